This design comes from an exercise in tuning for small area and a short achievable clock period on the open sky130 flow, not from production work. In this exercise RTL edits were held to simulation tests only and were not proved equivalent to the original. The runs stand in the order in which they began. Some may have run side by side, so a run need not build on the results above it, and the first need not be the original design. The series may have gaps, and a smaller design here may also do less where the tests do not look.

File: config.mk
export PLATFORM = sky130hd
export DESIGN_NAME = datapath
export DESIGN_NICKNAME = datapath
export VERILOG_FILES = /design/flow/design.v
export SDC_FILE = /design/flow/constraint.sdc
export NUM_CORES = 4
export LEC_CHECK = 0
export CAP_MARGIN = 20
export CORE_MARGIN = 2
export CORE_UTILIZATION = 45
export SLEW_MARGIN = 20
File: constraint.sdc
create_clock -name core_clock -period 150.0 [get_ports {Clock}]
set_input_delay 30.0000 -clock core_clock [delete_from_list [all_inputs] [get_ports {Clock}]]
set_output_delay 30.0000 -clock core_clock [all_outputs]
set_load 0.01 [all_outputs]
File: design.v
package datapath_pkg;
  localparam int unsigned WIDTH   = 32;
  localparam int unsigned NUM_GPR = 16;
  localparam int unsigned OP_W    = 5;
  localparam int unsigned SH_W    = $clog2(WIDTH);
  localparam int unsigned IMM_W   = 19;
  typedef logic [OP_W-1:0] op_t;
  localparam op_t OP_ADD  = 5'b00011;
  localparam op_t OP_SUB  = 5'b00100;
  localparam op_t OP_AND  = 5'b00101;
  localparam op_t OP_OR   = 5'b00110;
  localparam op_t OP_ROR  = 5'b00111;
  localparam op_t OP_ROL  = 5'b01000;
  localparam op_t OP_SHR  = 5'b01001;
  localparam op_t OP_SHRA = 5'b01010;
  localparam op_t OP_SHL  = 5'b01011;
  localparam op_t OP_MUL  = 5'b01111;
  localparam op_t OP_DIV  = 5'b10000;
  localparam op_t OP_NEG  = 5'b10001;
  localparam op_t OP_NOT  = 5'b10010;
  typedef struct packed {
    logic [WIDTH-1:0] hi;
    logic [WIDTH-1:0] lo;
  } zreg_t;
endpackage
import datapath_pkg::*;
module datapath_alu (
  input  logic [WIDTH-1:0] a,
  input  logic [WIDTH-1:0] b,
  input  logic [OP_W-1:0]  op,
  output logic [2*WIDTH-1:0] result
);
  logic [SH_W-1:0] sh;
  assign sh = b[SH_W-1:0];
  logic signed [2*WIDTH-1:0] prod;
  logic signed [WIDTH-1:0]   quo;
  logic signed [WIDTH-1:0]   rem;
  logic signed [WIDTH-1:0]   sdiv;
  logic signed [WIDTH-1:0]   srem;
  logic                      div_ovf;
  assign prod    = $signed(a) * $signed(b);
  assign sdiv    = $signed(a) / $signed(b);
  assign srem    = $signed(a) % $signed(b);
  assign div_ovf = (a == {1'b1, {(WIDTH-1){1'b0}}}) && (b == '1);
  assign quo     = (b == '0) ? '1 : (div_ovf ? a : sdiv);
  assign rem     = (b == '0) ? a  : (div_ovf ? '0 : srem);
  always_comb begin
    result = '0;
    case (op)
      OP_ADD:  result[WIDTH-1:0] = a + b;
      OP_SUB:  result[WIDTH-1:0] = a - b;
      OP_AND:  result[WIDTH-1:0] = a & b;
      OP_OR:   result[WIDTH-1:0] = a | b;
      OP_ROR:  result[WIDTH-1:0] = (a >> sh) | (a << (7'(WIDTH) - {2'b00, sh}));
      OP_ROL:  result[WIDTH-1:0] = (a << sh) | (a >> (7'(WIDTH) - {2'b00, sh}));
      OP_SHR:  result[WIDTH-1:0] = a >> sh;
      OP_SHRA: result[WIDTH-1:0] = $signed(a) >>> sh;
      OP_SHL:  result[WIDTH-1:0] = a << sh;
      OP_MUL:  result = prod;
      OP_DIV:  result = {rem, quo};
      OP_NEG:  result[WIDTH-1:0] = 32'd0 - b;
      OP_NOT:  result[WIDTH-1:0] = ~b;
      default: result = '0;
    endcase
  end
endmodule
import datapath_pkg::*;
module datapath (
  input  logic             Clock,
  input  logic             clear,
  input  logic [WIDTH-1:0] Mdatain,
  input  logic             Read,
  input  logic             write,
  input  logic R0in,  R1in,  R2in,  R3in,  R4in,  R5in,  R6in,  R7in,
  input  logic R8in,  R9in,  R10in, R11in, R12in, R13in, R14in, R15in,
  input  logic R0out, R1out, R2out, R3out, R4out, R5out, R6out, R7out,
  input  logic R8out, R9out, R10out, R11out, R12out, R13out, R14out, R15out,
  input  logic             PCin,
  input  logic             IRin,
  input  logic             MARin,
  input  logic             MDRin,
  input  logic             Yin,
  input  logic             PCout,
  input  logic             MDRout,
  input  logic             Zlowout,
  input  logic             CSignout,
  input  logic             ZMuxOut,
  input  logic             ZMuxEnbale,
  input  logic             ZSelect,
  input  logic             Zin,
  input  logic             IncPC,
  input  logic             aluin,
  input  logic [OP_W-1:0]  aluControl,
  input  logic             AND,
  output logic [WIDTH-1:0] out
);
  logic [NUM_GPR-1:0][WIDTH-1:0] gpr;
  logic [WIDTH-1:0]   pc, ir, mar, mdr, y, bus;
  logic [2*WIDTH-1:0] z, alu_res;
  logic [NUM_GPR-1:0] r_in, r_out;
  logic [OP_W-1:0]    op_sel;
  assign r_in  = {R15in, R14in, R13in, R12in, R11in, R10in, R9in, R8in,
                  R7in,  R6in,  R5in,  R4in,  R3in,  R2in,  R1in, R0in};
  assign r_out = {R15out, R14out, R13out, R12out, R11out, R10out, R9out, R8out,
                  R7out,  R6out,  R5out,  R4out,  R3out,  R2out,  R1out, R0out};
  assign op_sel = AND ? OP_AND : aluControl;
  datapath_alu u_alu (
    .a      (y),
    .b      (bus),
    .op     (op_sel),
    .result (alu_res)
  );
  always_comb begin
    bus = '0;
    if (ZMuxOut && ZMuxEnbale) bus = ZSelect ? z[2*WIDTH-1:WIDTH] : z[WIDTH-1:0];
    else if (Zlowout)          bus = z[WIDTH-1:0];
    else if (MDRout)           bus = mdr;
    else if (PCout)            bus = pc;
    else if (CSignout)         bus = {{(WIDTH-IMM_W){ir[IMM_W-1]}}, ir[IMM_W-1:0]};
    else begin
      for (int i = NUM_GPR - 1; i >= 0; i--) begin
        if (r_out[i]) bus = gpr[i];
      end
    end
  end
  assign out = bus;
  always_ff @(posedge Clock or posedge clear) begin
    if (clear) begin
      for (int i = 0; i < NUM_GPR; i++) gpr[i] <= '0;
    end else begin
      for (int i = 0; i < NUM_GPR; i++) begin
        if (r_in[i]) gpr[i] <= bus;
      end
    end
  end
  always_ff @(posedge Clock or posedge clear) begin
    if (clear) begin
      pc  <= '0;
      ir  <= '0;
      mar <= '0;
      mdr <= '0;
      y   <= '0;
      z   <= '0;
    end else begin
      if (PCin)  pc  <= bus;
      if (IRin)  ir  <= bus;
      if (MARin) mar <= bus;
      if (MDRin) mdr <= Read ? Mdatain : bus;
      if (Yin)   y   <= bus;
      if (Zin && IncPC) z <= {{WIDTH{1'b0}}, bus + 32'd1};
      else if (aluin)   z <= alu_res;
      else if (Zin)     z <= {{WIDTH{1'b0}}, bus};
    end
  end
  logic unused_sigs;
  assign unused_sigs = ^{write, mar, ir[WIDTH-1:IMM_W]};
endmodule
File: run.sh
#!/bin/bash
# synth_recipe.tcl (not shown) runs the flow's synth.tcl, then flattens the netlist and writes it again
# the make line also repeats each setting of config.mk as NAME=value (left out here)
make -C /OpenROAD-flow-scripts/flow DESIGN_CONFIG=/design/flow/config.mk WORK_HOME=/design/flow/orfs CLKGATE_MAP_FILE= SYNTH_SCRIPT=/design/flow/synth_recipe.tcl finish
==> out/metrics.yaml, run 1 <==
synth_top_area_frac: 0.1895
gr-total-overflow: 0
setup_viol_count_final: 0
start_util: 0.4518
final_util: 0.5115
setup.worst_path.end_class: "register"
ant_nets: 0
crit_required_ps: 150530
drtIter0Drc: 15460
dieArea_mm2: 0.2588
drive_above_1_share: 0.1447
cts_resized: 0
final_cells: 18550
finalSetupTns_ps: 0
cts_made_buffers: 78
vias: 118600
yosys.area.top_type: "fa_1"
clock_skew_ps: 49.75
cts_root_buf: "clkbuf_16"
rr_endpoint: "z[31]$_DFFE_PP0P_"
port_buffers: 118
crit_path_max_fanout: 33
min_from: "z[39]$_DFFE_PP0P_"
worstReg2RegStart: "mdr[3]$_DFFE_PP0P_"
status: "timing/DRC/antenna clean"
place.gp.congestion: 1.104
layout_common_cells: "nand2_1, nor2_1, buf_4"
dp_hpwl_um: 436000
synth_area_mm2: 0.1146
h-tree-depth: 3
max_freq_mhz: 6.914
core_area_mm2: 0.2537
yosys_warnings: 2
yosysUniqueCellTypes: 129
synthArstFlopShare: 1.000
drc_errors: 0
die_h_um: 508.7
seq_area_frac_synth: 0.1509
dpl.cell_count: 18380
fill_cells: 25190
antenna_found_initial: 53
rsz0062_at_grt: "no"
synth.ff_latch_count: 691
grt_pass1_vias: 113000
crit_family: "compound AO/OA/AOI/OAI gates"
finalCritPeriodShare: 0.9643
grt_use_total: 0.4324
cts_tree: "built"
slew_headroom: 0.04877
grt_first_pass_wirelength_um: 812800
r2r_slack_ps: 35750
finalMaxSlewViolations: 0
hp-class: "reg2reg"
critPathLaunchType: "primary input"
synth_edf_count: 0
netlist_instances: 14460
io_pins: 121
cap_viol_max_count: 0
totalWireLength_um: 570600
timing.critical_path.mode_cell: "buf_4"
fin_nets: 17080
min_period_ps: 144640
min_to: "z[39]$_DFFE_PP0P_"
wl_per_cell_um: 30.76
layout_commonest_cell: "nand2_1"
placed_cell_area_mm2: 0.1270
whs_path_depth: 2
syn2layout_area_growth_pct: 13.22
critPathBufInv: 55
crit_path_top_delay_cell: "a2111oi_0"
critPathKind: "in2reg"
fp.dieW_um: 508.7
synthTopCellsByArea: "fa_1, dfrtp_1, ha_1"
tightestPinTransition_ps: 1422
clock_latency_ps: 700
rows: 185
final_hold_viol_count: 0
synth_fp_nets: 16440
max_stage_delay_ps: 1010
clkTransAtPathRegs_ps: 60
fin_area_mm2: 0.1298
rr_worst_depth: 433
post_cts_buffers: 0
via_per_inst: 6.394
cts_hold_buf: 0
ctsLongestPathBuffers: 3
cp.arrival_ps: 145170
drt_pass1_iterations: 6
grt_max_degree: 174
synth-main-ff-cell: "dfrtp_1"
clock_sinks: 691
syn_avg_cell_area_um2: 7.925
[per-layer routing]
| metal | up-vias | GRT usage | wire [µm] |
|---|---|---|---|
| met5 | - | 0.003333 | 287 |
| met4 | 32 | 0.2467 | 39940 |
| met3 | 1636 | 0.1351 | 72310 |
| met2 | 7605 | 0.6181 | 232200 |
| met1 | 58230 | 0.5740 | 225800 |
| li1 | 51110 | - | - |
[cell type report]
class	instances	area, µm²	share of cell area
Sequential cell	691	17320	0.1335
Inverter	1361	5132	0.03955
Clock inverter	33	489.2	0.003770
Tap cell	3366	4212	0.03245
Antenna cell	32	80.08	0.0006171
Clock buffer	103	2197	0.01693
Multi-Input combinational cell	11500	89030	0.6860
Timing Repair Buffer	1468	11310	0.08717
[cell families (layout without fill, tap and decap cells)]
kind of cell	after synthesis	after routing	synth area share
other	0	32	0
and+or+nand+nor	4803	4803	0.1897
buffers and inverters	2275	2965	0.07698
xor gates and xnor gates	604	604	0.04615
DFF	691	691	0.1509
adders and majority gates	1894	1894	0.2777
AOI/OAI and AO/OA	3639	3639	0.2062
muxes	557	557	0.05241
[state kept, by name (all words and copies together), names as in the netlist]
name and flops:
gpr 512, z 64, mdr 32, pc 32, y 32, ir 19
[cells in the mapped netlist (135+ instances only)]
cell type	number
o21a_1	189
nor3_1	299
nand3_1	213
xor2_1	208
a21oi_1	1082
o21ai_0	719
xnor2_1	396
a21o_1	212
ha_1	806
dfrtp_1	691
nor2b_1	139
inv_1	1332
buf_1	135
mux2i_1	221
fa_1	1085
nand2_1	1785
a31oi_1	188
clkbuf_1	644
nor2_1	1565
mux2_2	335
[through the flow]
stage	setup WS, ps	hold slack, ps
2_1_floorplan	21720	448.8
3_3_place_gp	8666	473.1
3_5_place_dp	8666	478.8
4_1_cts	8834	492.4
5_1_grt	481.4	513.1
6_report	5356	491.1
[worst min-delay path: stages, from the launching register on]
cell     delay (ps)
dfrtp_1         350
nand2_1          50
o21ai_0          60
[worst max-delay path by stage]
stage	from	to	slack (ps)	cells past startpoint
5_1_grt	ZMuxOut	z[31]$_DFFE_PP0P_	480	445
4_1_cts	ZMuxOut	z[31]$_DFFE_PP0P_	8830	444
3_3_place_gp	ZMuxOut	z[31]$_DFFE_PP0P_	8670	445
3_5_place_dp	ZMuxOut	z[31]$_DFFE_PP0P_	8670	445
2_1_floorplan	R14out	z[30]$_DFFE_PP0P_	21720	460
6_report	ZMuxOut	z[31]$_DFFE_PP0P_	5360	437
Power of run 1 is left out: the tool's default activity adds up to more than one toggle a clock period on the data nets, which glitch-free logic cannot reach.
==> run 2: changes to the inputs <==
--- a/design.v
+++ b/design.v
@@ -24,6 +24,112 @@
   } zreg_t;
 endpackage
 import datapath_pkg::*;
+module datapath_muldiv (
+  input  logic        [31:0] a,
+  input  logic        [31:0] b,
+  input  logic               mul,
+  output logic        [63:0] prod,
+  output logic        [31:0] quo,
+  output logic        [31:0] rem
+);
+  logic [31:0] an, bn;
+  logic        bz;
+  assign an = a[31] ? 32'd0 - a : a;
+  assign bn = b[31] ? 32'd0 - b : b;
+  assign bz = (b == 32'd0);
+  logic [7:0]      nz4;
+  logic [7:0][1:0] l4;
+  logic [3:0]      nz8;
+  logic [3:0][2:0] l8;
+  logic [1:0]      nz16;
+  logic [1:0][3:0] l16;
+  logic [4:0]      s;
+  for (genvar i = 0; i < 8; i++) begin : g_lz4
+    assign nz4[i] = |bn[4*i+3:4*i];
+    assign l4[i]  = bn[4*i+3] ? 2'd0 : bn[4*i+2] ? 2'd1 : bn[4*i+1] ? 2'd2 : 2'd3;
+  end
+  for (genvar i = 0; i < 4; i++) begin : g_lz8
+    assign nz8[i] = nz4[2*i+1] | nz4[2*i];
+    assign l8[i]  = nz4[2*i+1] ? {1'b0, l4[2*i+1]} : {1'b1, l4[2*i]};
+  end
+  for (genvar i = 0; i < 2; i++) begin : g_lz16
+    assign nz16[i] = nz8[2*i+1] | nz8[2*i];
+    assign l16[i]  = nz8[2*i+1] ? {1'b0, l8[2*i+1]} : {1'b1, l8[2*i]};
+  end
+  assign s = nz16[1] ? {1'b0, l16[1]} : {1'b1, l16[0]};
+  logic [31:0] dn;
+  logic [63:0] x;
+  assign dn = bn << s;
+  assign x  = {32'd0, an} << s;
+  logic [34:0] opnd;
+  assign opnd = mul ? {{3{b[31]}}, b} : {3'b000, dn};
+  logic [34:0] ss [0:32];
+  logic [34:0] cc [0:32];
+  logic [31:0] dp, dm;            
+  logic [31:0] hs, hc, hm;        
+  assign ss[0] = mul ? 35'd4 : {3'b000, x[63:32]};    
+  assign cc[0] = '0;
+  function automatic logic [1:0] qsel(input logic [3:0] p, input logic [3:0] r);
+    logic [3:0] v;
+    v = p + r;
+    qsel = {~v[3], v[3] & ~(v[2] & v[1] & v[0])};
+  endfunction
+  assign {dp[0], dm[0]} = mul ? {a[31], 1'b0} : qsel({2'b00, x[63:62]}, 4'd0);
+  for (genvar j = 0; j < 32; j++) begin : g_row
+    logic [34:0] us, uc, e, ad, mj;
+    assign us = {ss[j][33:0], 1'b0};
+    assign uc = {cc[j][33:0], mul ? 1'b0 : x[31-j]};
+    assign e  = ({35{dp[j]}} & ~opnd) | ({35{dm[j]}} & opnd);
+    assign ad = {e[34] ^ mul, e[33:0]};
+    assign mj = (us & uc) | (us & ad) | (uc & ad);
+    assign ss[j+1] = us ^ uc ^ ad;
+    assign cc[j+1] = {mj[33:0], dp[j]};
+    assign hs[j] = ss[j][34];
+    assign hc[j] = cc[j][34];
+    assign hm[j] = mj[34];
+    if (j < 31) begin : g_next
+      logic [34:29] mp, mm;
+      logic [34:30] sp, sz, sm, kp, kz, km;
+      logic [1:0]   np, nz, nm;
+      assign mp = ~opnd[34:29];
+      assign mm = opnd[34:29];
+      assign sp = us[34:30] ^ uc[34:30] ^ mp[34:30];
+      assign sm = us[34:30] ^ uc[34:30] ^ mm[34:30];
+      assign sz = us[34:30] ^ uc[34:30];
+      assign kp = (us[33:29] & uc[33:29]) | (us[33:29] & mp[33:29]) | (uc[33:29] & mp[33:29]);
+      assign km = (us[33:29] & uc[33:29]) | (us[33:29] & mm[33:29]) | (uc[33:29] & mm[33:29]);
+      assign kz = us[33:29] & uc[33:29];
+      assign np = mul ? {1'b0, a[30-j]} : qsel(sp[33:30], kp[33:30]);
+      assign nz = mul ? {1'b0, a[30-j]} : qsel(sz[33:30], kz[33:30]);
+      assign nm = mul ? {1'b0, a[30-j]} : qsel(sm[33:30], km[33:30]);
+      assign {dp[j+1], dm[j+1]} = dp[j] ? np : (dm[j] ? nm : nz);
+    end
+  end
+  logic [63:0] ps, pc, pm;
+  for (genvar p = 35; p < 64; p++) begin : g_hi
+    assign ps[p] = hs[66-p];
+    assign pc[p] = hc[66-p];
+    assign pm[p] = hm[66-p];
+  end
+  assign ps[34:0] = ss[32];
+  assign pc[34:0] = cc[32];
+  assign pm[34:0] = '0;
+  assign prod = ps + pc + pm;
+  logic [34:0] t;
+  logic        tneg;
+  logic [31:0] rx, qp, qn, uq, ur;
+  for (genvar k = 0; k < 32; k++) begin : g_q
+    assign qp[31-k] = dp[k];
+    assign qn[31-k] = dm[k];
+  end
+  assign t    = ss[32] + cc[32];
+  assign tneg = t[34];
+  assign uq   = qp + ~qn + {31'd0, ~tneg};
+  assign rx   = t[31:0] + (tneg ? dn : 32'd0);
+  assign ur   = rx >> s;
+  assign quo  = bz ? 32'hFFFF_FFFF : ((a[31] ^ b[31]) ? 32'd0 - uq : uq);
+  assign rem  = bz ? a : (a[31] ? 32'd0 - ur : ur);
+endmodule
 module datapath_alu (
   input  logic [WIDTH-1:0] a,
   input  logic [WIDTH-1:0] b,
@@ -32,18 +138,9 @@
 );
   logic [SH_W-1:0] sh;
   assign sh = b[SH_W-1:0];
-  logic signed [2*WIDTH-1:0] prod;
-  logic signed [WIDTH-1:0]   quo;
-  logic signed [WIDTH-1:0]   rem;
-  logic signed [WIDTH-1:0]   sdiv;
-  logic signed [WIDTH-1:0]   srem;
-  logic                      div_ovf;
-  assign prod    = $signed(a) * $signed(b);
-  assign sdiv    = $signed(a) / $signed(b);
-  assign srem    = $signed(a) % $signed(b);
-  assign div_ovf = (a == {1'b1, {(WIDTH-1){1'b0}}}) && (b == '1);
-  assign quo     = (b == '0) ? '1 : (div_ovf ? a : sdiv);
-  assign rem     = (b == '0) ? a  : (div_ovf ? '0 : srem);
+  logic [2*WIDTH-1:0] prod;
+  logic [WIDTH-1:0]   quo, rem;
+  datapath_muldiv u_md (.a(a), .b(b), .mul(op == OP_MUL), .prod(prod), .quo(quo), .rem(rem));
   always_comb begin
     result = '0;
     case (op)
==> run 2 against run 1 <==
  * Core utilization down 2.9 points
  * Largest cell class unchanged
  * Final cell count down 11%
  * Register-to-register slack better by 16000 ps
  * Count of clock-buffer cells in the layout up 20
  * Via count down 13%
  * Worst hold slack worse by 9.6 ps
  * Critical path depth down 68
  * Clock skew down 3.5 ps
  * Area after synthesis up 0.43%
  * Sequential share of layout area up 0.75 points
  * Highest routed layer unchanged
==> out/metrics.yaml, run 2 <==
status: "timing/DRC/antenna clean"
layout_commonest_cell: "nor2_1"
synth_top_area_frac: 0.2415  # +0.05205
cts_made_buffers: 81  # +3.8%
syn2layout_area_growth_pct: 6.566
final_hold_viol_count: 0  # unchanged
cap_viol_max_count: 0  # unchanged
fill_cells: 24400  # -3.1%
drc_errors: 0  # unchanged
place_ws_ps: 22720  # +14050 ps
fin_nets: 15180  # -11%
netlist_instances: 13480  # -6.8%
wl_per_cell_um: 30.16  # -1.9%
critPathKind: "in2reg"
synth_fp_nets: 15650  # -4.8%
synthMostInstantiatedCell: "nor2_1"
antenna_found_initial: 57  # +7.5%
setup_viol_count_final: 0  # unchanged
critPathLaunchType: "primary input"
synth_area_mm2: 0.1151  # +0.43%
start_util: 0.4529  # +0.001136
drt_pass1_iterations: 7  # +1
grt_use_total: 0.3767  # -0.05575
synth_common_cells: "nor2_1, fa_1, inv_1"
h-tree-depth: 3  # unchanged
cts_root_buf: "clkbuf_16"
dp_hpwl_um: 385900  # -11%
fin_ws_ps: 21590  # +16230 ps
drive_above_1_share: 0.1016  # -0.04307
synthArstFlopShare: 1.000  # unchanged
die_h_um: 509.8  # +0.22%
yosysUniqueCellTypes: 117  # -9.3%
crit_required_ps: 150580  # +50 ps
largest_register_ffs: 512  # unchanged
cts_resized: 0  # unchanged
layout_common_cells: "nor2_1, fa_1, inv_1"
rows: 185  # unchanged
ctsLongestPathBuffers: 3  # unchanged
clkTransAtPathRegs_ps: 60  # about the same
vias: 103000  # -13%
yosys.area.top_type: "fa_1"
cts_tree: "built"
tightestPinTransition_ps: 1286  # -135.8 ps
fp.dieW_um: 509.8  # +0.22%
finalMaxSlewViolations: 0  # unchanged
max_stage_delay_ps: 810  # -200 ps
clock_sinks: 691  # unchanged
synth-main-ff-cell: "dfrtp_1"
crit_path_max_fanout: 38  # +15%
startpoint: "R11out"
reg_top3: "gpr: 512 flops, z: 64 flops"
drtIter0Drc: 11860  # -23%
ant_nets: 0  # unchanged
gr-total-overflow: 0  # unchanged
clock_skew_ps: 46.22  # -3.533 ps
totalWireLength_um: 496500  # -13%
grt_max_degree: 155  # -11%
setup.worst_path.end_class: "register"
yosys_warnings: 5  # +3
hp-class: "reg2reg"
cts_hold_buf: 0  # unchanged
min_period_ps: 128410  # -16230 ps
via_per_inst: 6.257  # -2.1%
min_from: "z[23]$_DFFE_PP0P_"
clock_latency_ps: 670  # -30 ps
core_area_mm2: 0.2542  # +0.18%
dieArea_mm2: 0.2599  # +0.43%
crit_path_top_delay_cell: "fa_1"
final_util: 0.4827  # -0.02885
synthTopCellsByArea: "fa_1, dfrtp_1, ha_1"
rsz0062_at_grt: "no"
port_buffers: 118  # unchanged
seq_area_frac_synth: 0.1502  # -0.0006526
io_pins: 121  # unchanged
post_cts_buffers: 0  # unchanged
largest-register: "gpr"
synth_edf_count: 0  # unchanged
syn_avg_cell_area_um2: 8.538  # +7.7%
grt_first_pass_wirelength_um: 717400  # -12%
place.gp.congestion: 1.039  # -5.8%
cp.arrival_ps: 128990  # -16180 ps
synth.ff_latch_count: 691  # unchanged
grt_pass1_vias: 102800  # -9.0%
slew_headroom: 0.1335  # +0.08469
max_freq_mhz: 7.788  # +13%
finalCritPeriodShare: 0.8561  # -0.1082
finalSetupTns_ps: 0  # unchanged
timing.critical_path.mode_cell: "a21oi_1"
worstReg2RegStart: "gpr[482]$_DFFE_PP0P_"
-- run 2: worst paths after layout --
kind,endpoint,cells past startpoint,slack (ps)
max in group asynchronous,y[31]$_DFFE_PP0P_,4,117720
setup reg to reg,z[57]$_DFFE_PP0P_,368,52090
hold reg to reg,z[23]$_DFFE_PP0P_,2,480
setup / recovery,z[57]$_DFFE_PP0P_,369,21590
min in group asynchronous,gpr[424]$_DFFE_PP0P_,2,29910
hold / removal,z[23]$_DFFE_PP0P_,2,480
-- run 2: cell type report --
cell class,count,area (µm²),area share
repair buffers,473,3806,0.03103
flip-flops and latches,691,17290,0.1410
inverters,1330,5019,0.04091
clock buffers,123,2436,0.01986
diodes,21,52.55,0.0004284
multi-input cells,10430,89610,0.7304
well taps,3366,4212,0.03433
clock inverters,23,252.7,0.002060
-- run 2: kinds of logic (layout without fill, tap and decap cells) --
logic type	count (synthesis)	in the layout	synth area share
DFF	691	691	0.1502
muxes	1120	1120	0.1043
other	0	21	0
buffers and inverters	2360	1949	0.07801
and+or+nand+nor	3186	3186	0.1171
adders and majority gates	2079	2079	0.3165
AOI/OAI and AO/OA	3372	3372	0.1820
xor gates and xnor gates	675	675	0.05183
-- run 2: metal layers --
| metal | up-vias | GRT usage | part of all wire |
|---|---|---|---|
| li1 | 44440 | - | - |
| met2 | 5411 | 0.5587 | 0.43 |
| met4 | 34 | 0.1918 | 0.060 |
| met1 | 51920 | 0.5129 | 0.41 |
| met3 | 1173 | 0.08756 | 0.10 |
| met5 | - | 0 | 0.00048 |
-- run 2: stage by stage --
step,area [µm²],instances,hold WS (ps)
2_1_floorplan,115100,13480,449.3
3_3_place_gp,119800,16290,470.7
3_5_place_dp,119800,16290,471.2
4_1_cts,122500,16430,482.9
5_1_grt,122600,16440,505.5
6_report,122700,16460,481.5
-- run 2: worst max-delay path, delay by kind of cell --
family          cells  cell delay, ps
mux                 5            1970
simple gates       64           15360
fa+ha+maj          52           22620
xor+xnor           35            6900
compound gates    151           33690
buf+inv            62           18000
Power of run 2 is left out for the same reason.
==> run 3: changes to the inputs <==
--- a/design.v
+++ b/design.v
@@ -61,68 +61,84 @@
   logic [63:0] x;
   assign dn = bn << s;
   assign x  = {32'd0, an} << s;
-  logic [34:0] opnd;
-  assign opnd = mul ? {{3{b[31]}}, b} : {3'b000, dn};
-  logic [34:0] ss [0:32];
-  logic [34:0] cc [0:32];
-  logic [31:0] dp, dm;            
-  logic [31:0] hs, hc, hm;        
-  assign ss[0] = mul ? 35'd4 : {3'b000, x[63:32]};    
+  logic signed [6:0] m2, m1, m0, mm1;
+  always_comb begin
+    case (dn[30:28])
+      3'd0:    {m2, m1, m0, mm1} = {7'sd12, 7'sd3, -7'sd5,  -7'sd13};
+      3'd1:    {m2, m1, m0, mm1} = {7'sd14, 7'sd4, -7'sd6,  -7'sd15};
+      3'd2:    {m2, m1, m0, mm1} = {7'sd15, 7'sd4, -7'sd6,  -7'sd16};
+      3'd3:    {m2, m1, m0, mm1} = {7'sd16, 7'sd4, -7'sd7,  -7'sd18};
+      3'd4:    {m2, m1, m0, mm1} = {7'sd18, 7'sd5, -7'sd8,  -7'sd20};
+      3'd5:    {m2, m1, m0, mm1} = {7'sd19, 7'sd5, -7'sd8,  -7'sd21};
+      3'd6:    {m2, m1, m0, mm1} = {7'sd20, 7'sd5, -7'sd9,  -7'sd23};
+      default: {m2, m1, m0, mm1} = {7'sd22, 7'sd6, -7'sd10, -7'sd25};
+    endcase
+  end
+  logic [34:0] op1, op2;
+  assign op1 = mul ? {{3{b[31]}}, b} : {3'b000, dn};
+  assign op2 = {op1[33:0], 1'b0};
+  logic [34:0] ss [0:16];
+  logic [34:0] cc [0:16];
+  logic [15:0] k1, k2, kn;        
+  logic [15:0] hs0, hs1, hc0, hc1, hm;    
+  assign ss[0] = mul ? 35'h0_AAAA_AAAC : {3'b000, x[63:32]};
   assign cc[0] = '0;
-  function automatic logic [1:0] qsel(input logic [3:0] p, input logic [3:0] r);
-    logic [3:0] v;
-    v = p + r;
-    qsel = {~v[3], v[3] & ~(v[2] & v[1] & v[0])};
-  endfunction
-  assign {dp[0], dm[0]} = mul ? {a[31], 1'b0} : qsel({2'b00, x[63:62]}, 4'd0);
-  for (genvar j = 0; j < 32; j++) begin : g_row
+  for (genvar j = 0; j < 16; j++) begin : g_row
     logic [34:0] us, uc, e, ad, mj;
-    assign us = {ss[j][33:0], 1'b0};
-    assign uc = {cc[j][33:0], mul ? 1'b0 : x[31-j]};
-    assign e  = ({35{dp[j]}} & ~opnd) | ({35{dm[j]}} & opnd);
+    logic signed [6:0] v;
+    logic        q2, q1, q0, qm1;
+    logic        bk2, bk1, bk0;
+    assign us = {ss[j][32:0], 2'b00};
+    assign uc = {cc[j][32:0], mul ? 2'b00 : x[31-2*j:30-2*j]};
+    assign v   = us[34:28] + uc[34:28];
+    assign q2  = v >= m2;
+    assign q1  = v >= m1;
+    assign q0  = v >= m0;
+    assign qm1 = v >= mm1;
+    assign bk2 = a[31-2*j];
+    assign bk1 = a[30-2*j];
+    if (j < 15) begin : g_b
+      assign bk0 = a[29-2*j];
+    end else begin : g_b0
+      assign bk0 = 1'b0;
+    end
+    assign kn[j] = mul ? bk2 : q1;
+    assign k1[j] = mul ? (bk1 ^ bk0) : ((q1 & ~q2) | (qm1 & ~q0));
+    assign k2[j] = mul ? ((bk2 & ~bk1 & ~bk0) | (~bk2 & bk1 & bk0)) : (q2 | ~qm1);
+    assign e  = (({35{k1[j]}} & op1) | ({35{k2[j]}} & op2)) ^ {35{kn[j]}};
     assign ad = {e[34] ^ mul, e[33:0]};
     assign mj = (us & uc) | (us & ad) | (uc & ad);
     assign ss[j+1] = us ^ uc ^ ad;
-    assign cc[j+1] = {mj[33:0], dp[j]};
-    assign hs[j] = ss[j][34];
-    assign hc[j] = cc[j][34];
-    assign hm[j] = mj[34];
-    if (j < 31) begin : g_next
-      logic [34:29] mp, mm;
-      logic [34:30] sp, sz, sm, kp, kz, km;
-      logic [1:0]   np, nz, nm;
-      assign mp = ~opnd[34:29];
-      assign mm = opnd[34:29];
-      assign sp = us[34:30] ^ uc[34:30] ^ mp[34:30];
-      assign sm = us[34:30] ^ uc[34:30] ^ mm[34:30];
-      assign sz = us[34:30] ^ uc[34:30];
-      assign kp = (us[33:29] & uc[33:29]) | (us[33:29] & mp[33:29]) | (uc[33:29] & mp[33:29]);
-      assign km = (us[33:29] & uc[33:29]) | (us[33:29] & mm[33:29]) | (uc[33:29] & mm[33:29]);
-      assign kz = us[33:29] & uc[33:29];
-      assign np = mul ? {1'b0, a[30-j]} : qsel(sp[33:30], kp[33:30]);
-      assign nz = mul ? {1'b0, a[30-j]} : qsel(sz[33:30], kz[33:30]);
-      assign nm = mul ? {1'b0, a[30-j]} : qsel(sm[33:30], km[33:30]);
-      assign {dp[j+1], dm[j+1]} = dp[j] ? np : (dm[j] ? nm : nz);
-    end
-  end
-  logic [63:0] ps, pc, pm;
-  for (genvar p = 35; p < 64; p++) begin : g_hi
-    assign ps[p] = hs[66-p];
-    assign pc[p] = hc[66-p];
-    assign pm[p] = hm[66-p];
-  end
-  assign ps[34:0] = ss[32];
-  assign pc[34:0] = cc[32];
+    assign cc[j+1] = {mj[33:0], kn[j]};
+    assign hs0[j] = ss[j][33];
+    assign hs1[j] = ss[j][34];
+    assign hc0[j] = cc[j][33];
+    assign hc1[j] = cc[j][34];
+    assign hm[j]  = mj[34];
+  end
+  logic [63:0] pa, pb, pm;
+  assign pa[34:0] = ss[16];
+  assign pb[34:0] = cc[16];
   assign pm[34:0] = '0;
-  assign prod = ps + pc + pm;
+  for (genvar j = 1; j < 16; j++) begin : g_hi
+    assign pa[65-2*j] = hs0[j];
+    assign pb[65-2*j] = hc0[j];
+    assign pm[65-2*j] = hm[j];
+    if (j >= 2) begin : g_even
+      assign pa[66-2*j] = hs1[j];
+      assign pb[66-2*j] = hc1[j];
+      assign pm[66-2*j] = 1'b0;
+    end
+  end
+  assign prod = pa + pb + pm;
   logic [34:0] t;
   logic        tneg;
   logic [31:0] rx, qp, qn, uq, ur;
-  for (genvar k = 0; k < 32; k++) begin : g_q
-    assign qp[31-k] = dp[k];
-    assign qn[31-k] = dm[k];
-  end
-  assign t    = ss[32] + cc[32];
+  for (genvar j = 0; j < 16; j++) begin : g_q
+    assign qp[31-2*j:30-2*j] = {k2[j] & kn[j], k1[j] & kn[j]};
+    assign qn[31-2*j:30-2*j] = {k2[j] & ~kn[j], k1[j] & ~kn[j]};
+  end
+  assign t    = ss[16] + cc[16];
   assign tneg = t[34];
   assign uq   = qp + ~qn + {31'd0, ~tneg};
   assign rx   = t[31:0] + (tneg ? dn : 32'd0);
==> run 3 against run 2 <==
  * Routed wire length rose by 5.2%
  * Worst hold slack hardly changed
  * Clock skew rose by 13 ps
  * Critical path type unchanged
  * Worst setup slack better by 4000 ps
==> out/metrics.yaml, run 3 <==
syn_avg_cell_area_um2: 8.116  # -4.9%
synth_top_area_frac: 0.1836  # -0.05799
rr_worst_depth: 352  # -4.3%
yosys_warnings: 5  # unchanged
synth_edf_count: 0  # unchanged
critPathLaunchType: "primary input"
clock_latency_ps: 720  # +50 ps
whs_path_depth: 1  # -1
dieArea_mm2: 0.2130  # -18%
place.gp.congestion: 1.070  # +2.9%
slew_headroom: 0.1541  # +0.02061
drive_above_1_share: 0.1041  # +0.002468
synth-main-ff-cell: "dfrtp_1"
dp_hpwl_um: 395600  # +2.5%
syn2layout_area_growth_pct: 8.544
fin_ws_ps: 25550  # +3961 ps
yosys.area.top_type: "dfrtp_1"
use_met3: 0.1155  # +0.02791
synth_area_mm2: 0.09420  # -18%
core_area_mm2: 0.2075  # -18%
min_to: "z[11]$_DFFE_PP0P_"
ant_nets: 0  # unchanged
r2r_slack_ps: 55980  # +3890 ps
synth_common_cells: "nor2_1, a21oi_1, nand2_1"
grt_first_pass_wirelength_um: 719100  # +0.23%
antenna_found_initial: 57  # unchanged
cts_root_buf: "clkbuf_16"
via_per_inst: 6.809  # +8.8%
synthTopCellsByArea: "dfrtp_1, fa_1, ha_1"
clock_sinks: 691  # unchanged
final_hold_viol_count: 0  # unchanged
tightestPinTransition_ps: 1256  # -30.60 ps
cts_resized: 0  # unchanged
netlist_instances: 11610  # -14%
rows: 167  # -9.7%
muxShareOfSynthArea: 0.07665  # -0.02762
crit_path_max_fanout: 49  # +29%
fin_nets: 12610  # -17%
critPathKind: "in2reg"
timing.critical_path.mode_cell: "fa_1"
seq_area_frac_synth: 0.1836  # +0.03336
io_pins: 121  # unchanged
max_freq_mhz: 8.035  # +3.2%
post_cts_buffers: 0  # unchanged
cts_hold_buf: 0  # unchanged
crit_path_top_delay_cell: "a2111oi_2"
synth.ff_latch_count: 691  # unchanged
layout_common_cells: "nor2_1, a21oi_1, nand2_1"
max_stage_delay_ps: 910  # +100 ps
whs_ps: 481.6  # +0.07500 ps
drtIter0Drc: 13490  # +14%
use_met1: 0.5693  # +0.05642
setup_viol_count_final: 0  # unchanged
synthArstFlopShare: 1.000  # unchanged
largest-register: "gpr"
reg_top3: "gpr: 512 flops, z: 64 flops"
finalSetupTns_ps: 0  # unchanged
finalCritPeriodShare: 0.8297  # -0.02640
top_usage_layer: "met2"
status: "timing/DRC/antenna clean"
synth_compound_area_frac: 0.2363  # +0.05431
synth_fp_nets: 12870  # -18%
cap_viol_max_count: 0  # unchanged
grt_max_degree: 164  # +5.8%
synthAdderAreaFrac: 0.2015  # -0.1150
largest_register_ffs: 512  # unchanged
cp.arrival_ps: 125020  # -3970 ps
hp-class: "reg2reg"
grt_use_total: 0.4775  # +0.1008
totalWireLength_um: 522100  # +5.2%
fp.dieW_um: 461.5  # -9.5%
worstReg2RegStart: "gpr[59]$_DFFE_PP0P_"
clock_skew_ps: 59.67  # +13.45 ps
clkTransAtPathRegs_ps: 60  # about the same
min_period_ps: 124450  # -3961 ps
start_util: 0.4540  # +0.001057
grt_pass1_vias: 91900  # -11%
vias: 96880  # -5.9%
setup.worst_path.end_class: "register"
ctsLongestPathBuffers: 3  # unchanged
yosysUniqueCellTypes: 122  # +4.3%
cts_made_buffers: 76  # -6.2%
rsz0062_at_grt: "no"
place_ws_ps: 26980  # +4258 ps
synth_comb_area_leader: "compound AO/OA/AOI/OAI gates"
synthMostInstantiatedCell: "nor2_1"
yosys.area_share.simple: 0.1395  # +0.02234
min_from: "z[11]$_DFFE_PP0P_"
rr_endpoint: "z[60]$_DFFE_PP0P_"
h-tree-depth: 3  # unchanged
gr-total-overflow: 0  # unchanged
finalMaxSlewViolations: 0  # unchanged
crit_required_ps: 150580  # about the same
synth_xor_area_frac: 0.08972  # +0.03789
cts_tree: "built"
drc_errors: 0  # unchanged
drt_pass1_iterations: 13  # +6
met2_usage: 0.7171  # +0.1584
die_h_um: 461.5  # -9.5%
port_buffers: 118  # unchanged
layout_commonest_cell: "nor2_1"
wl_per_cell_um: 36.70  # +22%
run 3: worst max-delay path by stage:
stage	startpoint	end	slack [ps]	depth (start not counted)
finish	R3out	z[60]$_DFFE_PP0P_	25550	354
global route	Zlowout	z[60]$_DFFE_PP0P_	21100	353
CTS	R3out	z[60]$_DFFE_PP0P_	27410	353
detailed placement	R3out	z[60]$_DFFE_PP0P_	26980	353
global placement	R3out	z[60]$_DFFE_PP0P_	28180	356
floorplan	R7out	z[62]$_DFFE_PP0P_	39140	360
run 3: kinds of logic (layout without fill, tap and decap cells):
| logic type | count (synthesis) | after routing |
|---|---|---|
| DFF | 691 | 691 |
| muxes | 672 | 672 |
| adders and majority gates | 1183 | 1183 |
| xor gates and xnor gates | 965 | 965 |
| other | 0 | 32 |
| AOI/OAI and AO/OA | 3478 | 3478 |
| buffers and inverters | 1756 | 1557 |
| and+or+nand+nor | 2861 | 2861 |
run 3: final cells by class:
class	instances	area, µm²
diodes	32	80.08
inverters	854	3214
multi-input cells	9159	70950
clock inverters	34	589.3
clock buffers	106	2185
flip-flops and latches	691	17290
well taps	2788	3488
repair buffers	563	4449
fillers	20340	105200
run 3: worst max-delay path, delay by kind of cell:
| family | cells | cell delay (ps) |
|---|---|---|
| fa+ha+maj | 64 | 26210 |
| mux | 5 | 1420 |
| compound gates | 130 | 32120 |
| xor+xnor | 32 | 7340 |
| buf+inv | 55 | 12990 |
| simple gates | 68 | 14240 |
run 3: per-layer routing:
metal	wire (µm)	vias to the layer above
met1	187900	47880
met5	240	-
met3	56100	1877
li1	-	40390
met2	221600	6690
met4	56190	38
run 3: metrics by stage:
stage | utilization | area (µm²) | std cells
after detailed placement | 0.4786 | 99300 | 14050
after CTS | 0.4919 | 102100 | 14190
after global routing | 0.4924 | 102200 | 14200
after floorplan | - | 94200 | 11610
final | 0.4928 | 102200 | 14230
after global placement | 0.4782 | 99220 | 14050
Power of run 3 is left out for the same reason.
==> run 4: changes to the inputs <==
--- a/design.v
+++ b/design.v
@@ -154,24 +154,40 @@
 );
   logic [SH_W-1:0] sh;
   assign sh = b[SH_W-1:0];
+  logic             is_neg, inv;
+  logic [WIDTH-1:0] xa, sum;
+  assign is_neg = (op == OP_NEG);
+  assign inv    = (op == OP_SUB) | is_neg;
+  assign xa     = is_neg ? '0 : a;
+  assign sum    = xa + (b ^ {WIDTH{inv}}) + {{(WIDTH-1){1'b0}}, inv};
+  logic             left;
+  logic [SH_W-1:0]  r;
+  logic [WIDTH-1:0] rot, ge;     
+  logic [WIDTH-1:0] shr_m;       
+  assign left = (op == OP_ROL) | (op == OP_SHL);
+  assign r    = left ? (SH_W'(0) - sh) : sh;
+  logic [2*WIDTH-1:0] rot2;
+  assign rot2 = {a, a} >> r;
+  assign rot  = rot2[WIDTH-1:0];
+  for (genvar i = 0; i < WIDTH; i++) begin : g_mask
+    assign ge[i]    = (SH_W'(i) >= sh);
+    assign shr_m[i] = ge[WIDTH-1-i];
+  end
   logic [2*WIDTH-1:0] prod;
   logic [WIDTH-1:0]   quo, rem;
   datapath_muldiv u_md (.a(a), .b(b), .mul(op == OP_MUL), .prod(prod), .quo(quo), .rem(rem));
   always_comb begin
     result = '0;
     case (op)
-      OP_ADD:  result[WIDTH-1:0] = a + b;
-      OP_SUB:  result[WIDTH-1:0] = a - b;
+      OP_ADD, OP_SUB, OP_NEG: result[WIDTH-1:0] = sum;
       OP_AND:  result[WIDTH-1:0] = a & b;
       OP_OR:   result[WIDTH-1:0] = a | b;
-      OP_ROR:  result[WIDTH-1:0] = (a >> sh) | (a << (7'(WIDTH) - {2'b00, sh}));
-      OP_ROL:  result[WIDTH-1:0] = (a << sh) | (a >> (7'(WIDTH) - {2'b00, sh}));
-      OP_SHR:  result[WIDTH-1:0] = a >> sh;
-      OP_SHRA: result[WIDTH-1:0] = $signed(a) >>> sh;
-      OP_SHL:  result[WIDTH-1:0] = a << sh;
+      OP_ROR, OP_ROL: result[WIDTH-1:0] = rot;
+      OP_SHR:  result[WIDTH-1:0] = rot & shr_m;
+      OP_SHRA: result[WIDTH-1:0] = (rot & shr_m) | ({WIDTH{a[WIDTH-1]}} & ~shr_m);
+      OP_SHL:  result[WIDTH-1:0] = rot & ge;
       OP_MUL:  result = prod;
       OP_DIV:  result = {rem, quo};
-      OP_NEG:  result[WIDTH-1:0] = 32'd0 - b;
       OP_NOT:  result[WIDTH-1:0] = ~b;
       default: result = '0;
     endcase
==> flow/run.sh (new file) <==
#!/bin/bash
# The standard layout, with timing repair aimed at a setup slack margin
# (see ORFS SETUP_SLACK_MARGIN): the clock period and constraints are unchanged,
# repair just keeps working on the critical paths past zero slack.
set -euo pipefail
export SETUP_SLACK_MARGIN="$(cat flow/setup_margin)"
bash standard.sh finish > standard.log 2>&1
==> flow/setup_margin (new file) <==
50
==> standard.sh (new file) <==
#!/bin/bash
# synth_recipe.tcl (not shown) runs the flow's synth.tcl, then flattens the netlist and writes it again
# the make line also repeats each setting of config.mk as NAME=value (left out here)
make -C /OpenROAD-flow-scripts/flow DESIGN_CONFIG=/design/flow/config.mk WORK_HOME=/design/flow/orfs CLKGATE_MAP_FILE= SYNTH_SCRIPT=/design/flow/synth_recipe.tcl "${@:-finish}"
removed: run.sh
==> run 4 against run 3 <==
  * Worst hold slack better by 16 ps
  * Synthesized cell count is 8.3% lower
  * Flip-flop and latch count stayed put
  * First-iteration DRC count down 7.6%
  * Routed wire length is 12% lower
  * Still clean on timing, DRC and antenna
  * Worst setup slack improved by 25000 ps
  * Critical endpoint is now z[43]$_DFFE_PP0P_
  * Count of clock-buffer cells in the layout rose by 12
==> out/metrics.yaml, run 4 <==
status: "timing/DRC/antenna clean"
finalMaxSlewViolations: 0  # unchanged
rows: 164  # -1.8%
fin_nets: 12210  # -3.2%
start_util: 0.4515  # -0.002471
io_pins: 121  # unchanged
crit_required_ps: 150500  # -80 ps
rr_worst_depth: 351  # -0.28%
synth_area_mm2: 0.08997  # -4.5%
largest-register: "gpr"
totalWireLength_um: 458500  # -12%
netlist_instances: 10650  # -8.3%
place.gp.congestion: 1.080  # +0.98%
wl_per_cell_um: 33.54  # -8.6%
cap_viol_max_count: 0  # unchanged
cts_tree: "built"
die_h_um: 451.1  # -2.3%
syn_avg_cell_area_um2: 8.449  # +4.1%
via_per_inst: 6.615  # -2.9%
cts_made_buffers: 76  # unchanged
rsz0062_at_grt: "yes"
timing.critical_path.mode_cell: "a21oi_2"
grt_pass1_vias: 86080  # -6.3%
drtIter0Drc: 12470  # -7.6%
core_area_mm2: 0.1992  # -4.0%
yosys.area.top_type: "dfrtp_1"
antenna_found_initial: 31  # -46%
max_freq_mhz: 10.03  # +25%
synthTopCellsByArea: "dfrtp_1, fa_1, ha_1"
port_buffers: 118  # unchanged
ctsLongestPathBuffers: 3  # unchanged
layout_common_cells: "nor2_1, buf_4, nand2_1"
critPathLaunchType: "primary input"
synth_common_cells: "nor2_1, a21oi_1, xnor2_1"
cts_root_buf: "clkbuf_16"
dp_hpwl_um: 322500  # -18%
reg_top3: "gpr: 512 flops, z: 64 flops"
drive_above_1_share: 0.2183  # +0.1142
critPathKind: "in2reg"
synth_fp_nets: 11910  # -7.5%
crit_path_top_delay_cell: "or4_4"
layout_commonest_cell: "nor2_1"
clock_latency_ps: 690  # -30 ps
grt_max_degree: 175  # +6.7%
fp.dieW_um: 451.1  # -2.3%
yosysUniqueCellTypes: 132  # +8.2%
vias: 90430  # -6.7%
crit_path_max_fanout: 50  # +2.0%
synth_top_area_frac: 0.1922  # +0.008639
synth-main-ff-cell: "dfrtp_1"
whs_path_depth: 2  # +1
seq_area_frac_synth: 0.1922  # +0.008639
clock_skew_ps: 55.51  # -4.159 ps
max_stage_delay_ps: 660  # -250 ps
hp-class: "reg2reg"
yosys_warnings: 5  # unchanged
finalSetupTns_ps: 0  # unchanged
drc_errors: 0  # unchanged
synthMostInstantiatedCell: "nor2_1"
syn2layout_area_growth_pct: 21.06
setup.worst_path.end_class: "register"
drt_pass1_iterations: 9  # -4
tightestPinTransition_ps: 1322  # +65.90 ps
synthArstFlopShare: 1.000  # unchanged
setup_viol_count_final: 0  # unchanged
clock_sinks: 691  # unchanged
largest_register_ffs: 512  # unchanged
ant_nets: 0  # unchanged
grt_use_total: 0.4287  # -0.04882
min_period_ps: 99690  # -24760 ps
cp.arrival_ps: 100190  # -24830 ps
finalCritPeriodShare: 0.6646  # -0.1650
synth_edf_count: 0  # unchanged
slew_headroom: 0.09620  # -0.05787
final_hold_viol_count: 0  # unchanged
dieArea_mm2: 0.2035  # -4.5%
h-tree-depth: 3  # unchanged
grt_first_pass_wirelength_um: 633400  # -12%
clkTransAtPathRegs_ps: 60  # about the same
synth.ff_latch_count: 691  # unchanged
gr-total-overflow: 0  # unchanged
-- run 4: cell type report --
class | count | area, µm²
clock buffer | 118 | 2271
sequential | 691 | 17290
tap | 2656 | 3323
clock inverter | 21 | 340.3
antenna | 12 | 30.03
timing repair inverter | 1 | 8.758
timing repair buffer | 1035 | 10460
multi-input combinational | 8365 | 72120
inverter | 772 | 3059
fill | 17980 | 90340
-- run 4: what timing repair did --
| item | 4_1_cts | 5_1_grt |
|---|---|---|
| gates cloned | 42 | 23 |
| setup buffers | 239 | 263 |
| gates resized for setup | 624 | 605 |
| hold buffers | 0 | 0 |
| endpoints found under the setup margin | 64 | 63 |
| pin swaps | 218 | 412 |
-- run 4: metrics by stage --
| stage | worst slack (ps) | util | hold WS [ps] | area [µm²] | cells |
|---|---|---|---|---|---|
| final | 50310 | 0.5466 | 497.6 | 108900 | 13670 |
| after global routing | 48090 | 0.5465 | 506.5 | 108900 | 13660 |
| after CTS | 50010 | 0.5190 | 495.6 | 103400 | 13370 |
| after detailed placement | 31290 | 0.4763 | 482.9 | 94900 | 12950 |
| after global placement | 31760 | 0.4760 | 460.4 | 94850 | 12950 |
| after floorplan | 50050 | - | 442.5 | 90670 | 10650 |
-- run 4: kinds of logic after synthesis --
logic type	synth area share
simple gates	0.1304
xor+xnor	0.09253
buf+inv	0.06881
compound gates	0.2186
fa+ha+maj	0.2105
flops	0.1922
mux	0.08691
other cells	0.00004168
-- run 4: metal layers --
metal / vias to the layer above / global-route usage / wire length, µm
li1: 38100 / - / -
met1: 44910 / 0.5656 / 175400
met2: 6032 / 0.5851 / 180600
met3: 1350 / 0.1679 / 67610
met4: 32 / 0.2574 / 34410
met5: - / 0 / 516
-- run 4: path summary, 6_finish.rpt --
kind / from / endpoint / slack (ps)
min in group asynchronous: clear / z[5]$_DFFE_PP0P_ / 29850
min reg2reg: z[38]$_DFFE_PP0P_ / z[38]$_DFFE_PP0P_ / 500
max in group asynchronous: clear / gpr[366]$_DFFE_PP0P_ / 116250
max: R10out / z[43]$_DFFE_PP0P_ / 50310
min: z[38]$_DFFE_PP0P_ / z[38]$_DFFE_PP0P_ / 500
max reg2reg: gpr[150]$_DFFE_PP0P_ / z[43]$_DFFE_PP0P_ / 79900
-- run 4: critical path: cells and delay by family --
family	cells	cell delay (ps)
and+or+nand+nor	70	10670
adders and majority gates	57	21470
buffers and inverters	57	7940
muxes	3	610
xor gates and xnor gates	30	4650
AOI/OAI and AO/OA	134	24450
Power of run 4 is left out for the same reason.
==> run 5: changes to the inputs <==
==> flow/setup_margin (replaced) <==
65
==> run 5 against run 4 <==
  * Still clean on timing, DRC and antenna
  * Die area unchanged
  * Core utilization up 1.6 points
  * Fmax up 0.97%
  * Critical path depth up 2
  * Register-to-register slack better by 880 ps
  * Clock skew down 18 ps
  * Count of clock-buffer cells in the layout down 10
  * Synthesized cell count unchanged
  * Final cell count up 0.99%
  * Largest cell class unchanged
==> out/metrics.yaml, run 5 <==
final_hold_viol_count: 0  # unchanged
antenna_found_initial: 42  # +35%
synthArstFlopShare: 1.000  # unchanged
synthMostInstantiatedCell: "nor2_1"
yosys.area.top_type: "dfrtp_1"
slew_headroom: 0.1562  # +0.05996
yosys.area_share.simple: 0.1304  # unchanged
yosys_warnings: 5  # unchanged
max_freq_mhz: 10.13  # +0.97%
cp.arrival_ps: 99210  # -980 ps
finalCritPeriodShare: 0.6582  # -0.006374
crit_path_top_delay_cell: "fa_2"
crit_path_max_fanout: 31  # -38%
synthAdderAreaFrac: 0.2105  # unchanged
drt_pass1_iterations: 9  # unchanged
grt_pass1_vias: 87870  # +2.1%
syn2layout_area_growth_pct: 24.63
port_buffers: 118  # unchanged
largest_register_ffs: 512  # unchanged
max_stage_delay_ps: 640  # -20 ps
cts_root_buf: "clkbuf_16"
cts_tree: "built"
synth_xor_area_frac: 0.09253  # unchanged
hp-class: "reg2reg"
rsz0062_at_grt: "yes"
synth_fp_nets: 11910  # unchanged
clock_skew_ps: 37.08  # -18.43 ps
timing.critical_path.mode_cell: "buf_4"
h-tree-depth: 3  # unchanged
ctsLongestPathBuffers: 3  # unchanged
finalSetupTns_ps: 0  # unchanged
muxShareOfSynthArea: 0.08691  # unchanged
fp.dieW_um: 451.1  # unchanged
critPathLaunchType: "primary input"
synthTopCellsByArea: "dfrtp_1, fa_1, ha_1"
synth_area_mm2: 0.08997  # unchanged
clkTransAtPathRegs_ps: 60  # about the same
synth_top_area_frac: 0.1922  # unchanged
synth_common_cells: "nor2_1, a21oi_1, xnor2_1"
setup_viol_count_final: 0  # unchanged
layout_common_cells: "buf_4, nor2_1, nand2_1"
drtIter0Drc: 13130  # +5.3%
fill_cells: 17620  # -2.0%
grt_use_total: 0.4418  # +0.01312
totalWireLength_um: 466100  # +1.7%
rows: 164  # unchanged
synth.ff_latch_count: 691  # unchanged
cts_made_buffers: 78  # +2.6%
synth_comb_area_leader: "compound AO/OA/AOI/OAI gates"
min_period_ps: 98740  # -956.1 ps
place.gp.congestion: 1.090  # +0.94%
clock_latency_ps: 690  # about the same
start_util: 0.4515  # unchanged
status: "timing/DRC/antenna clean"
gr-total-overflow: 0  # unchanged
reg_top3: "gpr: 512 flops, z: 64 flops"
seq_area_frac_synth: 0.1922  # unchanged
die_h_um: 451.1  # unchanged
layout_commonest_cell: "buf_4"
critPathKind: "in2reg"
syn_avg_cell_area_um2: 8.449  # unchanged
cts_hold_buf: 0  # unchanged
cap_viol_max_count: 0  # unchanged
ant_nets: 0  # unchanged
fin_nets: 12340  # +1.1%
netlist_instances: 10650  # unchanged
crit_required_ps: 150470  # -30 ps
io_pins: 121  # unchanged
wl_per_cell_um: 33.76  # +0.67%
core_area_mm2: 0.1992  # unchanged
finalMaxSlewViolations: 0  # unchanged
synth-main-ff-cell: "dfrtp_1"
via_per_inst: 6.692  # +1.2%
largest-register: "gpr"
dp_hpwl_um: 322200  # about the same
drc_errors: 0  # unchanged
vias: 92390  # +2.2%
dieArea_mm2: 0.2035  # unchanged
clock_sinks: 691  # unchanged
yosysUniqueCellTypes: 132  # unchanged
drive_above_1_share: 0.2487  # +0.03035
synth_edf_count: 0  # unchanged
tightestPinTransition_ps: 1256  # -65.43 ps
grt_max_degree: 83  # -53%
grt_first_pass_wirelength_um: 651400  # +2.8%
setup.worst_path.end_class: "register"
synth_compound_area_frac: 0.2186  # unchanged
==> run 5: cell count changes in the layout (fill, tap and decap cells not counted), sizes merged, moves of 2 or more <==
cell and change:
diode +10, dlymetal6s2s -2, clkinv +5, inv +3, bufbuf +12, nand2 +2, clkdlybuf4s50 +2, clkbuf -28
buf +128
==> run 5: stage by stage <==
stage / std cells / hold WS, ps / utilization / setup WS, ps / instance area [µm²]
global route: 13790 / 507.8 / 0.5625 / 49340 / 112100
finish: 13810 / 493.1 / 0.5627 / 51260 / 112100
floorplan: 10650 / 442.5 / - / 55180 / 91900
detailed placement: 12950 / 471.9 / 0.4800 / 36150 / 95640
CTS: 13600 / 485.9 / 0.5442 / 52460 / 108400
global placement: 12950 / 456.3 / 0.4800 / 36750 / 95640
==> run 5: final timing paths <==
kind / end / startpoint / cells past startpoint / slack (ps)
max: z[43]$_DFFE_PP0P_ / R10out / 353 / 51260
min: z[10]$_DFFE_PP0P_ / z[10]$_DFFE_PP0P_ / 1 / 490
max reg2reg: z[43]$_DFFE_PP0P_ / gpr[150]$_DFFE_PP0P_ / 350 / 80780
min reg2reg: z[10]$_DFFE_PP0P_ / z[10]$_DFFE_PP0P_ / 1 / 490
max in group asynchronous: gpr[433]$_DFFE_PP0P_ / clear / 5 / 117070
min in group asynchronous: mdr[5]$_DFFE_PP0P_ / clear / 2 / 29860
==> run 5: routing by layer <==
metal | wire length [µm] | track usage
met1 | 176500 | 0.5706
met4 | 36220 | 0.2634
met2 | 183800 | 0.6072
met5 | 410 | 0.007339
met3 | 69150 | 0.1874
==> run 5: layout make-up <==
type / instances / area (µm²) / share of cell area
well taps: 2656 / 3323 / 0.02964
inverters: 772 / 3070 / 0.02738
repair buffers: 1157 / 11450 / 0.1021
multi-input cells: 8369 / 74290 / 0.6626
diodes: 22 / 55.05 / 0.0004910
flip-flops and latches: 691 / 17290 / 0.1542
clock inverters: 29 / 384.1 / 0.003426
clock buffers: 108 / 2246 / 0.02003
repair inverters: 2 / 13.76 / 0.0001228
==> run 5: what timing repair did <==
| action | in CTS | in global routing |
|---|---|---|
| gates cloned | 60 | 5 |
| setup endpoints to repair | 64 | 64 |
| gates resized for setup | 1006 | 421 |
| pin swaps | 441 | 406 |
| setup buffers | 458 | 176 |
==> run 5: cell families (layout without fill, tap and decap cells) <==
family / after synthesis / count (layout)
other: 1 / 23
XOR/XNOR: 948 / 948
flip-flops: 691 / 691
adder cells (fa/ha/maj): 1179 / 1179
AO/OA/AOI/OAI: 3003 / 3009
AND/OR/NAND/NOR: 2503 / 2505
buffers and inverters: 1597 / 2068
multiplexers: 726 / 727
==> run 5: critical path, delay by kind of cell <==
kind	cells	cell delay [ps]
AO/OA/AOI/OAI	127	22940
XOR/XNOR	29	4660
adder cells (fa/ha/maj)	55	19850
buffers and inverters	69	9890
multiplexers	5	1070
AND/OR/NAND/NOR	68	10340
Power of run 5 is left out for the same reason.
==> run 6: changes to the inputs <==
==> run.sh (new file) <==
#!/bin/bash
# synth_recipe.tcl (not shown) runs the flow's synth.tcl, then flattens the netlist and writes it again
# the make line also repeats each setting of config.mk as NAME=value (left out here)
make -C /OpenROAD-flow-scripts/flow DESIGN_CONFIG=/design/flow/config.mk WORK_HOME=/design/flow/orfs CLKGATE_MAP_FILE= SYNTH_SCRIPT=/design/flow/synth_recipe.tcl finish
removed: flow/run.sh
removed: flow/setup_margin
removed: standard.sh
==> run 6 against run 5 <==
  * First-iteration DRC count down 11%
  * Global-route usage decreased by 4.0 points
  * Critical path type unchanged
  * Count of clock-buffer cells in the layout is 8 higher
  * Critical endpoint is now z[55]$_DFFE_PP0P_
  * Still clean on timing, DRC and antenna
  * Die area stayed put
  * Design area fell by 13%
==> out/metrics.yaml, run 6 <==
status: "timing/DRC/antenna clean"
fin_nets: 11630  # -5.7%
finalMaxSlewViolations: 0  # unchanged
layout_commonest_cell: "nor2_1"
slew_headroom: 0.08277  # -0.07339
crit_path_top_delay_cell: "nor4_1"
die_h_um: 451.1  # unchanged
via_per_inst: 6.592  # -1.5%
crit_required_ps: 150580  # +110 ps
synthTopCellsByArea: "dfrtp_1, fa_1, ha_1"
cp.arrival_ps: 123920  # +24710 ps
io_pins: 121  # unchanged
yosysUniqueCellTypes: 132  # unchanged
drt_pass1_iterations: 8  # -1
synthMostInstantiatedCell: "nor2_1"
grt_max_degree: 109  # +31%
seq_area_frac_synth: 0.1922  # unchanged
dieArea_mm2: 0.2035  # unchanged
rows: 164  # unchanged
synth.ff_latch_count: 691  # unchanged
cap_viol_max_count: 0  # unchanged
place.gp.congestion: 1.090  # unchanged
drive_above_1_share: 0.1104  # -0.1383
layout_common_cells: "nor2_1, a21oi_1, xnor2_1"
setup_viol_count_final: 0  # unchanged
max_stage_delay_ps: 1000  # +360 ps
critPathKind: "in2reg"
totalWireLength_um: 418700  # -10%
largest-register: "gpr"
max_freq_mhz: 8.108  # -20%
whs_ps: 492.1  # -1.037 ps
drc_errors: 0  # unchanged
cts_hold_buf: 0  # unchanged
cts_root_buf: "clkbuf_16"
post_cts_buffers: 0  # -100%
clock_skew_ps: 55.09  # +18.01 ps
min_period_ps: 123340  # +24610 ps
start_util: 0.4515  # unchanged
synth_edf_count: 0  # unchanged
yosys.area.top_type: "dfrtp_1"
dp_hpwl_um: 317700  # -1.4%
fin_ws_ps: 26660  # -24610 ps
core_area_mm2: 0.1992  # unchanged
gr-total-overflow: 0  # unchanged
grt_use_total: 0.4013  # -0.04045
syn2layout_area_growth_pct: 7.824
timing.critical_path.mode_cell: "a21oi_1"
rsz0062_at_grt: "no"
cts_resized: 0  # -100%
ant_nets: 0  # unchanged
final_util: 0.4869  # -0.07588
cts_tree: "built"
synthArstFlopShare: 1.000  # unchanged
synth_fp_nets: 11910  # unchanged
setup.worst_path.end_class: "register"
synth_common_cells: "nor2_1, a21oi_1, xnor2_1"
critPathLaunchType: "primary input"
final_hold_viol_count: 0  # unchanged
drtIter0Drc: 11710  # -11%
vias: 86230  # -6.7%
tightestPinTransition_ps: 1372  # +116.3 ps
syn_avg_cell_area_um2: 8.449  # unchanged
yosys_warnings: 5  # unchanged
clkTransAtPathRegs_ps: 60  # about the same
crit_path_max_fanout: 39  # +26%
finalSetupTns_ps: 0  # unchanged
synth_area_mm2: 0.08997  # unchanged
synth_top_area_frac: 0.1922  # unchanged
reg_top3: "gpr: 512 flops, z: 64 flops"
synth-main-ff-cell: "dfrtp_1"
grt_first_pass_wirelength_um: 599700  # -7.9%
netlist_instances: 10650  # unchanged
clock_sinks: 691  # unchanged
wl_per_cell_um: 32.01  # -5.2%
fp.dieW_um: 451.1  # unchanged
largest_register_ffs: 512  # unchanged
h-tree-depth: 3  # unchanged
hp-class: "reg2reg"
finalCritPeriodShare: 0.8223  # +0.1640
ctsLongestPathBuffers: 3  # unchanged
cts_made_buffers: 78  # unchanged
place_ws_ps: 28070  # -8074 ps
antenna_found_initial: 38  # -9.5%
clock_latency_ps: 710  # +20 ps
port_buffers: 118  # unchanged
grt_pass1_vias: 82610  # -6.0%
==> run 6: cell counts after synthesis <==
No cell type changed its count.
==> run 6: per-layer routing <==
| metal | vias up | routed length [µm] | track usage |
|---|---|---|---|
| li1 | 36860 | - | - |
| met1 | 42900 | 168500 | 0.5439 |
| met2 | 5335 | 169300 | 0.5697 |
| met3 | 1090 | 53210 | 0.1235 |
| met4 | 34 | 27470 | 0.2116 |
| met5 | - | 218 | 0 |
==> run 6: cells by family (layout without fill, tap and decap cells) <==
kind of cell             after synthesis  after routing  synth area share
AND/OR/NAND/NOR                     2503           2503            0.1304
AO/OA/AOI/OAI                       3003           3003            0.2186
multiplexers                         726            726           0.08691
flip-flops                           691            691            0.1922
adder cells (fa/ha/maj)             1179           1179            0.2105
other                                  1              9        0.00004168
XOR/XNOR                             948            948           0.09253
buffers and inverters               1597           1366           0.06881
==> run 6: final timing paths <==
| kind | depth (start not counted) | to | slack [ps] | startpoint |
|---|---|---|---|---|
| min in group asynchronous | 2 | y[13]$_DFFE_PP0P_ | 29810 | clear |
| min | 2 | z[38]$_DFFE_PP0P_ | 490 | z[38]$_DFFE_PP0P_ |
| min reg2reg | 2 | z[38]$_DFFE_PP0P_ | 490 | z[38]$_DFFE_PP0P_ |
| max in group asynchronous | 6 | gpr[310]$_DFFE_PP0P_ | 116430 | clear |
| max | 341 | z[55]$_DFFE_PP0P_ | 26660 | R3out |
| max reg2reg | 339 | z[55]$_DFFE_PP0P_ | 56870 | gpr[160]$_DFFE_PP0P_ |
==> run 6: through the flow <==
step / std cells / cell area, µm²
after floorplan: 10650 / 89970
after global placement: 12940 / 94400
after detailed placement: 12940 / 94400
after CTS: 13070 / 96950
after global routing: 13080 / 97000
final: 13080 / 97000
==> run 6: area by class of cell <==
class                      count  area (µm²)
timing repair buffer         462        3632
clock inverter                16       256.5
inverter                     772        2905
multi-input combinational   8360       67280
antenna                        8       20.02
clock buffer                 116        2295
tap                         2656        3323
sequential                   691       17290
fill                       19140      102200
==> run 6: critical path: cells and delay by family <==
kind | cells | cell delay (ps)
AOI/OAI and AO/OA | 124 | 29290
adders and majority gates | 56 | 23480
and+or+nand+nor | 80 | 19390
buffers and inverters | 47 | 13250
xor gates and xnor gates | 30 | 6940
muxes | 4 | 970
Power of run 6 is left out for the same reason.
==> run 7: changes to the inputs <==
==> flow/run.sh (new file) <==
#!/bin/bash
# The standard layout, with timing repair aimed at a setup slack margin
# (ORFS SETUP_SLACK_MARGIN): the clock period and constraints are unchanged,
# repair just keeps working on the critical paths past zero slack.
# Pin swapping is left out of repair (SKIP_PIN_SWAP) so the layout stays
# structurally close to the synthesized netlist.
set -euo pipefail
export SETUP_SLACK_MARGIN="$(cat flow/setup_margin)"
export SKIP_PIN_SWAP=1
bash standard.sh finish > standard.log 2>&1
==> flow/setup_margin (new file) <==
50
==> standard.sh (new file) <==
#!/bin/bash
# synth_recipe.tcl (not shown) runs the flow's synth.tcl, then flattens the netlist and writes it again
# the make line also repeats each setting of config.mk as NAME=value (left out here)
make -C /OpenROAD-flow-scripts/flow DESIGN_CONFIG=/design/flow/config.mk WORK_HOME=/design/flow/orfs CLKGATE_MAP_FILE= SYNTH_SCRIPT=/design/flow/synth_recipe.tcl "${@:-finish}"
--- a/config.mk
+++ b/config.mk
@@ -5,6 +5,7 @@
 export SDC_FILE = /design/flow/constraint.sdc
 export NUM_CORES = 4
 export LEC_CHECK = 0
+export ABC_AREA = 1
 export CAP_MARGIN = 20
 export CORE_MARGIN = 2
 export CORE_UTILIZATION = 45
removed: run.sh
==> run 7 against run 6 <==
  * Count of clock-buffer cells in the layout decreased by 15
  * Fmax increased by 26%
  * Core utilization increased by 4.6 points
  * Design area increased by 11%
  * Clock skew increased by 9.6 ps
  * First-iteration DRC count increased by 6.2%
  * Register-to-register slack improved by 25000 ps
  * Synthesized cell count increased by 24%
  * Worst hold slack got worse by 1.0 ps
  * Sequential share of layout area decreased by 1.7 points
  * Critical path type unchanged
  * Critical endpoint is now z[42]$_DFFE_PP0P_
  * Largest cell class unchanged
==> out/metrics.yaml, run 7 <==
final_util: 0.5328  # +0.04593
drc_errors: 0  # unchanged
synthArstFlopShare: 1.000  # unchanged
cts_made_buffers: 73  # -6.4%
fp.dieW_um: 453.6  # +0.54%
layout_commonest_cell: "nand2_1"
dieArea_mm2: 0.2057  # +1.1%
syn2layout_area_growth_pct: 18.03
clock_sinks: 691  # unchanged
grt_max_degree: 171  # +57%
largest_register_ffs: 512  # unchanged
cap_viol_max_count: 0  # unchanged
crit_required_ps: 150550  # -30 ps
antenna_found_initial: 76  # +100%
place.gp.congestion: 1.138  # +4.4%
timing.critical_path.mode_cell: "nand2_1"
io_pins: 121  # unchanged
drt_pass1_iterations: 13  # +5
grt_first_pass_wirelength_um: 695800  # +16%
yosysUniqueCellTypes: 76  # -42%
tightestPinTransition_ps: 1311  # -61.03 ps
max_stage_delay_ps: 660  # -340 ps
drive_above_1_share: 0.1463  # +0.03590
startpoint: "R4out"
seq_area_frac_synth: 0.1901  # -0.002091
critPathBufInv: 72  # +53%
synth_edf_count: 0  # unchanged
via_per_inst: 6.200  # -5.9%
critPathKind: "in2reg"
clkTransAtPathRegs_ps: 60  # about the same
synth_fp_nets: 14420  # +21%
layout_common_cells: "nand2_1, inv_1, o21ai_0"
critPathLaunchType: "primary input"
crit_path_top_delay_cell: "fa_1"
finalSetupTns_ps: 0  # unchanged
syn_avg_cell_area_um2: 6.913  # -18%
status: "timing/DRC/antenna clean"
clock_latency_ps: 720  # about the same
core_area_mm2: 0.2015  # +1.1%
whs_path_depth: 2  # unchanged
crit_family: "simple AND/OR/NAND/NOR gates"
synth-main-ff-cell: "dfrtp_1"
crit_path_max_fanout: 34  # -13%
worstReg2RegStart: "gpr[448]$_DFFE_PP0P_"
vias: 99750  # +16%
synthTopCellsByArea: "dfrtp_1, fa_1, nand2_1"
reg_top3: "gpr: 512 flops, z: 64 flops"
setup.worst_path.end_class: "register"
fin_nets: 14580  # +25%
rr_worst_depth: 441  # +30%
totalWireLength_um: 511100  # +22%
ant_nets: 0  # unchanged
die_h_um: 453.6  # +0.54%
setup_viol_count_final: 0  # unchanged
synth.ff_latch_count: 691  # unchanged
port_buffers: 118  # unchanged
start_util: 0.4514  # about the same
cts_hold_buf: 0  # unchanged
synth_common_cells: "nand2_1, inv_1, o21ai_0"
cts_root_buf: "clkbuf_16"
min_from: "mdr[18]$_DFFE_PP0P_"
yosys.area.top_type: "dfrtp_1"
fin_ws_ps: 52330  # +25680 ps
finalCritPeriodShare: 0.6511  # -0.1712
drtIter0Drc: 12440  # +6.2%
fill_cells: 19580  # +2.3%
cp_num_cells: 427  # +25%
wl_per_cell_um: 31.77  # -0.75%
grt_use_total: 0.4778  # +0.07646
cts_tree: "built"
rsz0062_at_grt: "no"
max_freq_mhz: 10.24  # +26%
clock_skew_ps: 64.71  # +9.620 ps
gr-total-overflow: 0  # unchanged
final_hold_viol_count: 0  # unchanged
dp_hpwl_um: 365500  # +15%
synthMostInstantiatedCell: "nand2_1"
synth_area_mm2: 0.09095  # +1.1%
yosys_warnings: 5  # unchanged
cp.arrival_ps: 98220  # -25700 ps
h-tree-depth: 3  # unchanged
min_period_ps: 97670  # -25680 ps
netlist_instances: 13160  # +24%
place_ws_ps: 31910  # +3843 ps
grt_pass1_vias: 92820  # +12%
finalMaxSlewViolations: 0  # unchanged
largest-register: "gpr"
rows: 165  # +0.61%
hp-class: "reg2reg"
slew_headroom: 0.1190  # +0.03627
ctsLongestPathBuffers: 3  # unchanged
synth_top_area_frac: 0.1901  # -0.002091
## run 7: cell type report
cell class              count  area (µm²)  share of cell area
inverters                1686        6486             0.06042
multi-input cells        9934       68150              0.6348
flip-flops and latches    691       17290              0.1611
repair buffers            933        9579             0.08923
diodes                     47       117.6            0.001096
clock buffers             101        2062             0.01921
clock inverters            25       324.1            0.003019
well taps                2672        3343             0.03114
## run 7: cells by family after synthesis
kind of cell,share of synthesized area
simple gates,0.2265
compound gates,0.1877
buf+inv,0.1089
fa+ha+maj,0.2079
xor+xnor,0.07519
flops,0.1901
mux,0.003632
other cells,0.00004123
## run 7: metrics by stage
step           area, µm²  hold slack (ps)  instances
6_report          107400            491.0      16090
5_1_grt           107300            509.0      16050
4_1_cts           101900            489.7      15750
3_5_place_dp       94570            474.5      15400
3_3_place_gp       94570            471.5      15400
2_1_floorplan      90960            443.6      13160
## run 7: worst register-to-register path: cells and delay by family, from the launching register on
family,cells,cell delay (ps)
flops,1,380
buf+inv,72,8400
xor+xnor,30,5530
fa+ha+maj,51,19650
compound gates,85,12730
simple gates,201,21210
mux,2,280
## run 7: worst paths after layout
| check | slack, ps | to |
|---|---|---|
| worst max-delay path | 52330 | z[42]$_DFFE_PP0P_ |
| worst max register to register | 81630 | z[42]$_DFFE_PP0P_ |
| worst min register to register | 490 | mdr[18]$_DFFE_PP0P_ |
| min in group asynchronous | 29900 | y[27]$_DFFE_PP0P_ |
| max in group asynchronous | 116810 | pc[12]$_DFFE_PP0P_ |
| worst min-delay path | 490 | mdr[18]$_DFFE_PP0P_ |
## run 7: timing repair
action                     CTS  global route
gates resized for setup    578           658
setup buffers              175           266
setup endpoints to repair   64            64
cloned                      48            25
## run 7: metal layers
metal	global-route usage	vias to the layer above	wire length (µm)
met4	0.4511	36	58760
met2	0.6915	6350	211600
met1	0.5595	48160	180800
li1	-	43340	-
met5	0	-	231
met3	0.1483	1862	59750
Power of run 7 is left out for the same reason.
==> run 8: changes to the inputs <==
--- a/design.v
+++ b/design.v
@@ -138,7 +138,7 @@
     assign qp[31-2*j:30-2*j] = {k2[j] & kn[j], k1[j] & kn[j]};
     assign qn[31-2*j:30-2*j] = {k2[j] & ~kn[j], k1[j] & ~kn[j]};
   end
-  assign t    = ss[16] + cc[16];
+  assign t    = prod[34:0];    
   assign tneg = t[34];
   assign uq   = qp + ~qn + {31'd0, ~tneg};
   assign rx   = t[31:0] + (tneg ? dn : 32'd0);
==> run.sh (new file) <==
#!/bin/bash
# synth_recipe.tcl (not shown) runs the flow's synth.tcl, then flattens the netlist and writes it again
# the make line also repeats each setting of config.mk as NAME=value (left out here)
make -C /OpenROAD-flow-scripts/flow DESIGN_CONFIG=/design/flow/config.mk WORK_HOME=/design/flow/orfs CLKGATE_MAP_FILE= SYNTH_SCRIPT=/design/flow/synth_recipe.tcl finish
removed: flow/run.sh
removed: flow/setup_margin
removed: standard.sh
==> run 8 against run 7 <==
  * Synthesized cell count decreased by 1.4%
  * Critical path depth shrank 7
  * Die area fell by 1.3%
  * Fmax shrank 22%
  * Area after synthesis is 1.4% lower
  * Count of clock-buffer cells in the layout grew 14
  * Register-to-register slack got worse by 26000 ps
  * Worst setup slack worse by 27000 ps
  * Worst hold slack worse by 17 ps
  * Via count down 5.1%
  * Critical endpoint is now z[56]$_DFFE_PP0P_
  * Largest cell class unchanged
==> out/metrics.yaml, run 8 <==
layout_commonest_cell: "nand2_1"
finalCritPeriodShare: 0.8312  # +0.1801
setup_viol_count_final: 0  # unchanged
rr_endpoint: "z[56]$_DFFE_PP0P_"
final_hold_viol_count: 0  # unchanged
drive_above_1_share: 0.06926  # -0.07703
synth.ff_latch_count: 691  # unchanged
cts_tree: "built"
r2r_slack_ps: 55570  # -26060 ps
vias: 94700  # -5.1%
rsz0062_at_grt: "no"
dp_hpwl_um: 357200  # -2.3%
clock_sinks: 691  # unchanged
drt_pass1_iterations: 7  # -6
layout_common_cells: "nand2_1, inv_1, a21oi_1"
rows: 163  # -1.2%
syn_avg_cell_area_um2: 6.914  # about the same
synth_fp_nets: 14210  # -1.5%
start_util: 0.4535  # +0.002123
crit_path_top_delay_cell: "xor2_1"
fp.dieW_um: 450.5  # -0.68%
worstReg2RegStart: "gpr[454]$_DFFE_PP0P_"
muxShareOfSynthArea: 0.003012  # -0.0006194
finalMaxSlewViolations: 0  # unchanged
reg_top3: "gpr: 512 flops, z: 64 flops"
grt_use_total: 0.4457  # -0.03213
synthAdderAreaFrac: 0.2032  # -0.004697
cts_made_buffers: 76  # +4.1%
wl_per_cell_um: 30.19  # -5.0%
synthMostInstantiatedCell: "nand2_1"
cap_viol_max_count: 0  # unchanged
synth-main-ff-cell: "dfrtp_1"
fin_nets: 13880  # -4.8%
synth_top_area_frac: 0.1927  # +0.002617
ctsLongestPathBuffers: 3  # unchanged
yosys.area.top_type: "dfrtp_1"
critPathBufInv: 59  # -18%
synth_xor_area_frac: 0.07398  # -0.001210
crit_required_ps: 150610  # +60 ps
cp.arrival_ps: 125280  # +27060 ps
seq_area_frac_synth: 0.1927  # +0.002617
netlist_instances: 12980  # -1.4%
io_pins: 121  # unchanged
timing.critical_path.mode_cell: "nand2_1"
rr_worst_depth: 419  # -5.0%
h-tree-depth: 3  # unchanged
ant_nets: 0  # unchanged
cts_root_buf: "clkbuf_16"
drtIter0Drc: 11430  # -8.1%
clock_skew_ps: 39.34  # -25.37 ps
tightestPinTransition_ps: 1259  # -52.59 ps
grt_max_degree: 110  # -36%
synth_edf_count: 0  # unchanged
critPathLaunchType: "primary input"
largest-register: "gpr"
gr-total-overflow: 0  # unchanged
totalWireLength_um: 463700  # -9.3%
yosysUniqueCellTypes: 76  # unchanged
synth_common_cells: "nand2_1, inv_1, a21oi_1"
setup.worst_path.end_class: "register"
cts_hold_buf: 0  # unchanged
post_cts_buffers: 0  # -100%
place.gp.congestion: 1.094  # -3.8%
hp-class: "reg2reg"
grt_first_pass_wirelength_um: 654800  # -5.9%
via_per_inst: 6.165  # -0.56%
clock_latency_ps: 690  # -30 ps
cts_resized: 0  # -100%
status: "timing/DRC/antenna clean"
crit_path_max_fanout: 46  # +35%
min_from: "z[60]$_DFFE_PP0P_"
crit_family: "simple AND/OR/NAND/NOR gates"
die_h_um: 450.5  # -0.68%
drc_errors: 0  # unchanged
syn2layout_area_growth_pct: 7.331
finalSetupTns_ps: 0  # unchanged
synth_comb_area_leader: "simple AND/OR/NAND/NOR gates"
synth_area_mm2: 0.08972  # -1.4%
critPathKind: "in2reg"
min_to: "z[60]$_DFFE_PP0P_"
dieArea_mm2: 0.2030  # -1.3%
max_stage_delay_ps: 910  # +250 ps
antenna_found_initial: 35  # -54%
clkTransAtPathRegs_ps: 60  # about the same
min_period_ps: 124680  # +27010 ps
max_freq_mhz: 8.021  # -22%
fill_cells: 20090  # +2.6%
port_buffers: 118  # unchanged
grt_pass1_vias: 89840  # -3.2%
largest_register_ffs: 512  # unchanged
slew_headroom: 0.1567  # +0.03766
synthArstFlopShare: 1.000  # unchanged
core_area_mm2: 0.1978  # -1.8%
synthTopCellsByArea: "dfrtp_1, fa_1, nand2_1"
whs_path_depth: 2  # unchanged
yosys_warnings: 5  # unchanged
yosys.area_share.simple: 0.2312  # +0.004722
synth_compound_area_frac: 0.1915  # +0.003825
==> run 8: changes by cell type in the layout (fill, tap and decap cells not counted), moves of 53 or more <==
cell     previous run  this run
nand3_1           711       815
buf_12             82         2
a21oi_1           885      1067
buf_4             650       358
nand2_2           158        77
nand3_2            94        17
nor2_1            895      1009
inv_1            1534      1435
nand2_1          2524      2577
nand2_4            91        22
==> run 8: cell type report <==
| class | count | area [µm²] | area share |
|---|---|---|---|
| inverter | 1533 | 5764 | 0.05986 |
| clock inverter | 18 | 262.8 | 0.002729 |
| clock buffer | 115 | 2251 | 0.02337 |
| multi-input combinational | 9873 | 63590 | 0.6604 |
| timing repair buffer | 475 | 3792 | 0.03938 |
| antenna | 15 | 37.54 | 0.0003898 |
| sequential | 691 | 17290 | 0.1796 |
| tap | 2640 | 3303 | 0.03430 |
==> run 8: cells by family after synthesis <==
| logic type | count (synthesis) |
|---|---|
| fa+ha+maj | 1141 |
| compound gates | 3058 |
| mux | 27 |
| simple gates | 4889 |
| other cells | 1 |
| xor+xnor | 757 |
| buf+inv | 2413 |
| flops | 691 |
==> run 8: worst max path at each step <==
stage / startpoint / end / slack, ps / cells past startpoint
5_1_grt: R12out / z[60]$_DFFE_PP0P_ / 21200 / 421
6_report: R12out / z[56]$_DFFE_PP0P_ / 25320 / 420
3_5_place_dp: R12out / z[60]$_DFFE_PP0P_ / 27980 / 418
2_1_floorplan: R13out / z[62]$_DFFE_PP0P_ / 50260 / 434
4_1_cts: R12out / z[60]$_DFFE_PP0P_ / 28340 / 418
3_3_place_gp: R12out / z[52]$_DFFE_PP0P_ / 28970 / 417
==> run 8: through the flow <==
step	hold WS, ps	cell area, µm²	cells	utilization	setup WS (ps)
finish	474.5	96300	15360	0.4868	25320
global route	501.2	96270	15350	0.4866	21200
CTS	477.3	96180	15340	0.4862	28340
detailed placement	460.5	93670	15210	0.4735	27980
global placement	456.8	93600	15210	0.4732	28970
floorplan	443.7	89720	12980	-	50260
==> run 8: metal layers <==
layer | wire [µm] | up-vias | global-route usage
li1 | - | 41920 | -
met1 | 172600 | 45670 | 0.5415
met2 | 197200 | 5572 | 0.6717
met3 | 47680 | 1518 | 0.1084
met4 | 45940 | 18 | 0.3586
met5 | 208 | - | 0.003551
==> run 8: worst min-delay path: stages, from the launching register on <==
cell,delay [ps]
dfrtp_1,330
nand2_1,50
nand2_1,60
Power of run 8 is left out for the same reason.
==> run 9: changes to the inputs <==
==> flow/run.sh (new file) <==
#!/bin/bash
# The standard layout, with timing repair aimed at a setup slack margin
# (ORFS SETUP_SLACK_MARGIN): the clock period and constraints are unchanged,
# repair just keeps working on the critical paths past zero slack.
# Pin swapping is left out of repair (SKIP_PIN_SWAP) so the layout stays
# structurally close to the synthesized netlist.
set -euo pipefail
export SETUP_SLACK_MARGIN="$(cat flow/setup_margin)"
export SKIP_PIN_SWAP=1
bash standard.sh finish > standard.log 2>&1
==> flow/setup_margin (new file) <==
60
==> standard.sh (new file) <==
#!/bin/bash
# synth_recipe.tcl (not shown) runs the flow's synth.tcl, then flattens the netlist and writes it again
# the make line also repeats each setting of config.mk as NAME=value (left out here)
make -C /OpenROAD-flow-scripts/flow DESIGN_CONFIG=/design/flow/config.mk WORK_HOME=/design/flow/orfs CLKGATE_MAP_FILE= SYNTH_SCRIPT=/design/flow/synth_recipe.tcl "${@:-finish}"
removed: run.sh
==> run 9 against run 8 <==
  * Critical path depth down 24
  * Register-to-register slack better by 27000 ps
  * Die area unchanged
  * Largest cell class unchanged
==> out/metrics.yaml, run 9 <==
grt_max_degree: 186  # +69%
synth-main-ff-cell: "dfrtp_1"
start_util: 0.4535  # unchanged
synth_common_cells: "nand2_1, inv_1, a21oi_1"
crit_path_top_delay_cell: "fa_2"
finalCritPeriodShare: 0.6475  # -0.1836
fill_cells: 18500  # -7.9%
antenna_found_initial: 38  # +8.6%
layout_common_cells: "nand2_1, inv_1, a21oi_1"
clkTransAtPathRegs_ps: 70  # about the same
rows: 163  # unchanged
ctsLongestPathBuffers: 3  # unchanged
drive_above_1_share: 0.2107  # +0.1415
yosysUniqueCellTypes: 76  # unchanged
grt_pass1_vias: 94860  # +5.6%
critPathKind: "in2reg"
cap_viol_max_count: 0  # unchanged
ant_nets: 0  # unchanged
yosys_warnings: 5  # unchanged
yosys.area.top_type: "dfrtp_1"
grt_use_total: 0.4914  # +0.04570
port_buffers: 118  # unchanged
fin_nets: 14590  # +5.1%
layout_commonest_cell: "nand2_1"
dp_hpwl_um: 352300  # -1.4%
clock_latency_ps: 720  # +30 ps
drt_pass1_iterations: 7  # unchanged
synthTopCellsByArea: "dfrtp_1, fa_1, nand2_1"
seqCellArea_mm2: 0.01729  # unchanged
setup.worst_path.end_class: "register"
place.gp.congestion: 1.091  # -0.29%
status: "timing/DRC/antenna clean"
via_per_inst: 6.314  # +2.4%
cts_root_buf: "clkbuf_16"
drc_errors: 0  # unchanged
cts_made_buffers: 76  # unchanged
drtIter0Drc: 13160  # +15%
cp.arrival_ps: 97680  # -27600 ps
tightestPinTransition_ps: 1348  # +89.32 ps
timing.critical_path.mode_cell: "nand2_1"
largest_register_ffs: 512  # unchanged
clock_sinks: 691  # unchanged
netlist_instances: 12980  # unchanged
cts_tree: "built"
finalSetupTns_ps: 0  # unchanged
largest-register: "gpr"
core_area_mm2: 0.1978  # unchanged
setup_viol_count_final: 0  # unchanged
grt_first_pass_wirelength_um: 712000  # +8.7%
hp-class: "reg2reg"
min_period_ps: 97130  # -27540 ps
h-tree-depth: 3  # unchanged
final_util: 0.5721  # +0.08536
fp.dieW_um: 450.5  # unchanged
max_freq_mhz: 10.30  # +28%
synth_edf_count: 0  # unchanged
crit_required_ps: 150550  # -60 ps
crit_path_max_fanout: 37  # -20%
synthMostInstantiatedCell: "nand2_1"
seq_area_frac_synth: 0.1927  # unchanged
reg_top3: "gpr: 512 flops, z: 64 flops"
finalMaxSlewViolations: 0  # unchanged
rsz0062_at_grt: "yes"
syn2layout_area_growth_pct: 26.15
max_stage_delay_ps: 670  # -240 ps
vias: 101600  # +7.3%
gr-total-overflow: 0  # unchanged
synth_area_mm2: 0.08972  # unchanged
synthArstFlopShare: 1.000  # unchanged
syn_avg_cell_area_um2: 6.914  # unchanged
io_pins: 121  # unchanged
whs_ps: 473.4  # -1.094 ps
wl_per_cell_um: 32.41  # +7.4%
synth_top_area_frac: 0.1927  # unchanged
final_hold_viol_count: 0  # unchanged
totalWireLength_um: 521300  # +12%
multiInputGateArea_mm2: 0.07207  # +13%
slew_headroom: 0.09850  # -0.05820
dieArea_mm2: 0.2030  # unchanged
synth_fp_nets: 14210  # unchanged
clock_skew_ps: 62.92  # +23.58 ps
die_h_um: 450.5  # unchanged
critPathLaunchType: "primary input"
synth.ff_latch_count: 691  # unchanged
[run 9: what timing repair did]
action / 4_1_cts / 5_1_grt
hold buffers: 0 / 0
gates resized for setup: 1056 / 929
pin swaps: 0 / 0
setup endpoints to repair: 64 / 64
gates cloned: 81 / 17
setup buffers: 395 / 241
[run 9: layout make-up]
| cell class | count | share of cell area |
|---|---|---|
| inverters | 1533 | 0.05389 |
| well taps | 2640 | 0.02918 |
| flip-flops and latches | 691 | 0.1528 |
| clock inverters | 30 | 0.004112 |
| multi-input cells | 9908 | 0.6368 |
| repair buffers | 1147 | 0.1028 |
| diodes | 22 | 0.0004864 |
| clock buffers | 108 | 0.01937 |
| repair inverters | 7 | 0.0005638 |
[run 9: path summary, 6_finish.rpt]
kind	from	endpoint	cells past startpoint	slack, ps
worst max register to register	gpr[459]$_DFFE_PP0P_	z[48]$_DFFE_PP0P_	403	82140
worst min register to register	z[47]$_DFFE_PP0P_	z[47]$_DFFE_PP0P_	1	470
max in group asynchronous	clear	pc[10]$_DFFE_PP0P_	5	117240
worst min-delay path	z[47]$_DFFE_PP0P_	z[47]$_DFFE_PP0P_	1	470
min in group asynchronous	clear	gpr[293]$_DFFE_PP0P_	2	29850
worst max-delay path	R6out	z[48]$_DFFE_PP0P_	396	52870
[run 9: per-stage QoR]
| stage | worst slack [ps] | instance area [µm²] | cells |
|---|---|---|---|
| 3_5_place_dp | 32680 | 94290 | 15180 |
| 4_1_cts | 53480 | 106700 | 15790 |
| 3_3_place_gp | 32770 | 94250 | 15180 |
| 2_1_floorplan | 58640 | 91250 | 12980 |
| 6_report | 52870 | 113200 | 16090 |
| 5_1_grt | 50620 | 113100 | 16070 |
[run 9: metal layers]
layer	routed length, µm	track usage
met1	180800	0.5711
met2	213800	0.7101
met3	65610	0.1699
met4	60950	0.4474
met5	155	0.0002367
[run 9: kinds of logic (layout without fill, tap and decap cells)]
kind of cell	count (synthesis)	count (layout)	synth area share
AND/OR/NAND/NOR	4889	4924	0.2312
AO/OA/AOI/OAI	3058	3058	0.1915
buffers and inverters	2413	2825	0.1043
adder cells (fa/ha/maj)	1141	1141	0.2032
XOR/XNOR	757	757	0.07398
flip-flops	691	691	0.1927
multiplexers	27	27	0.003012
other	1	23	0.00004180
[run 9: worst max-delay path, delay by kind of cell]
family	cells	cell delay, ps
fa+ha+maj	56	21020
simple gates	151	17960
compound gates	100	15090
buf+inv	63	8170
xor+xnor	25	4630
mux	1	240
Power of run 9 is left out for the same reason.
==> run 10: changes to the inputs <==
==> flow/setup_margin (replaced) <==
55
--- a/config.mk
+++ b/config.mk
@@ -8,5 +8,6 @@
 export ABC_AREA = 1
 export CAP_MARGIN = 20
 export CORE_MARGIN = 2
-export CORE_UTILIZATION = 45
+export CORE_UTILIZATION = 60
+export PLACE_DENSITY = 0.7
 export SLEW_MARGIN = 20
==> run 10 against run 9 <==
  * The run now fails in global routing
  * Synthesized cell count unchanged
  * Area after synthesis unchanged
==> out/metrics.yaml, run 10 <==
status: "stopped before the end"
synth-main-ff-cell: "dfrtp_1"
dpl.cell_count: 14430  # -5.0%
synthTopCellsByArea: "dfrtp_1, fa_1, nand2_1"
grt_use_total: 0.8496
synth_common_cells: "nand2_1, inv_1, a21oi_1"
netlist_instances: 12980  # unchanged
synth_fp_nets: 14210  # unchanged
port_buffers: 118  # unchanged
synth_top_area_frac: 0.1927  # unchanged
gr-total-overflow: 1128
synthMostInstantiatedCell: "nand2_1"
synth_edf_count: 0  # unchanged
synthArstFlopShare: 1.000  # unchanged
h-tree-depth: 2  # -1
place.gp.congestion: 1.128  # +3.4%
cts_root_buf: "clkbuf_16"
cts_made_buffers: 61  # -20%
lastStage: "global routing"
die_h_um: 390.7  # -13%
synth.ff_latch_count: 691  # unchanged
yosys_warnings: 5  # unchanged
clock_sinks: 691  # unchanged
synth_area_mm2: 0.08972  # unchanged
seq_area_frac_synth: 0.1927  # unchanged
ctsLongestPathBuffers: 3  # unchanged
start_util: 0.6062  # +0.1526
rows: 141  # -13%
fp.dieW_um: 390.7  # -13%
worst-ep-kind: "register data pin"
dp_hpwl_um: 311300  # -12%
grt_max_degree: 156
io_pins: 121  # unchanged
yosys.area.top_type: "dfrtp_1"
crit_endpoint: "z[60]$_DFFE_PP0P_/D"
error_line: "[ERROR GRT-0232] Routing congestion too high. Check the congestion heatmap in the GUI."
syn_avg_cell_area_um2: 6.914  # unchanged
yosysUniqueCellTypes: 76  # unchanged
-- run 10: cell counts after synthesis --
No cell type changed its count.
-- run 10: cells by family after synthesis --
kind of cell	count (synthesis)	synth area share
xor+xnor	757	0.07398
fa+ha+maj	1141	0.2032
mux	27	0.003012
buf+inv	2413	0.1043
flops	691	0.1927
simple gates	4889	0.2312
other cells	1	0.00004180
compound gates	3058	0.1915
-- run 10: how the worst min path moves through the flow --
| stage | start | to | slack [ps] | depth (start not counted) |
|---|---|---|---|---|
| 4_1_cts | z[49]$_DFFE_PP0P_ | z[49]$_DFFE_PP0P_ | 480 | 1 |
| 3_3_place_gp | z[58]$_DFFE_PP0P_ | z[58]$_DFFE_PP0P_ | 460 | 1 |
| 3_5_place_dp | z[49]$_DFFE_PP0P_ | z[49]$_DFFE_PP0P_ | 470 | 1 |
| 2_1_floorplan | z[55]$_DFFE_PP0P_ | z[55]$_DFFE_PP0P_ | 440 | 2 |
-- run 10: per-stage QoR --
stage | hold WS [ps] | setup WS [ps] | instance area [µm²]
4_1_cts | 483.2 | 55000 | 104800
3_5_place_dp | 469.6 | 34810 | 92250
3_3_place_gp | 457.3 | 36140 | 92200
2_1_floorplan | 443.7 | 55020 | 90050
-- run 10: per-layer routing --
| metal | global-route usage | overflow |
|---|---|---|
| met5 | 0.4868 | 14 |
| met4 | 0.8800 | 399 |
| met3 | 0.7320 | 85 |
| met2 | 0.9777 | 563 |
| met1 | 0.8359 | 67 |
-- run 10: repair_timing --
action	4_1_cts
endpoints found under the setup margin	64
gates resized for setup	1086
setup buffers	472
hold buffers	0
pin swaps	0
cloned	94
==> run 11: changes to the inputs <==
==> flow/setup_margin (replaced) <==
50
--- a/config.mk
+++ b/config.mk
@@ -8,6 +8,5 @@
 export ABC_AREA = 1
 export CAP_MARGIN = 20
 export CORE_MARGIN = 2
-export CORE_UTILIZATION = 60
-export PLACE_DENSITY = 0.7
+export CORE_UTILIZATION = 45
 export SLEW_MARGIN = 20
==> run 11 against run 10 <==
  * Area after synthesis unchanged
  * Synthesized cell count unchanged
  * Now clean on timing, DRC and antenna
==> out/metrics.yaml, run 11 <==
clock_sinks: 691  # unchanged
crit_path_max_fanout: 25
dp_hpwl_um: 357200  # +15%
drtIter0Drc: 13080
seq_area_frac_synth: 0.1927  # unchanged
clock_skew_ps: 39.98
final_util: 0.5484
yosysUniqueCellTypes: 76  # unchanged
vias: 100600
synthMostInstantiatedCell: "nand2_1"
max_stage_delay_ps: 700
cts_root_buf: "clkbuf_16"
yosys.area_share.simple: 0.2312  # unchanged
grt_pass1_vias: 93030
gr-total-overflow: 0
rsz0062_at_grt: "no"
max_freq_mhz: 10.17
place_ws_ps: 27980  # -6834 ps
layout_common_cells: "nand2_1, inv_1, a21oi_1"
drt_pass1_iterations: 7
cp.arrival_ps: 98900
setup_viol_count_final: 0
netlist_instances: 12980  # unchanged
finalSetupTns_ps: 0
dpl.cell_count: 15210  # +5.4%
port_buffers: 118  # unchanged
cap_viol_max_count: 0
yosys.area.top_type: "dfrtp_1"
largest-register: "gpr"
status: "timing/DRC/antenna clean"
synth_area_mm2: 0.08972  # unchanged
synth_xor_area_frac: 0.07398  # unchanged
synth_fp_nets: 14210  # unchanged
dieArea_mm2: 0.2030
clkTransAtPathRegs_ps: 60
ctsLongestPathBuffers: 3  # unchanged
slew_headroom: 0.1642
synthArstFlopShare: 1.000  # unchanged
synthAdderAreaFrac: 0.2032  # unchanged
synth_top_area_frac: 0.1927  # unchanged
min_period_ps: 98360
finalMaxSlewViolations: 0
place.gp.congestion: 1.094  # -3.0%
crit_path_top_delay_cell: "fa_2"
synth-main-ff-cell: "dfrtp_1"
muxShareOfSynthArea: 0.003012  # unchanged
grt_use_total: 0.4794
rows: 163  # +16%
grt_first_pass_wirelength_um: 696300
core_area_mm2: 0.1978
drive_above_1_share: 0.1664
totalWireLength_um: 516500
grt_max_degree: 110
largest_register_ffs: 512
fp.dieW_um: 450.5  # +15%
finalCritPeriodShare: 0.6558
ant_nets: 0
io_pins: 121  # unchanged
critPathLaunchType: "primary input"
setup.worst_path.end_class: "register"
syn_avg_cell_area_um2: 6.914  # unchanged
fin_nets: 14480
yosys_warnings: 5  # unchanged
synth_common_cells: "nand2_1, inv_1, a21oi_1"
hp-class: "reg2reg"
final_cells: 15970
antenna_found_initial: 46
synth.ff_latch_count: 691  # unchanged
crit_required_ps: 150530
clock_latency_ps: 690
h-tree-depth: 3  # +1
synthTopCellsByArea: "dfrtp_1, fa_1, nand2_1"
start_util: 0.4535  # -0.1526
synth_compound_area_frac: 0.1915  # unchanged
drc_errors: 0
die_h_um: 450.5  # +15%
critPathBufInv: 67
wl_per_cell_um: 32.35
cts_tree: "built"
critPathKind: "in2reg"
layout_commonest_cell: "nand2_1"
fin_ws_ps: 51640
syn2layout_area_growth_pct: 20.92
tightestPinTransition_ps: 1248
synth_comb_area_leader: "simple AND/OR/NAND/NOR gates"
timing.critical_path.mode_cell: "nand2_1"
cts_made_buffers: 76  # +25%
crit_family: "adder cells"
synth_edf_count: 0  # unchanged
final_hold_viol_count: 0
via_per_inst: 6.301
reg_top3: "gpr: 512 flops, z: 64 flops"
-- run 11: cell counts after synthesis --
No cell type changed its count.
-- run 11: layer usage --
layer | global-route usage | wire, µm
met5 | 0 | 116
met4 | 0.4281 | 59320
met3 | 0.1437 | 64530
met2 | 0.7017 | 213200
met1 | 0.5669 | 179300
-- run 11: final timing paths --
path	startpoint	to	slack, ps	cells after the start
max	R7out	z[44]$_DFFE_PP0P_	51640	400
min	z[47]$_DFFE_PP0P_	z[47]$_DFFE_PP0P_	480	1
max reg2reg	gpr[479]$_DFFE_PP0P_	z[44]$_DFFE_PP0P_	81110	402
min reg2reg	z[47]$_DFFE_PP0P_	z[47]$_DFFE_PP0P_	480	1
max in group asynchronous	clear	gpr[43]$_DFFE_PP0P_	116990	5
min in group asynchronous	clear	gpr[454]$_DFFE_PP0P_	29870	2
-- run 11: final cells by class --
type / instances / area, µm²
repair inverters: 1 / 7.507
well taps: 2640 / 3303
fillers: 18910 / 89340
clock inverters: 18 / 262.8
flip-flops and latches: 691 / 17290
multi-input cells: 9895 / 68710
clock buffers: 115 / 2251
repair buffers: 1049 / 10650
diodes: 24 / 60.06
inverters: 1533 / 5953
-- run 11: through the flow --
stage	hold WS (ps)	area, µm²
after floorplan	443.7	89720
after global placement	456.8	93600
after detailed placement	460.5	93670
after CTS	477.3	101500
after global routing	501.2	108400
final	475.3	108500
-- run 11: cell families (layout without fill, tap and decap cells) --
logic type                 count (synthesis)  count (layout)
muxes                                     27              27
xor gates and xnor gates                 757             757
adders and majority gates               1141            1141
buffers and inverters                   2413            2716
DFF                                      691             691
AOI/OAI and AO/OA                       3058            3059
other                                      1              25
and+or+nand+nor                         4889            4910
-- run 11: worst reg2reg max path: cells and delay by family (launching register included) --
family / cells / cell delay [ps]
AO/OA/AOI/OAI: 100 / 15740
XOR/XNOR: 31 / 5800
flip-flops: 1 / 380
multiplexers: 1 / 230
adder cells (fa/ha/maj): 56 / 21690
AND/OR/NAND/NOR: 151 / 17050
buffers and inverters: 63 / 7780
-- run 11: repair_timing --
item	4_1_cts	5_1_grt
resized for setup	627	837
gates cloned	54	27
setup buffers	152	363
hold buffers	0	0
endpoints found under the setup margin	64	64
Power of run 11 is left out for the same reason.
==> run 12: changes to the inputs <==
--- a/config.mk
+++ b/config.mk
@@ -6,7 +6,7 @@
 export NUM_CORES = 4
 export LEC_CHECK = 0
 export ABC_AREA = 1
-export CAP_MARGIN = 20
+export CAP_MARGIN = 10
 export CORE_MARGIN = 2
 export CORE_UTILIZATION = 45
-export SLEW_MARGIN = 20
+export SLEW_MARGIN = 10
==> run 12 against run 11 <==
  * Now fails the layout checks on max-capacitance violations, max-slew violations
  * Fmax grew 0.35%
  * Design area grew 0.37%
  * Count of clock-buffer cells in the layout shrank 4
  * Register-to-register slack gained 260 ps
  * Synthesized cell count is the same
  * First-iteration DRC count grew 6.1%
  * Worst hold slack gained 1.7 ps
  * Via count grew 0.46%
  * Largest cell class unchanged
  * Highest routed layer unchanged
==> out/metrics.yaml, run 12 <==
synthArstFlopShare: 1.000  # unchanged
finalCritPeriodShare: 0.6535  # -0.002288
finalSetupTns_ps: 0  # unchanged
layout_commonest_cell: "nand2_1"
syn2layout_area_growth_pct: 21.37
clock_skew_ps: 31.96  # -8.024 ps
clkTransAtPathRegs_ps: 70  # about the same
yosys_warnings: 5  # unchanged
reg_top3: "gpr: 512 flops, z: 64 flops"
gr-total-overflow: 0  # unchanged
drtIter0Drc: 13870  # +6.1%
rsz0062_at_grt: "no"
cts_tree: "built"
crit_family: "adder cells"
setup.worst_path.end_class: "register"
via_per_inst: 6.321  # +0.31%
fill_cells: 18880  # -0.19%
place.gp.congestion: 1.094  # unchanged
cts_root_buf: "clkbuf_16"
min_period_ps: 98020  # -343.2 ps
largest_register_ffs: 512  # unchanged
crit_required_ps: 150620  # +90 ps
synth_common_cells: "nand2_1, inv_1, a21oi_1"
cp.arrival_ps: 98640  # -260 ps
cts_hold_buf: 0  # unchanged
dieArea_mm2: 0.2030  # unchanged
synth_area_mm2: 0.08972  # unchanged
synthMostInstantiatedCell: "nand2_1"
synth_top_area_frac: 0.1927  # unchanged
ctsLongestPathBuffers: 3  # unchanged
seq_area_frac_synth: 0.1927  # unchanged
ant_nets: 0  # unchanged
synth.ff_latch_count: 691  # unchanged
layout_common_cells: "nand2_1, inv_1, a21oi_1"
grt_use_total: 0.4892  # +0.009776
fp.dieW_um: 450.5  # unchanged
status: "finished with violations"
max_stage_delay_ps: 690  # about the same
fin_nets: 14500  # +0.16%
critPathLaunchType: "primary input"
vias: 101100  # +0.46%
grt_max_degree: 110  # unchanged
clock_latency_ps: 690  # about the same
grt_first_pass_wirelength_um: 708600  # +1.8%
final_hold_viol_count: 0  # unchanged
critPathBufInv: 65  # -3.0%
slew_headroom: -0.07074  # -0.2349
dp_hpwl_um: 357100  # about the same
yosys.area.top_type: "dfrtp_1"
rows: 163  # unchanged
fin_ws_ps: 51980  # +343.2 ps
drc_errors: 0  # unchanged
finalMaxSlewViolations: 6  # +6
failed_checks: "max-capacitance violations, max-slew violations"
synth_fp_nets: 14210  # unchanged
crit_path_max_fanout: 19  # -24%
antenna_found_initial: 49  # +6.5%
drt_pass1_iterations: 7  # unchanged
die_h_um: 450.5  # unchanged
yosysUniqueCellTypes: 76  # unchanged
drive_above_1_share: 0.1669  # +0.0005133
largest-register: "gpr"
critPathKind: "in2reg"
totalWireLength_um: 519600  # +0.60%
syn_avg_cell_area_um2: 6.914  # unchanged
clock_sinks: 691  # unchanged
synthTopCellsByArea: "dfrtp_1, fa_1, nand2_1"
setup_viol_count_final: 0  # unchanged
crit_path_top_delay_cell: "fa_2"
cap_viol_max_count: 2  # +2
max_freq_mhz: 10.20  # +0.35%
netlist_instances: 12980  # unchanged
grt_pass1_vias: 93740  # +0.76%
cts_made_buffers: 76  # unchanged
h-tree-depth: 3  # unchanged
core_area_mm2: 0.1978  # unchanged
place_ws_ps: 28180  # +205.6 ps
wl_per_cell_um: 32.49  # +0.45%
tightestPinTransition_ps: 1606  # +358.5 ps
io_pins: 121  # unchanged
synth_edf_count: 0  # unchanged
synth-main-ff-cell: "dfrtp_1"
timing.critical_path.mode_cell: "nand2_1"
start_util: 0.4535  # unchanged
port_buffers: 118  # unchanged
hp-class: "reg2reg"
## run 12: final cells by class
| type | count | area, µm² | area share |
|---|---|---|---|
| antenna | 23 | 57.56 | 0.0005286 |
| clock buffer | 111 | 2223 | 0.02042 |
| clock inverter | 24 | 309.0 | 0.002838 |
| inverter | 1533 | 5962 | 0.05475 |
| multi-input combinational | 9895 | 68630 | 0.6303 |
| sequential | 691 | 17290 | 0.1588 |
| tap | 2640 | 3303 | 0.03033 |
| timing repair buffer | 1072 | 11100 | 0.1019 |
| timing repair inverter | 1 | 7.507 | 0.00006894 |
## run 12: kinds of logic after synthesis
group / synth area share
compound gates: 0.1915
xor+xnor: 0.07398
fa+ha+maj: 0.2032
buf+inv: 0.1043
flops: 0.1927
mux: 0.003012
other cells: 0.00004180
simple gates: 0.2312
## run 12: worst min-delay path, delay by kind of cell, from the launching register on
| family | cells | cell delay, ps |
|---|---|---|
| simple gates | 2 | 100 |
| flops | 1 | 340 |
## run 12: worst paths after layout
kind	slack (ps)	endpoint	depth (start not counted)	from
max	51980	z[49]$_DFFE_PP0P_	419	R13out
min	480	z[55]$_DFFE_PP0P_	2	z[55]$_DFFE_PP0P_
max reg2reg	81370	z[49]$_DFFE_PP0P_	413	gpr[458]$_DFFE_PP0P_
min reg2reg	480	z[55]$_DFFE_PP0P_	2	z[55]$_DFFE_PP0P_
max in group asynchronous	116950	y[9]$_DFFE_PP0P_	5	clear
min in group asynchronous	29830	gpr[454]$_DFFE_PP0P_	2	clear
## run 12: what timing repair did
item | in CTS | in global routing
resized for setup | 748 | 703
setup buffers | 284 | 249
gates cloned | 68 | 20
endpoints found under the setup margin | 64 | 64
## run 12: layer usage
metal | up-vias | share of wire | wire (µm) | GRT usage
met5 | - | 0.00052 | 269 | 0.0009470
met4 | 26 | 0.12 | 59780 | 0.4321
met3 | 2174 | 0.12 | 64930 | 0.1628
met2 | 7102 | 0.41 | 213000 | 0.7105
met1 | 48580 | 0.35 | 181600 | 0.5746
li1 | 43180 | - | - | -
## run 12: through the flow
step / util / hold slack (ps) / std cells / cell area [µm²]
CTS: 0.5224 / 477.7 / 15700 / 103300
finish: 0.5504 / 477.1 / 15990 / 108900
detailed placement: 0.4732 / 460.5 / 15210 / 93620
floorplan: - / 443.7 / 12980 / 89720
global placement: 0.4732 / 456.8 / 15210 / 93600
global route: 0.5502 / 499.9 / 15980 / 108900
Power of run 12 is left out for the same reason.
==> run 13: changes to the inputs <==
--- a/design.v
+++ b/design.v
@@ -138,7 +138,7 @@
     assign qp[31-2*j:30-2*j] = {k2[j] & kn[j], k1[j] & kn[j]};
     assign qn[31-2*j:30-2*j] = {k2[j] & ~kn[j], k1[j] & ~kn[j]};
   end
-  assign t    = prod[34:0];    
+  assign t    = ss[16] + cc[16];
   assign tneg = t[34];
   assign uq   = qp + ~qn + {31'd0, ~tneg};
   assign rx   = t[31:0] + (tneg ? dn : 32'd0);
--- a/config.mk
+++ b/config.mk
@@ -6,7 +6,8 @@
 export NUM_CORES = 4
 export LEC_CHECK = 0
 export ABC_AREA = 1
-export CAP_MARGIN = 10
+export CAP_MARGIN = 20
 export CORE_MARGIN = 2
 export CORE_UTILIZATION = 45
-export SLEW_MARGIN = 10
+export PLACE_DENSITY = 0.7
+export SLEW_MARGIN = 20
==> run 13 against run 12 <==
  * Now clean on timing, DRC and antenna
  * Register-to-register slack lost 380 ps
  * Die area grew 1.4%
  * Non-clock buffer count shrank 119
  * Critical path depth shrank 1
  * Worst hold slack gained 3.1 ps
  * Synthesized cell count grew 1.4%
  * Core utilization shrank 1.2 points
  * Fmax shrank 0.40%
  * Global-route usage shrank 3.3 points
  * Critical path type unchanged
  * Critical endpoint is now z[39]$_DFFE_PP0P_
  * Largest cell class unchanged
==> out/metrics.yaml, run 13 <==
synth_area_mm2: 0.09095  # +1.4%
layout_commonest_cell: "nand2_1"
clkTransAtPathRegs_ps: 60  # about the same
synth_edf_count: 0  # unchanged
min_period_ps: 98420  # +394.4 ps
clock_latency_ps: 700  # about the same
tightestPinTransition_ps: 1226  # -380.1 ps
hp-class: "reg2reg"
seqCellArea_mm2: 0.01729  # unchanged
status: "timing/DRC/antenna clean"
place_ws_ps: 29980  # +1802 ps
synth_top_area_frac: 0.1901  # -0.002617
multiInputGateArea_mm2: 0.06847  # -0.25%
synthTopCellsByArea: "dfrtp_1, fa_1, nand2_1"
max_freq_mhz: 10.16  # -0.40%
start_util: 0.4514  # -0.002123
synth_common_cells: "nand2_1, inv_1, o21ai_0"
vias: 101100  # +0.026%
finalCritPeriodShare: 0.6561  # +0.002629
drtIter0Drc: 16600  # +20%
place.gp.congestion: 1.120  # +2.4%
seq_area_frac_synth: 0.1901  # -0.002617
setup.worst_path.end_class: "register"
core_area_mm2: 0.2015  # +1.9%
final_cells: 16160  # +1.1%
slew_headroom: 0.1740  # +0.2448
cap_viol_max_count: 0  # -2
clock_skew_ps: 29.03  # -2.930 ps
cp.arrival_ps: 98970  # +330 ps
synthArstFlopShare: 1.000  # unchanged
die_h_um: 453.6  # +0.68%
drive_above_1_share: 0.1509  # -0.01598
grt_pass1_vias: 89770  # -4.2%
ant_nets: 0  # unchanged
max_stage_delay_ps: 710  # +20 ps
antenna_found_initial: 57  # +16%
timing.critical_path.mode_cell: "nand2_1"
cts_root_buf: "clkbuf_16"
netlist_instances: 13160  # +1.4%
yosys.area.top_type: "dfrtp_1"
critPathLaunchType: "primary input"
fp.dieW_um: 453.6  # +0.68%
syn_avg_cell_area_um2: 6.913  # about the same
fill_cells: 19550  # +3.5%
synth_fp_nets: 14420  # +1.5%
syn2layout_area_growth_pct: 19.20
yosys_warnings: 5  # unchanged
clock_sinks: 691  # unchanged
drt_pass1_iterations: 10  # +3
synthMostInstantiatedCell: "nand2_1"
yosysUniqueCellTypes: 76  # unchanged
h-tree-depth: 3  # unchanged
largest-register: "gpr"
ctsLongestPathBuffers: 3  # unchanged
synth-main-ff-cell: "dfrtp_1"
gr-total-overflow: 0  # unchanged
dp_hpwl_um: 344100  # -3.6%
via_per_inst: 6.255  # -1.0%
totalWireLength_um: 494500  # -4.8%
grt_max_degree: 166  # +51%
fin_ws_ps: 51580  # -394.4 ps
fin_nets: 14610  # +0.79%
cts_made_buffers: 78  # +2.6%
cts_hold_buf: 0  # unchanged
dpl.cell_count: 15390  # +1.2%
grt_use_total: 0.4563  # -0.03294
crit_path_max_fanout: 23  # +4
finalMaxSlewViolations: 0  # -6
crit_path_top_delay_cell: "fa_2"
rows: 165  # +1.2%
rsz0062_at_grt: "no"
setup_viol_count_final: 0  # unchanged
layout_common_cells: "nand2_1, inv_1, o21ai_0"
largest_register_ffs: 512  # unchanged
io_pins: 121  # unchanged
finalSetupTns_ps: 0  # unchanged
drc_errors: 0  # unchanged
critPathKind: "in2reg"
whs_ps: 480.2  # +3.105 ps
wl_per_cell_um: 30.60  # -5.8%
port_buffers: 118  # unchanged
synth.ff_latch_count: 691  # unchanged
cts_tree: "built"
crit_required_ps: 150550  # -70 ps
final_hold_viol_count: 0  # unchanged
dieArea_mm2: 0.2057  # +1.4%
reg_top3: "gpr: 512 flops, z: 64 flops"
grt_first_pass_wirelength_um: 671000  # -5.3%
-- run 13: worst max-delay path, delay by kind of cell --
| family | cells | cell delay, ps |
|---|---|---|
| fa+ha+maj | 53 | 20780 |
| xor+xnor | 31 | 6070 |
| buf+inv | 73 | 8830 |
| compound gates | 93 | 13990 |
| simple gates | 168 | 18900 |
-- run 13: kinds of logic (layout without fill, tap and decap cells) --
group | Yosys count | after routing | synth area share
AOI/OAI and AO/OA | 3032 | 3034 | 0.1877
xor gates and xnor gates | 780 | 780 | 0.07519
adders and majority gates | 1176 | 1176 | 0.2079
buffers and inverters | 2553 | 2776 | 0.1089
DFF | 691 | 691 | 0.1901
muxes | 33 | 33 | 0.003632
other | 1 | 85 | 0.00004123
and+or+nand+nor | 4891 | 4915 | 0.2265
-- run 13: per-layer routing --
metal  global-route usage  up-vias  wire [µm]
li1                     -    43500          -
met1               0.6084    48470     189400
met2               0.5863     7559     183800
met3               0.2218     1520      83980
met4               0.2659       44      35990
met5                    0        -       1260
-- run 13: cell type report --
cell class	count	area share
Multi-Input combinational cell	9939	0.6315
Sequential cell	691	0.1595
Timing Repair Buffer	953	0.09172
Inverter	1686	0.06045
Tap cell	2672	0.03084
Clock buffer	110	0.02040
Clock inverter	27	0.003635
Antenna cell	84	0.001939
-- run 13: final timing paths --
kind                       slack (ps)                   end                  from  cells after the start
max                             51580     z[39]$_DFFE_PP0P_                R14out                    418
max reg2reg                     80990     z[39]$_DFFE_PP0P_  gpr[448]$_DFFE_PP0P_                    420
max in group asynchronous      117140  gpr[352]$_DFFE_PP0P_                 clear                      5
min in group asynchronous       29930    pc[30]$_DFFE_PP0P_                 clear                      2
min                               480     z[61]$_DFFE_PP0P_     z[61]$_DFFE_PP0P_                      2
min reg2reg                       480     z[61]$_DFFE_PP0P_     z[61]$_DFFE_PP0P_                      2
-- run 13: per-stage QoR --
stage | area (µm²) | util
after floorplan | 90960 | -
after global placement | 94500 | 0.4690
after detailed placement | 94500 | 0.4690
after CTS | 102900 | 0.5106
after global routing | 108400 | 0.5378
final | 108400 | 0.5381
-- run 13: what timing repair did --
action	CTS	global route
cloned	56	21
gates resized for setup	641	718
setup buffers	223	246
setup endpoints to repair	64	64
Power of run 13 is left out for the same reason.
==> run 14: changes to the inputs <==
--- a/config.mk
+++ b/config.mk
@@ -8,6 +8,5 @@
 export ABC_AREA = 1
 export CAP_MARGIN = 20
 export CORE_MARGIN = 2
-export CORE_UTILIZATION = 45
-export PLACE_DENSITY = 0.7
+export CORE_UTILIZATION = 50
 export SLEW_MARGIN = 20
==> run 14 against run 13 <==
  * Via count down 0.76%
  * Routed wire length is 2.0% lower
  * Non-clock buffer count rose by 46
  * Flip-flop and latch count is the same
  * Worst hold slack improved by 6.4 ps
  * Critical path type unchanged
  * Highest routed layer unchanged
==> out/metrics.yaml, run 14 <==
synth.ff_latch_count: 691  # unchanged
cap_viol_max_count: 0  # unchanged
synth_edf_count: 0  # unchanged
vias: 100300  # -0.76%
rsz0062_at_grt: "no"
clock_sinks: 691  # unchanged
clock_skew_ps: 40.52  # +11.49 ps
timing.critical_path.mode_cell: "nand2_1"
reg_top3: "gpr: 512 flops, z: 64 flops"
cts_made_buffers: 71  # -9.0%
synthArstFlopShare: 1.000  # unchanged
cts_hold_buf: 0  # unchanged
crit_required_ps: 150540  # about the same
slew_headroom: 0.1221  # -0.05197
yosysUniqueCellTypes: 76  # unchanged
fill_cells: 16420  # -16%
die_h_um: 430.5  # -5.1%
fp.dieW_um: 430.5  # -5.1%
dp_hpwl_um: 328200  # -4.6%
min_to: "mdr[28]$_DFFE_PP0P_"
critPathKind: "in2reg"
max_freq_mhz: 10.13  # -0.28%
syn2layout_area_growth_pct: 19.68
synth_fp_nets: 14420  # unchanged
ant_nets: 0  # unchanged
setup.worst_path.end_class: "register"
synth-main-ff-cell: "dfrtp_1"
place.gp.congestion: 1.079  # -3.7%
clock_latency_ps: 720  # +20 ps
layout_commonest_cell: "nand2_1"
fin_nets: 14650  # +0.23%
setup_viol_count_final: 0  # unchanged
clkTransAtPathRegs_ps: 60  # about the same
synthMostInstantiatedCell: "nand2_1"
layout_common_cells: "nand2_1, inv_1, o21ai_0"
largest-register: "gpr"
synth_common_cells: "nand2_1, inv_1, o21ai_0"
max_stage_delay_ps: 820  # +110 ps
drt_pass1_iterations: 7  # -3
critPathLaunchType: "primary input"
crit_path_max_fanout: 24  # +4.3%
cts_tree: "built"
synth_top_area_frac: 0.1901  # unchanged
syn_avg_cell_area_um2: 6.913  # unchanged
port_buffers: 118  # unchanged
netlist_instances: 13160  # unchanged
synth_area_mm2: 0.09095  # unchanged
via_per_inst: 6.339  # +1.3%
finalCritPeriodShare: 0.6579  # +0.001836
finalMaxSlewViolations: 0  # unchanged
gr-total-overflow: 0  # unchanged
status: "timing/DRC/antenna clean"
totalWireLength_um: 484800  # -2.0%
dieArea_mm2: 0.1853  # -9.9%
start_util: 0.5032  # +0.05182
synthTopCellsByArea: "dfrtp_1, fa_1, nand2_1"
cp.arrival_ps: 99230  # +260 ps
cts_root_buf: "clkbuf_16"
whs_ps: 486.6  # +6.400 ps
wl_per_cell_um: 30.63  # +0.11%
tightestPinTransition_ps: 1303  # +77.13 ps
antenna_found_initial: 23  # -60%
yosys.area.top_type: "dfrtp_1"
whs_path_depth: 2  # unchanged
grt_max_degree: 155  # -6.6%
worstReg2RegStart: "gpr[448]$_DFFE_PP0P_"
grt_first_pass_wirelength_um: 665000  # -0.88%
drive_above_1_share: 0.1607  # +0.009836
min_from: "mdr[28]$_DFFE_PP0P_"
ctsLongestPathBuffers: 3  # unchanged
grt_pass1_vias: 93010  # +3.6%
hp-class: "reg2reg"
yosys_warnings: 5  # unchanged
io_pins: 121  # unchanged
min_period_ps: 98690  # +275.4 ps
drc_errors: 0  # unchanged
final_hold_viol_count: 0  # unchanged
rows: 156  # -5.5%
seq_area_frac_synth: 0.1901  # unchanged
h-tree-depth: 3  # unchanged
crit_path_top_delay_cell: "fa_2"
core_area_mm2: 0.1807  # -10%
finalSetupTns_ps: 0  # unchanged
grt_use_total: 0.4971  # +0.04081
drtIter0Drc: 13950  # -16%
largest_register_ffs: 512  # unchanged
r2r_slack_ps: 80640  # -350 ps
rr_worst_depth: 420  # unchanged
rr_endpoint: "z[40]$_DFFE_PP0P_"
==> run 14: how the worst max path moves through the flow <==
stage,end,depth (start not counted),slack (ps),from
2_1_floorplan,z[60]$_DFFE_PP0P_,434,50190,R14out
4_1_cts,z[57]$_DFFE_PP0P_,434,50000,R12out
5_1_grt,z[57]$_DFFE_PP0P_,442,48750,R14out
3_5_place_dp,z[46]$_DFFE_PP0P_,413,29190,R12out
6_report,z[40]$_DFFE_PP0P_,413,51310,R14out
3_3_place_gp,z[42]$_DFFE_PP0P_,415,29730,R12out
==> run 14: layout make-up <==
cell class / instances / area, µm² / share of cell area
Antenna cell: 19 / 47.55 / 0.0004368
Timing Repair inverter: 1 / 7.507 / 0.00006897
Clock inverter: 28 / 339.1 / 0.003115
Multi-Input combinational cell: 9933 / 69200 / 0.6357
Tap cell: 2370 / 2965 / 0.02724
Inverter: 1686 / 6541 / 0.06009
Timing Repair Buffer: 999 / 10430 / 0.09585
Sequential cell: 691 / 17290 / 0.1589
Clock buffer: 100 / 2027 / 0.01862
==> run 14: layer usage <==
metal / vias to the layer above / GRT usage / part of all wire
met5: - / 0 / 0.00021
met4: 16 / 0.5195 / 0.14
met3: 2199 / 0.1152 / 0.11
met2: 7030 / 0.7553 / 0.43
met1: 47640 / 0.5584 / 0.33
li1: 43440 / - / -
==> run 14: cell families (layout without fill, tap and decap cells) <==
kind of cell	Yosys count	after routing	share of synthesized area
buffers and inverters	2553	2814	0.1089
muxes	33	33	0.003632
xor gates and xnor gates	780	780	0.07519
adders and majority gates	1176	1176	0.2079
and+or+nand+nor	4891	4911	0.2265
AOI/OAI and AO/OA	3032	3032	0.1877
DFF	691	691	0.1901
other	1	20	0.00004123
==> run 14: what timing repair did <==
action,CTS,global route
gates resized for setup,734,753
gates cloned,55,28
setup endpoints to repair,64,64
setup buffers,233,286
pin swaps,0,0
==> run 14: worst max-delay path, delay by kind of cell <==
kind                     cells  cell delay (ps)
AND/OR/NAND/NOR            172            19710
AO/OA/AOI/OAI               96            14050
XOR/XNOR                    30             6080
buffers and inverters       64             8400
adder cells (fa/ha/maj)     51            20430
==> run 14: per-stage QoR <==
step                      worst slack [ps]    util  cells  instance area [µm²]
after floorplan                      50190       -  13160                90960
after global placement               29730  0.5199  15070                93980
after detailed placement             29190  0.5200  15070                93980
after CTS                            50000  0.5681  15490               102700
after global routing                 48750  0.6020  15810               108800
final                                51310  0.6022  15830               108900
Power of run 14 is left out for the same reason.
==> run 15: changes to the inputs <==
--- a/design.v
+++ b/design.v
@@ -60,7 +60,16 @@
   logic [31:0] dn;
   logic [63:0] x;
   assign dn = bn << s;
-  assign x  = {32'd0, an} << s;
+  logic [31:0] ar0, ar1, ar2, ar3, ar4, lm;
+  assign ar0 = s[0] ? {an[30:0], an[31]}    : an;
+  assign ar1 = s[1] ? {ar0[29:0], ar0[31:30]} : ar0;
+  assign ar2 = s[2] ? {ar1[27:0], ar1[31:28]} : ar1;
+  assign ar3 = s[3] ? {ar2[23:0], ar2[31:24]} : ar2;
+  assign ar4 = s[4] ? {ar3[15:0], ar3[31:16]} : ar3;
+  for (genvar i = 0; i < 32; i++) begin : g_lm
+    assign lm[i] = (5'(i) < s);
+  end
+  assign x  = {ar4 & lm, ar4 & ~lm};
   logic signed [6:0] m2, m1, m0, mm1;
   always_comb begin
     case (dn[30:28])
@@ -134,32 +143,36 @@
   logic [34:0] t;
   logic        tneg;
   logic [31:0] rx, qp, qn, uq, ur;
+  logic        qsg;
   for (genvar j = 0; j < 16; j++) begin : g_q
     assign qp[31-2*j:30-2*j] = {k2[j] & kn[j], k1[j] & kn[j]};
     assign qn[31-2*j:30-2*j] = {k2[j] & ~kn[j], k1[j] & ~kn[j]};
   end
-  assign t    = ss[16] + cc[16];
+  assign t    = prod[34:0];    
   assign tneg = t[34];
-  assign uq   = qp + ~qn + {31'd0, ~tneg};
+  assign uq   = qp + ~qn;
+  assign qsg  = a[31] ^ b[31];
   assign rx   = t[31:0] + (tneg ? dn : 32'd0);
   assign ur   = rx >> s;
-  assign quo  = bz ? 32'hFFFF_FFFF : ((a[31] ^ b[31]) ? 32'd0 - uq : uq);
+  assign quo  = bz ? 32'hFFFF_FFFF : (uq ^ {32{qsg}}) + {31'd0, ~(qsg ^ tneg)};
   assign rem  = bz ? a : (a[31] ? 32'd0 - ur : ur);
 endmodule
 module datapath_alu (
   input  logic [WIDTH-1:0] a,
   input  logic [WIDTH-1:0] b,
   input  logic [OP_W-1:0]  op,
+  input  logic             inc,      
+  output logic [WIDTH-1:0] sum,
   output logic [2*WIDTH-1:0] result
 );
   logic [SH_W-1:0] sh;
   assign sh = b[SH_W-1:0];
   logic             is_neg, inv;
-  logic [WIDTH-1:0] xa, sum;
+  logic [WIDTH-1:0] xa;
   assign is_neg = (op == OP_NEG);
-  assign inv    = (op == OP_SUB) | is_neg;
-  assign xa     = is_neg ? '0 : a;
-  assign sum    = xa + (b ^ {WIDTH{inv}}) + {{(WIDTH-1){1'b0}}, inv};
+  assign inv    = ~inc & ((op == OP_SUB) | is_neg);
+  assign xa     = (is_neg | inc) ? '0 : a;
+  assign sum    = xa + (b ^ {WIDTH{inv}}) + {{(WIDTH-1){1'b0}}, inv | inc};
   logic             left;
   logic [SH_W-1:0]  r;
   logic [WIDTH-1:0] rot, ge;     
@@ -233,10 +246,13 @@
   assign r_out = {R15out, R14out, R13out, R12out, R11out, R10out, R9out, R8out,
                   R7out,  R6out,  R5out,  R4out,  R3out,  R2out,  R1out, R0out};
   assign op_sel = AND ? OP_AND : aluControl;
+  logic [WIDTH-1:0] inc_sum;
   datapath_alu u_alu (
     .a      (y),
     .b      (bus),
     .op     (op_sel),
+    .inc    (Zin & IncPC),
+    .sum    (inc_sum),
     .result (alu_res)
   );
   always_comb begin
@@ -276,7 +292,7 @@
       if (MARin) mar <= bus;
       if (MDRin) mdr <= Read ? Mdatain : bus;
       if (Yin)   y   <= bus;
-      if (Zin && IncPC) z <= {{WIDTH{1'b0}}, bus + 32'd1};
+      if (Zin && IncPC) z <= {{WIDTH{1'b0}}, inc_sum};    
       else if (aluin)   z <= alu_res;
       else if (Zin)     z <= {{WIDTH{1'b0}}, bus};
     end
--- a/config.mk
+++ b/config.mk
@@ -8,5 +8,5 @@
 export ABC_AREA = 1
 export CAP_MARGIN = 20
 export CORE_MARGIN = 2
-export CORE_UTILIZATION = 50
+export CORE_UTILIZATION = 45
 export SLEW_MARGIN = 20
==> run 15 against run 14 <==
  * Routed wire length is 8.3% higher
  * Synthesized cell count is 1.0% lower
  * Largest cell class unchanged
  * Die area is 10% higher
  * Count of clock-buffer cells in the layout is 6 higher
  * Design area is 3.9% higher
  * Non-clock buffer count is 187 higher
  * Worst hold slack worse by 4.1 ps
  * Via count is 2.4% higher
  * Area after synthesis is 0.64% lower
==> out/metrics.yaml, run 15 <==
port_buffers: 118  # unchanged
setup.worst_path.end_class: "register"
synth_common_cells: "nand2_1, inv_1, o21ai_0"
vias: 102800  # +2.4%
final_hold_viol_count: 0  # unchanged
fill_cells: 18480  # +13%
h-tree-depth: 3  # unchanged
reg_top3: "gpr: 512 flops, z: 64 flops"
layout_common_cells: "nand2_1, inv_1, o21ai_0"
synth-main-ff-cell: "dfrtp_1"
clock_sinks: 691  # unchanged
synth.ff_latch_count: 691  # unchanged
rsz0062_at_grt: "no"
whs_ps: 482.4  # -4.136 ps
clock_skew_ps: 46.76  # +6.247 ps
synth_fp_nets: 14260  # -1.2%
ctsLongestPathBuffers: 3  # unchanged
critPathBufInv: 82  # +28%
grt_pass1_vias: 94100  # +1.2%
setup_viol_count_final: 0  # unchanged
finalCritPeriodShare: 0.6582  # about the same
fin_nets: 14690  # +0.30%
finalMaxSlewViolations: 0  # unchanged
tightestPinTransition_ps: 1370  # +67.05 ps
drive_above_1_share: 0.2005  # +0.03978
final_util: 0.5662  # -0.03602
finalSetupTns_ps: 0  # unchanged
min_period_ps: 98730  # +38.30 ps
synthArstFlopShare: 1.000  # unchanged
die_h_um: 452.1  # +5.0%
hp-class: "reg2reg"
synth_top_area_frac: 0.1913  # +0.001232
crit_path_max_fanout: 21  # -13%
grt_max_degree: 124  # -20%
crit_family: "simple AND/OR/NAND/NOR gates"
cts_root_buf: "clkbuf_16"
critPathLaunchType: "primary input"
drc_errors: 0  # unchanged
largest-register: "gpr"
rows: 164  # +5.1%
max_stage_delay_ps: 700  # -120 ps
netlist_instances: 13030  # -1.0%
start_util: 0.4526  # -0.05060
synth_area_mm2: 0.09037  # -0.64%
io_pins: 121  # unchanged
grt_first_pass_wirelength_um: 704800  # +6.0%
drtIter0Drc: 15140  # +8.5%
cts_made_buffers: 79  # +11%
gr-total-overflow: 0  # unchanged
clock_latency_ps: 720  # about the same
grt_use_total: 0.4842  # -0.01290
seq_area_frac_synth: 0.1913  # +0.001232
ant_nets: 0  # unchanged
syn2layout_area_growth_pct: 25.10
syn_avg_cell_area_um2: 6.938  # +0.36%
core_area_mm2: 0.1997  # +10%
cap_viol_max_count: 0  # unchanged
cp.arrival_ps: 99330  # +100 ps
crit_path_top_delay_cell: "fa_2"
timing.critical_path.mode_cell: "nand2_1"
dp_hpwl_um: 372300  # +13%
yosysUniqueCellTypes: 83  # +9.2%
cts_tree: "built"
yosys_warnings: 5  # unchanged
clkTransAtPathRegs_ps: 60  # about the same
fp.dieW_um: 452.1  # +5.0%
place.gp.congestion: 1.102  # +2.2%
synthTopCellsByArea: "dfrtp_1, nand2_1, fa_1"
slew_headroom: 0.08654  # -0.03552
critPathKind: "in2reg"
yosys.area.top_type: "dfrtp_1"
crit_required_ps: 150600  # +60 ps
largest_register_ffs: 512  # unchanged
wl_per_cell_um: 32.35  # +5.6%
status: "timing/DRC/antenna clean"
antenna_found_initial: 62  # +170%
layout_commonest_cell: "nand2_1"
max_freq_mhz: 10.13  # about the same
dieArea_mm2: 0.2044  # +10%
synthMostInstantiatedCell: "nand2_1"
via_per_inst: 6.332  # -0.11%
totalWireLength_um: 525100  # +8.3%
drt_pass1_iterations: 9  # +2
synth_edf_count: 0  # unchanged
cts_hold_buf: 0  # unchanged
## run 15: cell types whose count changed in the layout (fill, tap and decap cells not counted), sizes merged, moves of 31 or more
cell    delta
clkinv    +31
nand2    +313
nand4     +34
o21ai    +268
nor2     -297
a21oi    -251
buf      +163
nor3      -40
fa        -31
inv       -94
## run 15: cell families after synthesis
family,count (synthesis),synth area share
other cells,1,0.00004150
xor+xnor,805,0.07864
mux,24,0.002658
compound gates,3002,0.1862
fa+ha+maj,1142,0.2020
buf+inv,2455,0.1091
simple gates,4905,0.2300
flops,691,0.1913
## run 15: worst paths after layout
check,start,endpoint,slack (ps),cells past startpoint
max,R14out,z[60]$_DFFE_PP0P_,51270,440
min,z[19]$_DFFE_PP0P_,z[19]$_DFFE_PP0P_,480,2
max reg2reg,gpr[458]$_DFFE_PP0P_,z[60]$_DFFE_PP0P_,80620,437
min reg2reg,z[19]$_DFFE_PP0P_,z[19]$_DFFE_PP0P_,480,2
max in group asynchronous,clear,y[31]$_DFFE_PP0P_,117050,5
min in group asynchronous,clear,gpr[162]$_DFFE_PP0P_,29830,2
## run 15: area by class of cell
cell class	instances	area [µm²]	area share
clock inverter	39	425.4	0.003763
clock buffer	106	2218	0.01962
inverter	1605	6357	0.05624
tap	2656	3323	0.02940
timing repair buffer	1186	12610	0.1116
timing repair inverter	2	20.02	0.0001771
antenna	48	120.1	0.001063
sequential	691	17290	0.1530
multi-input combinational	9896	70680	0.6252
## run 15: worst min-delay path, stage by stage (launching register included)
cell,delay (ps)
dfrtp_1,340
nand2_1,60
nand2_1,50
## run 15: metal layers
layer / global-route usage / wire [µm]
met2: 0.6825 / 209300
met5: 0.0002332 / 300
met4: 0.3603 / 51460
met3: 0.1861 / 74750
met1: 0.5964 / 189300
## run 15: what timing repair did
item | in CTS | in global routing
gates resized for setup | 923 | 1193
gates cloned | 58 | 35
endpoints found under the setup margin | 64 | 64
setup buffers | 280 | 361
## run 15: per-stage QoR
stage,worst slack [ps],cell area (µm²),instances
after detailed placement,26300,94010,15300
after floorplan,50150,90390,13030
final,51270,113000,16230
after global routing,48980,112900,16190
after CTS,50030,104300,15790
after global placement,26640,93980,15300
Power of run 15 is left out for the same reason.
==> run 16: changes to the inputs <==
==> design.v: back to that of run 4 <==
==> flow/setup_margin (replaced) <==
53
==> run 16 against run 15 <==
  * Register-to-register slack gained 910 ps
  * Global-route usage shrank 1.0 points
  * Worst hold slack lost 8.8 ps
  * Via count shrank 1.6%
  * Still clean on timing, DRC and antenna
  * Count of clock-buffer cells in the layout shrank 3
==> out/metrics.yaml, run 16 <==
status: "timing/DRC/antenna clean"
place.gp.congestion: 1.100  # -0.24%
slew_headroom: 0.01603  # -0.07051
totalWireLength_um: 505100  # -3.8%
largest-register: "gpr"
die_h_um: 453.6  # +0.32%
layout_commonest_cell: "nand2_1"
syn_avg_cell_area_um2: 6.913  # -0.36%
final_cells: 16300  # +0.41%
drt_pass1_iterations: 9  # unchanged
start_util: 0.4514  # -0.001220
use_met3: 0.1177  # -0.06833
cts_made_buffers: 73  # -7.6%
finalMaxSlewViolations: 0  # unchanged
finalCritPeriodShare: 0.6515  # -0.006682
rsz0062_at_grt: "yes"
max_stage_delay_ps: 770  # +70 ps
fp.dieW_um: 453.6  # +0.32%
clock_skew_ps: 37.66  # -9.105 ps
whs_path_depth: 2  # unchanged
gr-total-overflow: 0  # unchanged
yosys_warnings: 5  # unchanged
fin_nets: 14820  # +0.84%
timing.critical_path.mode_cell: "nand2_2"
rr_worst_depth: 417  # -4.6%
drc_errors: 0  # unchanged
clock_sinks: 691  # unchanged
synth_edf_count: 0  # unchanged
cap_viol_max_count: 0  # unchanged
hp-class: "reg2reg"
rows: 165  # +0.61%
antenna_found_initial: 31  # -50%
crit_required_ps: 150600  # about the same
cp.arrival_ps: 98330  # -1000 ps
seq_area_frac_synth: 0.1901  # -0.001232
drive_above_1_share: 0.1963  # -0.004207
crit_path_top_delay_cell: "a31oi_1"
min_period_ps: 97730  # -1002 ps
crit_path_max_fanout: 22  # +4.8%
dp_hpwl_um: 347400  # -6.7%
top_usage_layer: "met2"
io_pins: 121  # unchanged
fill_cells: 19090  # +3.3%
reg_top3: "gpr: 512 flops, z: 64 flops"
min_to: "z[63]$_DFFE_PP0P_"
synth.ff_latch_count: 691  # unchanged
min_from: "z[63]$_DFFE_PP0P_"
synth_area_mm2: 0.09095  # +0.65%
worstReg2RegStart: "gpr[448]$_DFFE_PP0P_"
core_area_mm2: 0.2015  # +0.92%
ctsLongestPathBuffers: 3  # unchanged
crit_family: "adder cells"
met2_usage: 0.7143  # +0.03181
synth_common_cells: "nand2_1, inv_1, o21ai_0"
critPathLaunchType: "primary input"
netlist_instances: 13160  # +1.0%
use_met1: 0.5559  # -0.04054
cts_tree: "built"
tightestPinTransition_ps: 1461  # +90.33 ps
wl_per_cell_um: 30.99  # -4.2%
clock_latency_ps: 710  # about the same
whs_ps: 473.7  # -8.778 ps
yosysUniqueCellTypes: 76  # -8.4%
port_buffers: 118  # unchanged
grt_max_degree: 130  # +4.8%
dpl.cell_count: 15400  # +0.65%
grt_first_pass_wirelength_um: 699900  # -0.70%
ant_nets: 0  # unchanged
final_hold_viol_count: 0  # unchanged
synth-main-ff-cell: "dfrtp_1"
layout_common_cells: "nand2_1, inv_1, o21ai_0"
setup.worst_path.end_class: "register"
cts_root_buf: "clkbuf_16"
r2r_slack_ps: 81530  # +910 ps
fin_ws_ps: 52270  # +1002 ps
dieArea_mm2: 0.2057  # +0.64%
critPathBufInv: 79  # -3.7%
synth_fp_nets: 14420  # +1.2%
grt_use_total: 0.4741  # -0.01004
largest_register_ffs: 512  # unchanged
synthArstFlopShare: 1.000  # unchanged
finalSetupTns_ps: 0  # unchanged
yosys.area.top_type: "dfrtp_1"
max_freq_mhz: 10.23  # +1.0%
synthTopCellsByArea: "dfrtp_1, fa_1, nand2_1"
synth_top_area_frac: 0.1901  # -0.001232
vias: 101100  # -1.6%
rr_endpoint: "z[40]$_DFFE_PP0P_"
clkTransAtPathRegs_ps: 60  # about the same
place_ws_ps: 28590  # +2290 ps
setup_viol_count_final: 0  # unchanged
synthMostInstantiatedCell: "nand2_1"
critPathKind: "in2reg"
via_per_inst: 6.206  # -2.0%
h-tree-depth: 3  # unchanged
drtIter0Drc: 12900  # -15%
syn2layout_area_growth_pct: 24.39
grt_pass1_vias: 95230  # +1.2%
run 16: worst max-delay path by stage:
stage                      start                 to  slack, ps  depth (start not counted)
after CTS                 R14out  z[42]$_DFFE_PP0P_      53000                        435
after global placement    R14out  z[58]$_DFFE_PP0P_      29360                        417
after floorplan           R14out  z[60]$_DFFE_PP0P_      53000                        431
final                     R14out  z[40]$_DFFE_PP0P_      52270                        414
after detailed placement  R14out  z[58]$_DFFE_PP0P_      28590                        420
after global routing      R14out  z[50]$_DFFE_PP0P_      50050                        461
run 16: routing by layer:
layer	vias to the layer above	wire, µm
met5	-	105
met4	14	58150
met3	1944	53270
met2	6436	215100
met1	48940	178400
li1	43790	-
run 16: cell families (layout without fill, tap and decap cells):
logic type      count (synthesis)  in the layout  synth area share
simple gates                 4891           4916            0.2265
compound gates               3032           3033            0.1877
buf+inv                      2553           2976            0.1089
fa+ha+maj                    1176           1176            0.2079
xor+xnor                      780            780           0.07519
flops                         691            691            0.1901
mux                            33             33          0.003632
other cells                     1             18        0.00004123
run 16: stage by stage:
| step | util | area, µm² |
|---|---|---|
| final | 0.5615 | 113100 |
| after global routing | 0.5613 | 113100 |
| after CTS | 0.5326 | 107300 |
| after detailed placement | 0.4695 | 94610 |
| after global placement | 0.4694 | 94580 |
| after floorplan | - | 91050 |
run 16: area by class of cell:
class,instances,area [µm²],area share
well taps,2672,3343,0.02955
multi-input cells,9939,71590,0.6328
clock buffers,103,2049,0.01812
clock inverters,27,356.6,0.003152
flip-flops and latches,691,17290,0.1529
diodes,17,42.54,0.0003760
repair buffers,1160,11930,0.1055
inverters,1686,6524,0.05766
run 16: what timing repair did:
action,4_1_cts,5_1_grt
hold buffers,0,0
setup buffers,427,226
setup endpoints to repair,64,64
gates resized for setup,1200,840
gates cloned,77,14
run 16: worst reg2reg max path, delay by kind of cell (launching register included):
kind,cells,cell delay [ps]
fa+ha+maj,55,20410
mux,3,570
flops,1,390
compound gates,86,13630
xor+xnor,28,5230
buf+inv,78,9200
simple gates,167,18930
Power of run 16 is left out for the same reason.

==> re-timing with driven ports <==
The results above use ideal ports. As a check the final layouts listed here were re-extracted and re-timed, cells and wires unchanged.
Step 1 assumes that a clkbuf_16 drives the clock port and a buf_2 every other input.
Step 2 also shifts input and output timing later by t, the mid clock arrival at the registers, as if the neighbouring blocks saw the same clock.
a / b / c = ideal ports / drivers / drivers and shift; a / b = the first two.
run | shift t [ns] | setup WS [ns] | cell pins on the clock port's net
run 1 | 0.755 | 5.356 / 5.413 / 4.658 | 1
run 2 | 0.758 | 21.590 / 21.664 / 20.905 | 1
run 3 | 0.782 | 25.551 / 25.612 / 24.830 | 1
run 4 | 0.742 | 50.308 / 50.368 / 49.625 | 1
run 5 | 0.756 | 51.264 / 51.322 / 50.566 | 1
run 6 | 0.766 | 26.658 / 26.719 / 25.954 | 1
run 7 | 0.777 | 52.335 / 52.197 / 51.420 | 1
run 8 | 0.751 | 25.325 / 25.384 / 24.633 | 1
run 9 | 0.771 | 52.869 / 52.888 / 52.117 | 1
run 11 | 0.748 | 51.635 / 51.693 / 50.944 | 1
run 12 | 0.762 | 51.978 / 52.017 / 51.255 | 1
run 13 | 0.778 | 51.584 / 51.309 / 50.531 | 1
run 14 | 0.769 | 51.309 / 51.355 / 50.586 | 1
run 15 | 0.775 | 51.270 / 51.290 / 50.515 | 1
run 16 | 0.767 | 52.273 / 52.306 / 51.539 | 1
For run 13, which loses most, drivers alone change the setup slack by -0.275 ns; drivers and shift together by -1.053 ns.
